Source: an optimization exercise on an open RTL-to-GDS flow (aim: small area, a short achievable clock period and few clock cycles). Production flows keep margins and buffers that such runs may drop.
Only simulation tests tie the RTL to the original design; equivalence was not proved.
The runs stand in the order in which they began. Some may have run side by side, so a run need not build on the results above it, and the first need not be the original design.
Not every run is shown, and edits may drop behaviour that the tests do not exercise.

$ cat design/flow/run.sh
#!/bin/bash
# synth_recipe.tcl (not shown) runs the flow's synth.tcl, then flattens the netlist and writes it again
# the make line also repeats each setting of config.mk as NAME=value (left out here)
make -C /OpenROAD-flow-scripts/flow DESIGN_CONFIG=/design/flow/config.mk WORK_HOME=/design/flow/orfs CLKGATE_MAP_FILE= SYNTH_SCRIPT=/design/flow/synth_recipe.tcl finish
$ cat design/flow/config.mk
export PLATFORM = sky130hd
export DESIGN_NAME = stepper_microstep_trajectory_unit
export DESIGN_NICKNAME = stepper_microstep_trajectory_unit
export VERILOG_FILES = /design/flow/design.v
export SDC_FILE = /design/flow/constraint.sdc
export NUM_CORES = 4
export LEC_CHECK = 0
export CAP_MARGIN = 20
export CORE_MARGIN = 2
export CORE_UTILIZATION = 40
export SLEW_MARGIN = 20
$ cat design/flow/constraint.sdc
create_clock -name core_clock -period 10.0 [get_ports {i_clk}]
set_input_delay 2.0000 -clock core_clock [delete_from_list [all_inputs] [get_ports {i_clk}]]
set_output_delay 2.0000 -clock core_clock [all_outputs]
set_load 0.01 [all_outputs]
$ cat design/flow/design.v
package smt_pkg;
    localparam int CFG_AW = 4;
    localparam logic [1:0] REG_DAMPING = 2'd0;
    localparam logic [1:0] REG_ACCEL   = 2'd1;
    localparam logic [1:0] REG_VLIMIT  = 2'd2;
    localparam logic [4:0] DAMPING_RST = 5'd9;
    localparam logic [7:0] ACCEL_RST   = 8'd1;
    localparam logic [7:0] VLIMIT_RST  = 8'd128;
    localparam logic [31:0] HOME_POS = 32'd92160;
    localparam logic [9:0] PWM_MID     = 10'd512;
    localparam logic [9:0] PWM_MID_LO  = 10'd511;
    localparam logic [9:0] CLEAR_PWM_A = 10'd1020;
    localparam logic [9:0] CLEAR_PWM_B = 10'd511;
    typedef enum logic [1:0] {
        OP_STEP  = 2'd0,
        OP_CLEAR = 2'd1,
        OP_HOME  = 2'd2,
        OP_NONE  = 2'd3
    } t_op;
    typedef struct packed {
        logic [31:0]        pos1;
        logic [31:0]        pos2;
        logic signed [15:0] vel;
    } t_axis_state;
    function automatic logic [6:0] sine_rom(input logic [6:0] idx);
        logic [6:0] v;
        case (idx)
            7'd0: v = 7'd0;
            7'd1: v = 7'd1;
            7'd2: v = 7'd3;
            7'd3: v = 7'd4;
            7'd4: v = 7'd6;
            7'd5: v = 7'd7;
            7'd6: v = 7'd9;
            7'd7: v = 7'd10;
            7'd8: v = 7'd12;
            7'd9: v = 7'd14;
            7'd10: v = 7'd15;
            7'd11: v = 7'd17;
            7'd12: v = 7'd18;
            7'd13: v = 7'd20;
            7'd14: v = 7'd21;
            7'd15: v = 7'd23;
            7'd16: v = 7'd24;
            7'd17: v = 7'd26;
            7'd18: v = 7'd28;
            7'd19: v = 7'd29;
            7'd20: v = 7'd31;
            7'd21: v = 7'd32;
            7'd22: v = 7'd34;
            7'd23: v = 7'd35;
            7'd24: v = 7'd37;
            7'd25: v = 7'd38;
            7'd26: v = 7'd40;
            7'd27: v = 7'd41;
            7'd28: v = 7'd43;
            7'd29: v = 7'd44;
            7'd30: v = 7'd46;
            7'd31: v = 7'd47;
            7'd32: v = 7'd48;
            7'd33: v = 7'd50;
            7'd34: v = 7'd51;
            7'd35: v = 7'd53;
            7'd36: v = 7'd54;
            7'd37: v = 7'd56;
            7'd38: v = 7'd57;
            7'd39: v = 7'd58;
            7'd40: v = 7'd60;
            7'd41: v = 7'd61;
            7'd42: v = 7'd63;
            7'd43: v = 7'd64;
            7'd44: v = 7'd65;
            7'd45: v = 7'd67;
            7'd46: v = 7'd68;
            7'd47: v = 7'd69;
            7'd48: v = 7'd71;
            7'd49: v = 7'd72;
            7'd50: v = 7'd73;
            7'd51: v = 7'd74;
            7'd52: v = 7'd76;
            7'd53: v = 7'd77;
            7'd54: v = 7'd78;
            7'd55: v = 7'd79;
            7'd56: v = 7'd81;
            7'd57: v = 7'd82;
            7'd58: v = 7'd83;
            7'd59: v = 7'd84;
            7'd60: v = 7'd85;
            7'd61: v = 7'd87;
            7'd62: v = 7'd88;
            7'd63: v = 7'd89;
            7'd64: v = 7'd90;
            7'd65: v = 7'd91;
            7'd66: v = 7'd92;
            7'd67: v = 7'd93;
            7'd68: v = 7'd94;
            7'd69: v = 7'd95;
            7'd70: v = 7'd96;
            7'd71: v = 7'd97;
            7'd72: v = 7'd98;
            7'd73: v = 7'd99;
            7'd74: v = 7'd100;
            7'd75: v = 7'd101;
            7'd76: v = 7'd102;
            7'd77: v = 7'd103;
            7'd78: v = 7'd104;
            7'd79: v = 7'd105;
            7'd80: v = 7'd106;
            7'd81: v = 7'd107;
            7'd82: v = 7'd108;
            7'd83: v = 7'd108;
            7'd84: v = 7'd109;
            7'd85: v = 7'd110;
            7'd86: v = 7'd111;
            7'd87: v = 7'd112;
            7'd88: v = 7'd112;
            7'd89: v = 7'd113;
            7'd90: v = 7'd114;
            7'd91: v = 7'd115;
            7'd92: v = 7'd115;
            7'd93: v = 7'd116;
            7'd94: v = 7'd117;
            7'd95: v = 7'd117;
            7'd96: v = 7'd118;
            7'd97: v = 7'd118;
            7'd98: v = 7'd119;
            7'd99: v = 7'd119;
            7'd100: v = 7'd120;
            7'd101: v = 7'd121;
            7'd102: v = 7'd121;
            7'd103: v = 7'd122;
            7'd104: v = 7'd122;
            7'd105: v = 7'd122;
            7'd106: v = 7'd123;
            7'd107: v = 7'd123;
            7'd108: v = 7'd124;
            7'd109: v = 7'd124;
            7'd110: v = 7'd124;
            7'd111: v = 7'd125;
            7'd112: v = 7'd125;
            7'd113: v = 7'd125;
            7'd114: v = 7'd126;
            7'd115: v = 7'd126;
            7'd116: v = 7'd126;
            7'd117: v = 7'd126;
            7'd118: v = 7'd127;
            7'd119: v = 7'd127;
            7'd120: v = 7'd127;
            7'd121: v = 7'd127;
            7'd122: v = 7'd127;
            7'd123: v = 7'd127;
            7'd124: v = 7'd127;
            7'd125: v = 7'd127;
            7'd126: v = 7'd127;
            7'd127: v = 7'd127;
            default: v = 7'd0;
        endcase
        sine_rom = v;
    endfunction
    function automatic logic [31:0] lp_sum(input logic [31:0] x, input logic [31:0] din,
                                           input logic [4:0] d);
        lp_sum = (x << d) - x + din;
    endfunction
    function automatic logic [31:0] lp_adj(input logic [31:0] sum, input logic [31:0] din,
                                           input logic [4:0] d);
        logic [31:0] t;
        t = sum >> d;
        if (t < din) begin
            lp_adj = t + 32'd1;
        end else if (t != 32'd0) begin
            lp_adj = t - 32'd1;
        end else begin
            lp_adj = t;
        end
    endfunction
    function automatic logic [19:0] drive_pwm(input logic [8:0] pos);
        logic [6:0] idx;
        logic [9:0] s;
        logic [9:0] c;
        logic [9:0] a;
        logic [9:0] b;
        idx = pos[6:0];
        s   = {1'b0, sine_rom(idx), 2'b00};
        c   = {1'b0, sine_rom(~idx), 2'b00};
        case (pos[8:7])
            2'b11: begin
                a = PWM_MID + s;
                b = PWM_MID + c;
            end
            2'b10: begin
                a = PWM_MID - c;
                b = PWM_MID + s;
            end
            2'b01: begin
                a = PWM_MID - s;
                b = PWM_MID_LO - c;
            end
            default: begin
                a = PWM_MID + c;
                b = PWM_MID - s;
            end
        endcase
        drive_pwm = {a, b};
    endfunction
endpackage
module smt_state_mem #(
    parameter int AXES = 4,
    parameter int AW   = 2
) (
    input  logic                 i_clk,
    input  logic                 i_rst_n,
    input  logic                 i_rd_en,
    input  logic [AW-1:0]        i_rd_addr,
    output smt_pkg::t_axis_state o_rd_data,
    input  logic                 i_wr_en,
    input  logic [AW-1:0]        i_wr_addr,
    input  smt_pkg::t_axis_state i_wr_data
);
    logic [79:0] r_mem [0:AXES-1];
    logic [79:0] r_rd_data;
    logic [AXES-1:0]   r_written;
    logic              r_rd_hit;
    always_ff @(posedge i_clk) begin
        if (!i_rst_n) begin
            r_written <= '0;
            r_rd_hit  <= 1'b0;
        end else begin
            if (i_wr_en) begin
                r_written[i_wr_addr] <= 1'b1;
            end
            if (i_rd_en) begin
                r_rd_hit <= r_written[i_rd_addr];
            end
        end
    end
    always_ff @(posedge i_clk) begin
        if (i_wr_en) begin
            r_mem[i_wr_addr] <= i_wr_data;
        end
        if (i_rd_en) begin
            r_rd_data <= r_mem[i_rd_addr];
        end
    end
    assign o_rd_data = r_rd_hit ? r_rd_data : '0;
endmodule
module stepper_microstep_trajectory_unit #(
    parameter int AXES = 4
) (
    input  logic                        i_clk,
    input  logic                        i_rst_n,
    input  logic                        i_valid,
    output logic                        o_stall,
    input  logic [1:0]                  i_opcode,
    input  logic [1:0]                  i_axis,
    input  logic [30:0]                 i_target,
    output logic                        o_valid,
    input  logic                        i_stall,
    output logic [9:0]                  o_pwm_a,
    output logic [9:0]                  o_pwm_b,
    output logic [30:0]                 o_position,
    output logic signed [15:0]          o_velocity,
    input  logic                        psel,
    input  logic                        penable,
    input  logic                        pwrite,
    input  logic [smt_pkg::CFG_AW-1:0]  paddr,
    input  logic [31:0]                 pwdata,
    output logic [31:0]                 prdata,
    output logic                        pready
);
    localparam int AW = (AXES > 1) ? $clog2(AXES) : 1;
    logic [4:0] r_damp;
    logic [7:0] r_accel;
    logic [7:0] r_vlim;
    logic [8:1] r_vld;
    logic [1:0] r_tag_op   [1:8];
    logic [1:0] r_tag_axis [1:8];
    logic       r_tag_ok   [1:8];
    logic       w_adv;
    logic       w_acc;
    logic       w_hazard;
    logic [1:0] n_tag_op;
    logic [1:0] n_tag_axis;
    logic       n_tag_ok;
    logic [AW+1:0] w_ax_ext;
    smt_pkg::t_axis_state w_rd;
    smt_pkg::t_axis_state w_wr_data;
    logic        w_wr_en;
    logic [30:0]        r_s1_tgt;
    logic [31:0]        r_s2_sum, r_s2_old;
    logic [30:0]        r_s2_tgt;
    logic signed [15:0] r_s2_vold;
    logic [31:0]        r_s3_p1, r_s3_old;
    logic signed [15:0] r_s3_vold;
    logic [31:0]        r_s4_sum, r_s4_p1, r_s4_old;
    logic signed [15:0] r_s4_vold;
    logic [31:0]        r_s5_p2, r_s5_p1, r_s5_old;
    logic signed [15:0] r_s5_vold;
    logic [15:0]        r_s6_vraw;
    logic signed [17:0] r_s6_dv;
    logic [31:0]        r_s6_p1, r_s6_old;
    logic signed [15:0] r_s6_vold;
    logic signed [15:0] r_s7_v;
    logic [31:0]        r_s7_p1, r_s7_old;
    logic signed [15:0] r_s7_vold;
    logic [30:0]        r_s8_pos;
    logic signed [15:0] r_s8_vel;
    logic               r_out_vld;
    logic [9:0]         r_pwm_a, r_pwm_b;
    logic [30:0]        r_pos;
    logic signed [15:0] r_vel;
    logic [15:0]        n_vraw;
    logic signed [17:0] n_dv;
    logic signed [17:0] w_amax, w_vmax, w_vold, w_vraw, w_v;
    logic [31:0]        w_np;
    logic [30:0]        n_pos;
    logic signed [15:0] n_vel;
    logic [19:0]        w_pwm;
    assign pready = 1'b1;
    always_ff @(posedge i_clk) begin
        if (!i_rst_n) begin
            r_damp  <= smt_pkg::DAMPING_RST;
            r_accel <= smt_pkg::ACCEL_RST;
            r_vlim  <= smt_pkg::VLIMIT_RST;
        end else if (psel && penable && pwrite) begin
            case (paddr[3:2])
                smt_pkg::REG_DAMPING: r_damp  <= pwdata[4:0];
                smt_pkg::REG_ACCEL:   r_accel <= pwdata[7:0];
                smt_pkg::REG_VLIMIT:  r_vlim  <= pwdata[7:0];
                default: ;
            endcase
        end
    end
    always_comb begin
        case (paddr[3:2])
            smt_pkg::REG_DAMPING: prdata = {27'd0, r_damp};
            smt_pkg::REG_ACCEL:   prdata = {24'd0, r_accel};
            smt_pkg::REG_VLIMIT:  prdata = {24'd0, r_vlim};
            default:     prdata = 32'd0;
        endcase
    end
    assign w_adv = !(r_out_vld && i_stall);
    always_comb begin
        w_hazard = 1'b0;
        for (int k = 1; k <= 7; k++) begin
            if (r_vld[k] && (r_tag_axis[k] == i_axis)) begin
                w_hazard = 1'b1;
            end
        end
    end
    assign o_stall  = !w_adv || w_hazard;
    assign w_acc    = i_valid && !o_stall;
    assign w_ax_ext = (AW+2)'(i_axis);
    always_comb begin
        n_tag_op   = i_opcode;
        n_tag_axis = i_axis;
        n_tag_ok   = (w_ax_ext < (AW+2)'(AXES));
    end
    always_ff @(posedge i_clk) begin
        if (!i_rst_n) begin
            r_vld     <= '0;
            r_out_vld <= 1'b0;
        end else if (w_adv) begin
            r_vld     <= {r_vld[7:1], w_acc};
            r_out_vld <= r_vld[8];
        end
    end
    always_ff @(posedge i_clk) begin
        if (w_adv) begin
            r_tag_op[1]   <= n_tag_op;
            r_tag_axis[1] <= n_tag_axis;
            r_tag_ok[1]   <= n_tag_ok;
            for (int k = 2; k <= 8; k++) begin
                r_tag_op[k]   <= r_tag_op[k-1];
                r_tag_axis[k] <= r_tag_axis[k-1];
                r_tag_ok[k]   <= r_tag_ok[k-1];
            end
        end
    end
    smt_state_mem #(
        .AXES (AXES),
        .AW   (AW)
    ) u_mem (
        .i_clk     (i_clk),
        .i_rst_n   (i_rst_n),
        .i_rd_en   (w_adv),
        .i_rd_addr (w_ax_ext[AW-1:0]),
        .o_rd_data (w_rd),
        .i_wr_en   (w_wr_en),
        .i_wr_addr (AW'(r_tag_axis[7])),
        .i_wr_data (w_wr_data)
    );
    assign n_vraw = r_s5_p2[15:0] - r_s5_old[15:0];
    assign n_dv   = {{2{n_vraw[15]}}, n_vraw} - {{2{r_s5_vold[15]}}, r_s5_vold};
    always_ff @(posedge i_clk) begin
        if (w_adv) begin
            r_s1_tgt  <= i_target;
            r_s2_sum  <= smt_pkg::lp_sum(w_rd.pos1, {1'b0, r_s1_tgt}, r_damp);
            r_s2_tgt  <= r_s1_tgt;
            r_s2_old  <= w_rd.pos2;
            r_s2_vold <= w_rd.vel;
            r_s3_p1   <= smt_pkg::lp_adj(r_s2_sum, {1'b0, r_s2_tgt}, r_damp);
            r_s3_old  <= r_s2_old;
            r_s3_vold <= r_s2_vold;
            r_s4_sum  <= smt_pkg::lp_sum(r_s3_old, r_s3_p1, r_damp);
            r_s4_p1   <= r_s3_p1;
            r_s4_old  <= r_s3_old;
            r_s4_vold <= r_s3_vold;
            r_s5_p2   <= smt_pkg::lp_adj(r_s4_sum, r_s4_p1, r_damp);
            r_s5_p1   <= r_s4_p1;
            r_s5_old  <= r_s4_old;
            r_s5_vold <= r_s4_vold;
            r_s6_vraw <= n_vraw;
            r_s6_dv   <= n_dv;
            r_s6_p1   <= r_s5_p1;
            r_s6_old  <= r_s5_old;
            r_s6_vold <= r_s5_vold;
            r_s7_v    <= w_v[15:0];
            r_s7_p1   <= r_s6_p1;
            r_s7_old  <= r_s6_old;
            r_s7_vold <= r_s6_vold;
            r_s8_pos  <= n_pos;
            r_s8_vel  <= n_vel;
        end
    end
    always_comb begin
        w_amax = {10'd0, r_accel};
        w_vmax = {10'd0, r_vlim};
        w_vold = {{2{r_s6_vold[15]}}, r_s6_vold};
        w_vraw = {{2{r_s6_vraw[15]}}, r_s6_vraw};
        w_v    = w_vraw;
        if (r_s6_dv > 18'sd0) begin
            if (r_s6_dv > w_amax) begin
                w_v = w_vold + w_amax;
                if (w_v > w_vmax) begin
                    w_v = w_vmax;
                end
            end
        end else if (r_s6_dv < -w_amax) begin
            w_v = w_vold - w_amax;
            if (w_v < -w_vmax) begin
                w_v = -w_vmax;
            end
        end
    end
    always_comb begin
        w_np = r_s7_old + {{16{r_s7_v[15]}}, r_s7_v};
        if (w_np[31]) begin
            w_np = 32'd0;
        end
        w_wr_data = '0;
        w_wr_en   = 1'b0;
        n_pos     = 31'd0;
        n_vel     = 16'sd0;
        case (r_tag_op[7])
            smt_pkg::OP_STEP: begin
                w_wr_data.pos1 = r_s7_p1;
                w_wr_data.pos2 = w_np;
                w_wr_data.vel  = r_s7_v;
                w_wr_en        = 1'b1;
                n_pos          = w_np[30:0];
                n_vel          = r_s7_v;
            end
            smt_pkg::OP_CLEAR: begin
                w_wr_en = 1'b1;
            end
            smt_pkg::OP_HOME: begin
                w_wr_data.pos1 = smt_pkg::HOME_POS;
                w_wr_data.pos2 = smt_pkg::HOME_POS;
                w_wr_data.vel  = r_s7_vold;
                w_wr_en        = 1'b1;
                n_pos          = 31'(smt_pkg::HOME_POS);
                n_vel          = r_s7_vold;
            end
            default: begin
                n_pos = r_s7_old[30:0];
                n_vel = r_s7_vold;
            end
        endcase
        if (!(w_adv && r_vld[7] && r_tag_ok[7])) begin
            w_wr_en = 1'b0;
        end
        if (!r_tag_ok[7]) begin
            n_pos = 31'd0;
            n_vel = 16'sd0;
        end
    end
    assign w_pwm = smt_pkg::drive_pwm(r_s8_pos[8:0]);
    always_ff @(posedge i_clk) begin
        if (w_adv) begin
            r_pos <= r_s8_pos;
            r_vel <= r_s8_vel;
            if (!r_tag_ok[8]) begin
                r_pwm_a <= 10'd0;
                r_pwm_b <= 10'd0;
            end else if (r_tag_op[8] == smt_pkg::OP_CLEAR) begin
                r_pwm_a <= smt_pkg::CLEAR_PWM_A;
                r_pwm_b <= smt_pkg::CLEAR_PWM_B;
            end else begin
                r_pwm_a <= w_pwm[19:10];
                r_pwm_b <= w_pwm[9:0];
            end
        end
    end
    assign o_valid    = r_out_vld;
    assign o_pwm_a    = r_pwm_a;
    assign o_pwm_b    = r_pwm_b;
    assign o_position = r_pos;
    assign o_velocity = r_vel;
endmodule
==> reports/qor.yml, run 1 <==
cts_setup_buffers: 0
worstHoldStart: "r_s4_old[4]$_DFFE_PN_"
overflow: 0
path_clk_slew_ps: 60
die-area_um2: 163000
async_flop_share_pct: 0
cts_root_buffer: "clkbuf_16"
synthSimpleGateAreaFrac_pct: 9.87
port_buffers: 126
final_util_pct: 45.2
grt_pass1_vias: 39364
whs_endpoint: "r_s5_old[4]$_DFFE_PN_"
r2r-start: "r_damp[1]$_SDFFE_PN0P_"
yosys_warnings: 5
r2r_end: "r_s2_sum[31]$_DFFE_PN_"
synthAdderAreaFrac_pct: 7.64
coreArea_um2: 158000
grt_pass1_wl_um: 245000
htree_levels: 4
synth_top_area_share_pct: 55.0
rsz0062_at_grt: "no"
hold_class: "reg -> reg"
syn_area_um2: 63900
cts-resized-gates: 0
layout_setup_ws_ps: 3210
cts_tree: "done"
yosysSeqAreaShare_pct: 56.3
gp_congestion: 0.896
drv_cap: 0
worstPathArrival_ps: 7310
rrSetupSlack_ps: 3210
grt_start_max_net_pins: 173
drt-total-wl_um: 163000
dp_hpwl_um: 114000
ys_ff_latch: 1211
synthToLayoutAreaGrowth_pct: 12.2
synth-main-ff-cell: "edfxtp_1"
finalHoldViolCount: 0
synth_area_leaders: "edfxtp_1, mux4_2, ha_1"
ioPinCount: 180
finalCritPeriodShare_pct: 67.9
avgViaCountPerCell: 5.58
max_slew_margin_pct: 27.6
antenna_found_initial: 2
pre_cts_ws_ps: 3220
clk_latency_ps: 780
placed_area_um2: 67200
path_class: "reg -> reg"
synth_area_leader_cell: "edfxtp_1"
synth_xor_area_share_pct: 2.85
setup_viol: 0
hold_path_depth: 0
synth_edf_count: 1169
path_max_fanout: 39
finalSetupTns_ps: 0
synth_common_cells: "edfxtp_1, inv_1, nand2_1"
finalNetCount: 5521
avgRoutedWirePerCell_um: 22.3
synth.mux.area_fraction_pct: 9.63
ys_types: 114
worstPathRequired_ps: 10520
die_y_um: 404
post-route-min-period_ps: 6790
tightest_slew_ps: 1080
ant_nets: 0
numCtsBuffers: 135
finalClockSkew_ps: 51.7
synth_comb_area_leader: "simple AND/OR/NAND/NOR gates"
status: "complete, no violations"
drtPass1Iterations: 7
drive_gt1_share_pct: 10.7
num-fill-cells: 14200
r2r_cells: 21
core.rowCount: 146
track_usage_pct: 19.8
yosysMostFrequentCell: "edfxtp_1"
design_area_um2: 71600
syn_avg_cell_area_um2: 12.8
start_kind: "flip-flop"
synth_compound_area_share_pct: 9.62
die_x_um: 404
final_max_slew_viol_count: 0
cts.sinks: 1211
drt_iter0_drc: 3494
route.detailed.drc: 0
end_kind: "flip-flop"
max-clock-path-buffers: 3
hold_buffers: 0
start_util_pct: 40.3
vias: 40598
clock.fmax_mhz: 147
netlist_instances: 4993
[cells in the final DEF (no fill, tap or decap), drive strengths merged, types with 15 or more instances in the layout]
master	count
xor2	56
nand4	35
conb	27
nor2	313
a31oi	29
a22o	25
fa	67
o21a	40
clkinv	54
and3	39
mux2	48
a21boi	31
buf	65
nor4	21
nor3	80
or3	32
nor3b	21
a21o	89
o211ai	27
xnor2	152
nand3	91
o22ai	17
clkbuf	175
a211oi	49
nor2b	67
nand2	355
mux2i	148
dfxtp	42
nand2b	45
o31ai	22
inv	397
o21bai	17
edfxtp	1169
clkdlybuf4s50	123
mux4	183
ha	283
a22oi	15
a21oi	249
o21ai	187
and2	139
[metrics by stage]
stage / hold WS (ps) / std cells
after floorplan: 400 / 5018
final: 408 / 7276
after global placement: 400 / 7028
after CTS: 400 / 7273
after global routing: 398 / 7273
after detailed placement: 405 / 7028
[critical path: stages (launching register included)]
cell and delay (ps):
dfxtp_4 770, clkinv_1 1060, mux2_2 510, mux2i_1 90
nor2_1 130, nor2_1 60, o21ai_0 290, nand2_1 210
fa_1 570, inv_1 40, ha_1 340, nand2_1 70
o31ai_1 350, o21ai_0 180, a21oi_1 310, a21oi_1 190
a2111o_1 450, a41oi_1 240, and2_1 220, a311o_1 200
a21oi_1 80, xnor2_1 120
[sequential cells by signal, summed over array words and instances (netlist names), 32 cells and up, named ones only]
name and count:
r_s7_p1 32, u_mem.r_mem 316, r_s3_p1 32, r_s5_p1 32, r_s2_sum 32, r_s4_sum 32, r_s6_p1 32, r_s4_p1 32
u_mem.r_rd_data 79
[metal layers]
metal | share of wire [%] | vias to the layer above | track usage (%)
met4 | 2.7 | 2 | 6.09
li1 | - | 18708 | -
met1 | 44 | 20389 | 27.6
met3 | 6.1 | 233 | 3.25
met2 | 47 | 1266 | 31.7
met5 | 0.0080 | - | 0
[how the worst max path moves through the flow]
stage | startpoint | end | slack [ps]
after floorplan | i_stall | u_mem.r_mem[2][0]$_DFFE_PP_ | 1090
after global placement | r_damp[0]$_SDFFE_PN1P_ | r_s2_sum[31]$_DFFE_PN_ | 3230
after detailed placement | r_damp[0]$_SDFFE_PN1P_ | r_s2_sum[31]$_DFFE_PN_ | 3220
after CTS | r_damp[0]$_SDFFE_PN1P_ | r_s2_sum[31]$_DFFE_PN_ | 3190
after global routing | r_damp[1]$_SDFFE_PN0P_ | r_s2_sum[31]$_DFFE_PN_ | 2750
final | r_damp[1]$_SDFFE_PN0P_ | r_s2_sum[31]$_DFFE_PN_ | 3210
[final cells by class]
| cell class | instances | area, µm² | area share, % |
|---|---|---|---|
| Inverter | 392 | 1480 | 2.07 |
| Tap cell | 2072 | 2590 | 3.62 |
| Antenna cell | 3 | 7.51 | 0.0105 |
| Timing Repair Buffer | 188 | 1760 | 2.45 |
| Clock buffer | 175 | 3610 | 5.04 |
| Multi-Input combinational cell | 3165 | 25400 | 35.5 |
| Clock inverter | 70 | 773 | 1.08 |
| Sequential cell | 1211 | 36000 | 50.2 |
[kinds of logic (layout without fill, tap and decap cells)]
family / count (synthesis) / in the layout
buffers and inverters: 642 / 825
adder cells (fa/ha/maj): 350 / 350
XOR/XNOR: 208 / 208
AO/OA/AOI/OAI: 928 / 928
multiplexers: 379 / 379
other: 2 / 30
flip-flops: 1211 / 1211
AND/OR/NAND/NOR: 1273 / 1273
Testbench counts, summed over its fixed seeds: cycles 10,145.
Power of run 1 is not shown: the default activity estimate is doubtful for this run.
==> run 2: changes to the inputs <==
==> design/flow/design.v (replaced) <==
package smt_pkg;
    localparam int CFG_AW = 4;
    localparam logic [1:0] REG_DAMPING = 2'd0;
    localparam logic [1:0] REG_ACCEL   = 2'd1;
    localparam logic [1:0] REG_VLIMIT  = 2'd2;
    localparam logic [4:0] DAMPING_RST = 5'd9;
    localparam logic [7:0] ACCEL_RST   = 8'd1;
    localparam logic [7:0] VLIMIT_RST  = 8'd128;
    localparam logic [31:0] HOME_POS = 32'd92160;
    localparam logic [9:0] PWM_MID     = 10'd512;
    localparam logic [9:0] PWM_MID_LO  = 10'd511;
    localparam logic [9:0] CLEAR_PWM_A = 10'd1020;
    localparam logic [9:0] CLEAR_PWM_B = 10'd511;
    typedef enum logic [1:0] {
        OP_STEP  = 2'd0,
        OP_CLEAR = 2'd1,
        OP_HOME  = 2'd2,
        OP_NONE  = 2'd3
    } t_op;
    typedef struct packed {
        logic [31:0]        pos1;
        logic [31:0]        pos2;
        logic signed [15:0] vel;
    } t_axis_state;
    function automatic logic [6:0] sine_rom(input logic [6:0] idx);
        logic [6:0] v;
        case (idx)
            7'd0: v = 7'd0;
            7'd1: v = 7'd1;
            7'd2: v = 7'd3;
            7'd3: v = 7'd4;
            7'd4: v = 7'd6;
            7'd5: v = 7'd7;
            7'd6: v = 7'd9;
            7'd7: v = 7'd10;
            7'd8: v = 7'd12;
            7'd9: v = 7'd14;
            7'd10: v = 7'd15;
            7'd11: v = 7'd17;
            7'd12: v = 7'd18;
            7'd13: v = 7'd20;
            7'd14: v = 7'd21;
            7'd15: v = 7'd23;
            7'd16: v = 7'd24;
            7'd17: v = 7'd26;
            7'd18: v = 7'd28;
            7'd19: v = 7'd29;
            7'd20: v = 7'd31;
            7'd21: v = 7'd32;
            7'd22: v = 7'd34;
            7'd23: v = 7'd35;
            7'd24: v = 7'd37;
            7'd25: v = 7'd38;
            7'd26: v = 7'd40;
            7'd27: v = 7'd41;
            7'd28: v = 7'd43;
            7'd29: v = 7'd44;
            7'd30: v = 7'd46;
            7'd31: v = 7'd47;
            7'd32: v = 7'd48;
            7'd33: v = 7'd50;
            7'd34: v = 7'd51;
            7'd35: v = 7'd53;
            7'd36: v = 7'd54;
            7'd37: v = 7'd56;
            7'd38: v = 7'd57;
            7'd39: v = 7'd58;
            7'd40: v = 7'd60;
            7'd41: v = 7'd61;
            7'd42: v = 7'd63;
            7'd43: v = 7'd64;
            7'd44: v = 7'd65;
            7'd45: v = 7'd67;
            7'd46: v = 7'd68;
            7'd47: v = 7'd69;
            7'd48: v = 7'd71;
            7'd49: v = 7'd72;
            7'd50: v = 7'd73;
            7'd51: v = 7'd74;
            7'd52: v = 7'd76;
            7'd53: v = 7'd77;
            7'd54: v = 7'd78;
            7'd55: v = 7'd79;
            7'd56: v = 7'd81;
            7'd57: v = 7'd82;
            7'd58: v = 7'd83;
            7'd59: v = 7'd84;
            7'd60: v = 7'd85;
            7'd61: v = 7'd87;
            7'd62: v = 7'd88;
            7'd63: v = 7'd89;
            7'd64: v = 7'd90;
            7'd65: v = 7'd91;
            7'd66: v = 7'd92;
            7'd67: v = 7'd93;
            7'd68: v = 7'd94;
            7'd69: v = 7'd95;
            7'd70: v = 7'd96;
            7'd71: v = 7'd97;
            7'd72: v = 7'd98;
            7'd73: v = 7'd99;
            7'd74: v = 7'd100;
            7'd75: v = 7'd101;
            7'd76: v = 7'd102;
            7'd77: v = 7'd103;
            7'd78: v = 7'd104;
            7'd79: v = 7'd105;
            7'd80: v = 7'd106;
            7'd81: v = 7'd107;
            7'd82: v = 7'd108;
            7'd83: v = 7'd108;
            7'd84: v = 7'd109;
            7'd85: v = 7'd110;
            7'd86: v = 7'd111;
            7'd87: v = 7'd112;
            7'd88: v = 7'd112;
            7'd89: v = 7'd113;
            7'd90: v = 7'd114;
            7'd91: v = 7'd115;
            7'd92: v = 7'd115;
            7'd93: v = 7'd116;
            7'd94: v = 7'd117;
            7'd95: v = 7'd117;
            7'd96: v = 7'd118;
            7'd97: v = 7'd118;
            7'd98: v = 7'd119;
            7'd99: v = 7'd119;
            7'd100: v = 7'd120;
            7'd101: v = 7'd121;
            7'd102: v = 7'd121;
            7'd103: v = 7'd122;
            7'd104: v = 7'd122;
            7'd105: v = 7'd122;
            7'd106: v = 7'd123;
            7'd107: v = 7'd123;
            7'd108: v = 7'd124;
            7'd109: v = 7'd124;
            7'd110: v = 7'd124;
            7'd111: v = 7'd125;
            7'd112: v = 7'd125;
            7'd113: v = 7'd125;
            7'd114: v = 7'd126;
            7'd115: v = 7'd126;
            7'd116: v = 7'd126;
            7'd117: v = 7'd126;
            7'd118: v = 7'd127;
            7'd119: v = 7'd127;
            7'd120: v = 7'd127;
            7'd121: v = 7'd127;
            7'd122: v = 7'd127;
            7'd123: v = 7'd127;
            7'd124: v = 7'd127;
            7'd125: v = 7'd127;
            7'd126: v = 7'd127;
            7'd127: v = 7'd127;
            default: v = 7'd0;
        endcase
        sine_rom = v;
    endfunction
    function automatic logic [31:0] lp_sum(input logic [31:0] x, input logic [31:0] din,
                                           input logic [4:0] d);
        lp_sum = (x << d) - x + din;
    endfunction
    function automatic logic [31:0] lp_adj(input logic [31:0] sum, input logic [31:0] din,
                                           input logic [4:0] d);
        logic [31:0] t;
        t = sum >> d;
        if (t < din) begin
            lp_adj = t + 32'd1;
        end else if (t != 32'd0) begin
            lp_adj = t - 32'd1;
        end else begin
            lp_adj = t;
        end
    endfunction
    function automatic logic [19:0] drive_pwm(input logic [8:0] pos);
        logic [6:0] idx;
        logic [9:0] s;
        logic [9:0] c;
        logic [9:0] a;
        logic [9:0] b;
        idx = pos[6:0];
        s   = {1'b0, sine_rom(idx), 2'b00};
        c   = {1'b0, sine_rom(~idx), 2'b00};
        case (pos[8:7])
            2'b11: begin
                a = PWM_MID + s;
                b = PWM_MID + c;
            end
            2'b10: begin
                a = PWM_MID - c;
                b = PWM_MID + s;
            end
            2'b01: begin
                a = PWM_MID - s;
                b = PWM_MID_LO - c;
            end
            default: begin
                a = PWM_MID + c;
                b = PWM_MID - s;
            end
        endcase
        drive_pwm = {a, b};
    endfunction
    function automatic logic [31:0] add_bk(input logic [31:0] a, input logic [31:0] b,
                                           input logic cin);
        logic [31:0] g;
        logic [31:0] p;
        logic [31:0] gg;
        logic [31:0] pp;
        logic [32:0] c;
        g  = a & b;
        p  = a ^ b;
        gg = g;
        pp = p;
        gg[0] = g[0] | (p[0] & cin);
        for (int l = 0; l < 5; l++) begin
            for (int i = 0; i < 32; i++) begin
                if (((i + 1) % (2 << l)) == 0) begin
                    gg[i] = gg[i] | (pp[i] & gg[i - (1 << l)]);
                    pp[i] = pp[i] & pp[i - (1 << l)];
                end
            end
        end
        for (int l = 3; l >= 0; l--) begin
            for (int i = 0; i < 32; i++) begin
                if ((((i + 1) % (2 << l)) == (1 << l)) && (i >= (2 << l))) begin
                    gg[i] = gg[i] | (pp[i] & gg[i - (1 << l)]);
                    pp[i] = pp[i] & pp[i - (1 << l)];
                end
            end
        end
        c[0] = cin;
        for (int i = 0; i < 32; i++) begin
            c[i + 1] = gg[i];
        end
        add_bk = p ^ c[31:0];
    endfunction
endpackage
module smt_state_mem #(
    parameter int AXES = 4,
    parameter int W    = 32
) (
    input  logic                 i_clk,
    input  logic                 i_rst_n,
    input  logic [AXES-1:0]      i_we,
    input  logic [AXES-1:0]      i_clr,
    input  logic [W-1:0]         i_wdata,
    output logic [AXES*W-1:0]    o_words,
    output logic [AXES-1:0]      o_ok
);
    logic [W-1:0]    r_word [0:AXES-1];
    logic [AXES-1:0] r_ok;
    always_ff @(posedge i_clk) begin
        if (!i_rst_n) begin
            r_ok <= '0;
        end else begin
            r_ok <= (r_ok | i_we) & ~i_clr;
        end
    end
    always_ff @(posedge i_clk) begin
        for (int a = 0; a < AXES; a++) begin
            if (i_we[a]) begin
                r_word[a] <= i_wdata;
            end
        end
    end
    always_comb begin
        for (int a = 0; a < AXES; a++) begin
            o_words[a*W +: W] = r_word[a];
        end
    end
    assign o_ok = r_ok;
endmodule
module stepper_microstep_trajectory_unit #(
    parameter int AXES = 4
) (
    input  logic                        i_clk,
    input  logic                        i_rst_n,
    input  logic                        i_valid,
    output logic                        o_stall,
    input  logic [1:0]                  i_opcode,
    input  logic [1:0]                  i_axis,
    input  logic [30:0]                 i_target,
    output logic                        o_valid,
    input  logic                        i_stall,
    output logic [9:0]                  o_pwm_a,
    output logic [9:0]                  o_pwm_b,
    output logic [30:0]                 o_position,
    output logic signed [15:0]          o_velocity,
    input  logic                        psel,
    input  logic                        penable,
    input  logic                        pwrite,
    input  logic [smt_pkg::CFG_AW-1:0]  paddr,
    input  logic [31:0]                 pwdata,
    output logic [31:0]                 prdata,
    output logic                        pready
);
    localparam logic [30:0] HOME31 = 31'(smt_pkg::HOME_POS);
    logic [4:0] r_damp;
    logic [7:0] r_accel;
    logic [7:0] r_vlim;
    assign pready = 1'b1;
    always_ff @(posedge i_clk) begin
        if (!i_rst_n) begin
            r_damp  <= smt_pkg::DAMPING_RST;
            r_accel <= smt_pkg::ACCEL_RST;
            r_vlim  <= smt_pkg::VLIMIT_RST;
        end else if (psel && penable && pwrite) begin
            case (paddr[3:2])
                smt_pkg::REG_DAMPING: r_damp  <= pwdata[4:0];
                smt_pkg::REG_ACCEL:   r_accel <= pwdata[7:0];
                smt_pkg::REG_VLIMIT:  r_vlim  <= pwdata[7:0];
                default: ;
            endcase
        end
    end
    always_comb begin
        case (paddr[3:2])
            smt_pkg::REG_DAMPING: prdata = {27'd0, r_damp};
            smt_pkg::REG_ACCEL:   prdata = {24'd0, r_accel};
            smt_pkg::REG_VLIMIT:  prdata = {24'd0, r_vlim};
            default:              prdata = 32'd0;
        endcase
    end
    logic [30:0] w_m;       
    logic        w_dnz;     
    assign w_m   = 31'(32'hFFFF_FFFF >> r_damp);
    assign w_dnz = (r_damp != 5'd0);
    logic        r_xv;
    logic [1:0]  r_xop;
    logic [3:0]  r_xsel;
    logic [30:0] r_xtgt;
    logic        r_yv;
    logic [1:0]  r_yop;
    logic [3:0]  r_ysel;
    logic [30:0] r_yp1;
    logic        r_ov;
    logic [3:0]  r_osel;
    logic        r_oclr;
    logic        r_s1, r_s2, r_s3;
    logic        r_selY;
    logic        r_yfix;
    logic [30:0] r_u;
    logic        r_adjp, r_adjz;
    logic        w_xslow, w_yslow;
    logic        w_ofree, w_yok, w_ygo, w_yfree, w_xok, w_xgo, w_xfree, w_acc;
    logic        w_idle, w_yp1_ld;
    logic [31:0] w_xf;
    assign w_idle  = !(r_s1 || r_s2 || r_s3);
    assign w_ofree = !r_ov || !i_stall;
    assign w_yok   = !w_yslow || r_yfix;
    assign w_ygo   = r_yv && w_yok && w_ofree;
    assign w_yfree = !r_yv || w_ygo;
    assign w_xok   = (w_idle && !w_xslow) || (r_s3 && !r_selY);
    assign w_xgo   = r_xv && w_xok && w_yfree;
    assign w_xfree = !r_xv || w_xgo;
    assign w_acc   = i_valid && w_xfree;
    assign o_stall = !w_xfree;
    logic [AXES-1:0]    w_we1, w_clr1, w_we2, w_clr2, w_wev;
    logic [AXES*31-1:0] w_pos1_all, w_pos2_all;
    logic [AXES*16-1:0] w_vel_all;
    logic [AXES-1:0]    w_ok1, w_ok2, w_okv;
    logic [30:0]        w_pos1_wd, w_pos2_wd;
    logic [15:0]        w_v;
    always_comb begin
        for (int a = 0; a < AXES; a++) begin
            w_we1[a]  = w_xgo && r_xsel[a] &&
                        (r_xop == smt_pkg::OP_STEP || r_xop == smt_pkg::OP_HOME);
            w_clr1[a] = w_xgo && r_xsel[a] && (r_xop == smt_pkg::OP_CLEAR);
            w_we2[a]  = w_ygo && r_ysel[a] &&
                        (r_yop == smt_pkg::OP_STEP || r_yop == smt_pkg::OP_HOME);
            w_wev[a]  = w_ygo && r_ysel[a] && (r_yop == smt_pkg::OP_STEP);
            w_clr2[a] = w_ygo && r_ysel[a] && (r_yop == smt_pkg::OP_CLEAR);
        end
    end
    smt_state_mem #(.AXES(AXES), .W(31)) u_pos1 (
        .i_clk (i_clk), .i_rst_n (i_rst_n),
        .i_we (w_we1), .i_clr (w_clr1), .i_wdata (w_pos1_wd),
        .o_words (w_pos1_all), .o_ok (w_ok1)
    );
    smt_state_mem #(.AXES(AXES), .W(31)) u_pos2 (
        .i_clk (i_clk), .i_rst_n (i_rst_n),
        .i_we (w_we2), .i_clr (w_clr2), .i_wdata (w_pos2_wd),
        .o_words (w_pos2_all), .o_ok (w_ok2)
    );
    smt_state_mem #(.AXES(AXES), .W(16)) u_vel (
        .i_clk (i_clk), .i_rst_n (i_rst_n),
        .i_we (w_wev), .i_clr (w_clr2), .i_wdata (w_v),
        .o_words (w_vel_all), .o_ok (w_okv)
    );
    function automatic logic [30:0] pick31(input logic [AXES*31-1:0] all,
                                           input logic [AXES-1:0] sel);
        logic [30:0] r;
        r = '0;
        for (int a = 0; a < AXES; a++) begin
            r = r | (all[a*31 +: 31] & {31{sel[a]}});
        end
        pick31 = r;
    endfunction
    function automatic logic [15:0] pick16(input logic [AXES*16-1:0] all,
                                           input logic [AXES-1:0] sel);
        logic [15:0] r;
        r = '0;
        for (int a = 0; a < AXES; a++) begin
            r = r | (all[a*16 +: 16] & {16{sel[a]}});
        end
        pick16 = r;
    endfunction
    logic [30:0]        r_xpos1, r_ypos2;
    logic [15:0]        r_yvel;
    logic [30:0]        w_xpos1, w_ypos2;
    logic signed [15:0] w_yvel;
    logic [3:0]         w_isel;
    logic [30:0]        w_ipos1, w_xpos2rd;
    logic [15:0]        w_xvelrd;
    logic               w_fwd1, w_fwd2;
    assign w_isel    = 4'b0001 << i_axis;
    assign w_ipos1   = pick31(w_pos1_all, w_isel & w_ok1);
    assign w_xpos2rd = pick31(w_pos2_all, r_xsel & w_ok2);
    assign w_xvelrd  = pick16(w_vel_all, r_xsel & w_okv);
    assign w_fwd1    = w_xgo && (r_xsel == w_isel) && (r_xop != smt_pkg::OP_NONE);
    assign w_fwd2    = w_ygo && (r_ysel == r_xsel);
    always_ff @(posedge i_clk) begin
        if (w_acc) begin
            if (w_fwd1) begin
                r_xpos1 <= (r_xop == smt_pkg::OP_CLEAR) ? 31'd0 : w_pos1_wd;
            end else begin
                r_xpos1 <= w_ipos1;
            end
        end
        if (w_xgo) begin
            if (w_fwd2 && (r_yop != smt_pkg::OP_NONE)) begin
                r_ypos2 <= (r_yop == smt_pkg::OP_CLEAR) ? 31'd0 : w_pos2_wd;
            end else begin
                r_ypos2 <= w_xpos2rd;
            end
            if (w_fwd2 && (r_yop == smt_pkg::OP_STEP || r_yop == smt_pkg::OP_CLEAR)) begin
                r_yvel <= (r_yop == smt_pkg::OP_CLEAR) ? 16'd0 : w_v;
            end else begin
                r_yvel <= w_xvelrd;
            end
        end
    end
    assign w_xpos1 = r_xpos1;
    assign w_ypos2 = r_ypos2;
    assign w_yvel  = r_yvel;
    logic [30:0]        w_xa, w_xd;
    logic signed [31:0] w_xdl;
    logic [31:0]        w_xq, w_xam1, w_xas;
    logic               w_xgt, w_xz, w_xkp, w_xkn;
    assign w_xa = (r_s2 || r_s3) ? r_u : ((r_s1 && r_selY) ? w_ypos2 : w_xpos1);
    assign w_xd = r_s3 ? r_u : (r_selY ? r_yp1 : r_xtgt);
    assign w_xdl = {1'b0, w_xd} - {1'b0, w_xa};
    assign w_xq  = w_xdl >>> r_damp;
    assign w_xgt = !w_xdl[31] && (w_xdl != 32'd0) && w_dnz;
    assign w_xz  = (w_xd == 31'd0) &&
                   (!w_dnz || ((w_xa[30:1] == 30'd0) && !(r_s2 && w_xa[0])));
    always_comb begin
        if (r_s1) begin
            w_xkp = 1'b0;
            w_xkn = 1'b0;
        end else if (r_s3) begin
            w_xkp = r_adjp;
            w_xkn = !r_adjp && !r_adjz;
        end else begin
            w_xkp = w_xgt;
            w_xkn = !w_xgt && !w_xz;
        end
    end
    assign w_xam1    = smt_pkg::add_bk({1'b0, w_xa}, 32'hFFFF_FFFF, 1'b0);
    assign w_xas     = w_xkn ? w_xam1 : {1'b0, w_xa};
    assign w_xf      = w_xas + w_xq + {31'd0, w_xkp};
    assign w_pos1_wd = (r_xop == smt_pkg::OP_HOME) ? HOME31 : w_xf[30:0];
    assign w_xslow = r_xv && (r_xop == smt_pkg::OP_STEP) &&
                     (((w_xpos1 | r_xtgt) & ~w_m) != 31'd0);
    always_ff @(posedge i_clk) begin
        if (!i_rst_n) begin
            r_s1   <= 1'b0;
            r_s2   <= 1'b0;
            r_s3   <= 1'b0;
            r_selY <= 1'b0;
            r_yfix <= 1'b0;
        end else begin
            if (w_idle) begin
                if (w_yslow && !r_yfix) begin
                    r_s1   <= 1'b1;
                    r_selY <= 1'b1;
                end else if (w_xslow) begin
                    r_s1   <= 1'b1;
                    r_selY <= 1'b0;
                end
            end
            if (r_s1) begin
                r_s1 <= 1'b0;
                r_s2 <= 1'b1;
            end
            if (r_s2) begin
                r_s2 <= 1'b0;
                r_s3 <= 1'b1;
            end
            if (r_s3 && (r_selY || w_xgo)) begin
                r_s3   <= 1'b0;
                r_selY <= 1'b0;
            end
            if (r_s3 && r_selY) begin
                r_yfix <= 1'b1;
            end
            if (w_ygo) begin
                r_yfix <= 1'b0;
            end
        end
    end
    always_ff @(posedge i_clk) begin
        if (r_s1) begin
            r_u <= w_xf[30:0] & w_m;
        end
        if (r_s2) begin
            r_adjp <= w_xgt;
            r_adjz <= !w_xgt && w_xz;
        end
    end
    always_ff @(posedge i_clk) begin
        if (!i_rst_n) begin
            r_xv <= 1'b0;
        end else if (w_acc) begin
            r_xv <= 1'b1;
        end else if (w_xgo) begin
            r_xv <= 1'b0;
        end
    end
    always_ff @(posedge i_clk) begin
        if (w_acc) begin
            r_xop  <= i_opcode;
            r_xsel <= 4'b0001 << i_axis;
            r_xtgt <= i_target;
        end
    end
    always_ff @(posedge i_clk) begin
        if (!i_rst_n) begin
            r_yv <= 1'b0;
        end else if (w_xgo) begin
            r_yv <= 1'b1;
        end else if (w_ygo) begin
            r_yv <= 1'b0;
        end
    end
    assign w_yp1_ld = w_xgo || (r_s3 && r_selY);
    always_ff @(posedge i_clk) begin
        if (w_xgo) begin
            r_yop  <= r_xop;
            r_ysel <= r_xsel;
        end
        if (w_yp1_ld) begin
            r_yp1  <= w_xf[30:0];
        end
    end
    logic [4:0]         w_yd;
    logic signed [31:0] w_ydl;
    logic [31:0]        w_yq;
    logic               w_ygt, w_yz;
    logic [15:0]        w_yk, w_vraw;
    assign w_yd  = r_yfix ? 5'd0 : r_damp;
    assign w_ydl = {1'b0, r_yp1} - {1'b0, w_ypos2};
    assign w_yq  = w_ydl >>> w_yd;
    assign w_ygt = !w_ydl[31] && (w_ydl != 32'd0) && w_dnz;
    assign w_yz  = (r_yp1 == 31'd0) && (!w_dnz || (w_ypos2[30:1] == 30'd0));
    always_comb begin
        if (r_yfix) begin
            w_yk = 16'd0;
        end else if (w_ygt) begin
            w_yk = 16'd1;
        end else if (w_yz) begin
            w_yk = 16'd0;
        end else begin
            w_yk = 16'hFFFF;
        end
    end
    assign w_vraw = w_yq[15:0] + w_yk;
    assign w_yslow = r_yv && (r_yop == smt_pkg::OP_STEP) &&
                     (((w_ypos2 | r_yp1) & ~w_m) != 31'd0);
    logic signed [17:0] w_amax, w_vmax, w_vold, w_vr, w_hi, w_lo, w_vu, w_vd;
    logic               w_up, w_dn;
    logic [31:0]        w_hi32, w_lo32;
    always_comb begin
        w_amax = {10'd0, r_accel};
        w_vmax = {10'd0, r_vlim};
        w_vold = 18'(w_yvel);
        w_vr   = {{2{w_vraw[15]}}, w_vraw};
        w_hi32 = smt_pkg::add_bk({{14{w_vold[17]}}, w_vold}, {24'd0, r_accel}, 1'b0);
        w_lo32 = smt_pkg::add_bk({{14{w_vold[17]}}, w_vold}, ~{24'd0, r_accel}, 1'b1);
        w_hi   = w_hi32[17:0];
        w_lo   = w_lo32[17:0];
        w_vu   = (w_hi > w_vmax)  ? w_vmax  : w_hi;
        w_vd   = (w_lo < -w_vmax) ? -w_vmax : w_lo;
        w_up   = (w_vr > w_hi);
        w_dn   = (w_vr < w_lo);
    end
    logic [14:0] w_ph, w_php, w_phm;
    logic        w_phz, w_phf;
    logic [30:0] w_npr, w_npu, w_npd;
    assign w_ph  = w_ypos2[30:16];
    logic [31:0] w_php32, w_phm32;
    assign w_php32 = smt_pkg::add_bk({17'd0, w_ph}, 32'd1, 1'b0);
    assign w_phm32 = smt_pkg::add_bk({17'd0, w_ph}, 32'hFFFF_FFFF, 1'b0);
    assign w_php   = w_php32[14:0];
    assign w_phm   = w_phm32[14:0];
    assign w_phz = (w_ph == 15'd0);
    assign w_phf = (w_ph == 15'h7FFF);
    function automatic logic [30:0] newpos(input logic [16:0] lo, input logic [15:0] v,
                                           input logic [14:0] ph, input logic [14:0] php,
                                           input logic [14:0] phm, input logic phz,
                                           input logic phf);
        logic [14:0] hi;
        if (lo[16] == v[15]) begin
            hi = ph;
        end else if (lo[16]) begin
            hi = php;
        end else begin
            hi = phm;
        end
        if ((!lo[16] && v[15] && phz) || (lo[16] && !v[15] && phf)) begin
            newpos = 31'd0;
        end else begin
            newpos = {hi, lo[15:0]};
        end
    endfunction
    logic [16:0] w_lor, w_lou, w_lod;
    logic [31:0] w_lou32, w_lod32;
    assign w_lor   = {1'b0, w_ypos2[15:0]} + {1'b0, w_vraw};
    assign w_lou32 = smt_pkg::add_bk({16'd0, w_ypos2[15:0]}, {16'd0, w_vu[15:0]}, 1'b0);
    assign w_lod32 = smt_pkg::add_bk({16'd0, w_ypos2[15:0]}, {16'd0, w_vd[15:0]}, 1'b0);
    assign w_lou   = w_lou32[16:0];
    assign w_lod   = w_lod32[16:0];
    assign w_npr = newpos(w_lor, w_vraw,     w_ph, w_php, w_phm, w_phz, w_phf);
    assign w_npu = newpos(w_lou, w_vu[15:0], w_ph, w_php, w_phm, w_phz, w_phf);
    assign w_npd = newpos(w_lod, w_vd[15:0], w_ph, w_php, w_phm, w_phz, w_phf);
    always_comb begin
        if (r_yop == smt_pkg::OP_HOME) begin
            w_pos2_wd = HOME31;
        end else if (w_up) begin
            w_pos2_wd = w_npu;
        end else if (w_dn) begin
            w_pos2_wd = w_npd;
        end else begin
            w_pos2_wd = w_npr;
        end
        if (w_up) begin
            w_v = w_vu[15:0];
        end else if (w_dn) begin
            w_v = w_vd[15:0];
        end else begin
            w_v = w_vraw;
        end
    end
    always_ff @(posedge i_clk) begin
        if (!i_rst_n) begin
            r_ov <= 1'b0;
        end else if (w_ygo) begin
            r_ov <= 1'b1;
        end else if (w_ofree) begin
            r_ov <= 1'b0;
        end
    end
    always_ff @(posedge i_clk) begin
        if (w_ygo) begin
            r_osel <= r_ysel;
            r_oclr <= (r_yop == smt_pkg::OP_CLEAR);
        end
    end
    logic [19:0] w_pwm;
    assign o_valid    = r_ov;
    assign o_position = pick31(w_pos2_all, r_osel & w_ok2);
    assign o_velocity = pick16(w_vel_all, r_osel & w_okv);
    assign w_pwm      = smt_pkg::drive_pwm(o_position[8:0]);
    assign o_pwm_a    = w_pwm[19:10];
    assign o_pwm_b    = r_oclr ? smt_pkg::CLEAR_PWM_B : w_pwm[9:0];
endmodule
--- a/design/flow/config.mk
+++ b/design/flow/config.mk
@@ -5,7 +5,9 @@
 export SDC_FILE = /design/flow/constraint.sdc
 export NUM_CORES = 4
 export LEC_CHECK = 0
+export ABC_AREA = 1
 export CAP_MARGIN = 20
 export CORE_MARGIN = 2
 export CORE_UTILIZATION = 40
+export SETUP_SLACK_MARGIN = 3.0
 export SLEW_MARGIN = 20
==> run 2 against run 1 <==
  * Still clean
  * Final cell count grew 9.7%
  * Via count rose by 12%
  * Sequential share of layout area down 22 points
  * Register-to-register slack worse by 430 ps
  * Global-route usage rose by 10 points
  * Routed wire length grew 11%
  * Synthesized area down 30%
  * Fmax down 6.0%
  * Design area decreased by 21%
  * Die area shrank 30%
  * Clock skew is 15 ps higher
  * Non-clock buffer count is 342 higher
  * Critical endpoint is now u_vel.r_word[3][8]$_DFFE_PP_
==> reports/qor.yml, run 2 <==
status: "complete, no violations"  # unchanged
num-fill-cells: 10432  # was 14,200
worstPathRequired_ps: 10430  # was 10,520 ps
avgViaCountPerCell: 5.71  # was 5.58
grt_pass1_vias: 40724  # was 39,364
drtPass1Iterations: 6  # was 7
r2r-start: "r_ypos2[23]$_DFFE_PP_"  # was r_damp[1]$_SDFFE_PN0P_
gp_congestion: 1.04  # was 0.896
biggestRegsByFlops: "u_pos1.r_word (124), u_pos2.r_word (124), u_vel.r_word (64)"  # was u_mem.r_mem (316), u_mem.r_rd_data (79)
cts_tree: "done"  # unchanged
worstPathArrival_ps: 7650  # was 7310 ps
pre_cts_ws_ps: 843  # was 3220 ps
synth_area_leaders: "edfxtp_1, nand2_1, ha_1"  # was edfxtp_1, mux4_2, ha_1
r2r_cells: 50  # was 21
yosys_warnings: 5  # unchanged
die_x_um: 338  # was 404 µm
worstHoldStart: "r_accel[0]$_SDFFE_PN1P_"  # was r_s4_old[4]$_DFFE_PN_
tightest_slew_ps: 1170  # was 1080 ps
start_util_pct: 40.3  # about the same
max_slew_margin_pct: 21.6  # was 27.6%
finalHoldViolCount: 0  # unchanged
antenna_found_initial: 5  # was 2
final_common_cell: "nand2_1"  # was edfxtp_1
end_kind: "flip-flop"  # unchanged
vias: 45554  # was 40,598
rsz0062_at_grt: "yes"  # was no
final_max_slew_viol_count: 0  # unchanged
path_max_fanout: 6  # was 39
yosysMostFrequentCell: "nand2_1"  # was edfxtp_1
path_clk_slew_ps: 60  # about the same
yosysSeqAreaShare_pct: 35.6  # was 56.3%
core.rowCount: 122  # was 146
port_buffers: 126  # unchanged
route.detailed.drc: 0  # unchanged
drt-total-wl_um: 181000  # was 163,000 µm
finalClockSkew_ps: 66.5  # was 51.7 ps
overflow: 0  # unchanged
synth_edf_count: 502  # was 1,169
grt_pass1_wl_um: 260000  # was 245,000 µm
die_y_um: 338  # was 404 µm
finalNetCount: 6871  # was 5,521
grt_start_max_net_pins: 59  # was 173
drive_gt1_share_pct: 20.8  # was 10.7%
track_usage_pct: 29.8  # was 19.8%
hold_buffers: 0  # unchanged
clock.fmax_mhz: 138  # was 147 MHz
hold_path_depth: 2  # was 0
drv_cap: 0  # unchanged
numCtsBuffers: 60  # was 135
critPathSlowestCell: "edfxtp_1"  # was clkinv_1
drt_iter0_drc: 5524  # was 3,494
avgRoutedWirePerCell_um: 22.7  # was 22.3 µm
clk_latency_ps: 700  # was 780 ps
path_class: "reg -> reg"  # unchanged
crit_path_frequent_cell: "nand2_2"  # was a21oi_1
synthToLayoutAreaGrowth_pct: 26.8  # was 12.2%
syn_area_um2: 44700  # was 63,900 µm²
netlist_instances: 6064  # was 4,993
multiInputGateArea_um2: 27900  # was 25,400 µm²
finalCritPeriodShare_pct: 72.2  # was 67.9%
crit_start: "r_ypos2[23]$_DFFE_PP_"  # was r_damp[1]$_SDFFE_PN0P_
ys_types: 73  # was 114
ys_ff_latch: 543  # was 1,211
start_kind: "flip-flop"  # unchanged
final_cell_mix: "nand2_1, inv_1, edfxtp_1"  # was edfxtp_1, inv_1, nand2_1
max-clock-path-buffers: 3  # unchanged
synth_common_cells: "nand2_1, inv_1, edfxtp_1"  # was edfxtp_1, inv_1, nand2_1
setup_viol: 0  # unchanged
coreArea_um2: 111000  # was 158,000 µm²
ant_nets: 0  # unchanged
synth-main-ff-cell: "edfxtp_1"  # unchanged
async_flop_share_pct: 0  # unchanged
seqCellArea_um2: 15900  # was 36,000 µm²
hold_class: "reg -> reg"  # unchanged
post-route-min-period_ps: 7220  # was 6790 ps
max_stage_delay_ps: 480  # was 1060 ps
die-area_um2: 114000  # was 163,000 µm²
synth_area_leader_cell: "edfxtp_1"  # unchanged
finalSetupTns_ps: 0  # unchanged
layout_setup_ws_ps: 2780  # was 3210 ps
syn_avg_cell_area_um2: 7.36  # was 12.8 µm²
cts_root_buffer: "clkbuf_16"  # unchanged
synth_top_area_share_pct: 33.8  # was 55.0%
dp_hpwl_um: 132000  # was 114,000 µm
ioPinCount: 180  # unchanged
cts.sinks: 543  # was 1,211
htree_levels: 2  # was 4
-- run 2: worst paths after layout --
check,slack (ps),to
min,500,r_accel[0]$_SDFFE_PN1P_
max reg2reg,2780,u_vel.r_word[3][8]$_DFFE_PP_
min reg2reg,500,r_accel[0]$_SDFFE_PN1P_
max,2780,u_vel.r_word[3][8]$_DFFE_PP_
-- run 2: metal layers --
| layer | track usage (%) | part of all wire, % | up-vias |
|---|---|---|---|
| met3 | 5.45 | 11 | 441 |
| met1 | 43.4 | 43 | 21540 |
| li1 | - | - | 21134 |
| met5 | 0 | 0.032 | - |
| met4 | 12.9 | 5.2 | 8 |
| met2 | 42.9 | 41 | 2431 |
-- run 2: through the flow --
stage | util (%) | hold slack [ps] | instances | instance area [µm²]
2_1_floorplan | - | 424 | 6089 | 44700
3_3_place_gp | 42.9 | 489 | 7555 | 47500
3_5_place_dp | 42.9 | 505 | 7556 | 47500
4_1_cts | 48.3 | 504 | 7864 | 53500
5_1_grt | 51.2 | 533 | 7982 | 56600
6_report | 51.2 | 499 | 7983 | 56600
-- run 2: cells by family after synthesis --
logic type	synth area share [%]
buf+inv	10.9
compound gates	17.3
xor+xnor	2.59
simple gates	23.1
other cells	0.0168
flops	35.6
mux	0.291
fa+ha+maj	10.2
-- run 2: repair_timing --
item                                    4_1_cts  5_1_grt
setup buffers                               183      110
pin swaps                                   151      206
endpoints found under the setup margin      447      416
gates cloned                                 16        4
resized for setup                           616      556
-- run 2: final cells by class --
class                      instances  area share, %
multi-input combinational       4334           49.2
sequential                       543           28.1
timing repair buffer             530           9.10
inverter                         974           6.73
tap                             1488           3.29
clock buffer                      76           2.76
clock inverter                    33          0.756
timing repair inverter             4         0.0486
antenna                            1        0.00442
-- run 2: worst max-delay path, delay by kind of cell (launching register included) --
kind            cells  cell delay [ps]
flops               1              480
simple gates       25             2690
buf+inv            10             1200
compound gates     12             1690
fa+ha+maj           3              890
Testbench counts for the RTL of run 2, summed over its fixed seeds: cycles 4,120.
Power of run 2 is not shown: the default activity estimate is doubtful for this run.
==> run 3: changes to the inputs <==
--- a/design/flow/config.mk
+++ b/design/flow/config.mk
@@ -8,6 +8,6 @@
 export ABC_AREA = 1
 export CAP_MARGIN = 20
 export CORE_MARGIN = 2
-export CORE_UTILIZATION = 40
-export SETUP_SLACK_MARGIN = 3.0
+export CORE_UTILIZATION = 55
+export SETUP_SLACK_MARGIN = 2.0
 export SLEW_MARGIN = 20
==> run 3 against run 2 <==
  * Still clean on timing, DRC and antenna
  * Design area fell by 9.8%
  * Global-route usage rose by 9.6 points
  * Sequential share of layout area rose by 3.0 points
  * Hold slack improved by 4.6 ps
  * Critical path depth rose by 5
  * Die area fell by 27%
  * Non-clock buffer count fell by 223
  * Final cell count fell by 8.2%
  * Synthesized cell count did not move
  * Critical endpoint is now r_ypos2[14]$_DFFE_PP_
==> reports/qor.yml, run 3 <==
status: "complete, no violations"  # unchanged
vias: 44405  # was 45,554
r2r_cells: 55  # was 50
setup_viol: 0  # unchanged
finalNetCount: 6641  # was 6,871
syn_area_um2: 44700  # unchanged
core.rowCount: 104  # was 122
final_common_cell: "nand2_1"  # unchanged
avgRoutedWirePerCell_um: 23.4  # was 22.7 µm
worstPathArrival_ps: 8110  # was 7650 ps
yosys_warnings: 5  # unchanged
ant_nets: 0  # unchanged
async_flop_share_pct: 0  # unchanged
die-area_um2: 83500  # was 114,000 µm²
syn_avg_cell_area_um2: 7.36  # unchanged
path_clk_slew_ps: 70  # was 60 ps
design_area_um2: 51100  # was 56,600 µm²
cts_tree: "done"  # unchanged
hold_class: "reg -> reg"  # unchanged
finalCritPeriodShare_pct: 77.4  # was 72.2%
r2r-start: "r_yp1[19]$_DFFE_PP_"  # was r_ypos2[23]$_DFFE_PP_
drive_gt1_share_pct: 9.97  # was 20.8%
gp_congestion: 1.09  # was 1.04
tightest_slew_ps: 1180  # was 1170 ps
drt_iter0_drc: 4848  # was 5,524
coreArea_um2: 80400  # was 111,000 µm²
grt_pass1_wl_um: 246000  # was 260,000 µm
max_stage_delay_ps: 520  # was 480 ps
overflow: 0  # unchanged
final_max_slew_viol_count: 0  # unchanged
end_kind: "flip-flop"  # unchanged
start_util_pct: 55.5  # was 40.3%
htree_levels: 2  # unchanged
finalSetupTns_ps: 0  # unchanged
die_x_um: 289  # was 338 µm
placed_area_um2: 46900  # was 47,500 µm²
ys_types: 73  # unchanged
num-fill-cells: 7221  # was 10,432
grt_start_max_net_pins: 58  # was 59
synth_common_cells: "nand2_1, inv_1, edfxtp_1"  # unchanged
path_max_fanout: 8  # was 6
yosysMostFrequentCell: "nand2_1"  # unchanged
synth_area_leaders: "edfxtp_1, nand2_1, ha_1"  # unchanged
path_class: "reg -> reg"  # unchanged
ioPinCount: 180  # unchanged
grt_pass1_vias: 40312  # was 40,724
final_cell_mix: "nand2_1, inv_1, edfxtp_1"  # unchanged
synth_top_area_share_pct: 33.8  # unchanged
numCtsBuffers: 60  # unchanged
synth_edf_count: 502  # unchanged
die_y_um: 289  # was 338 µm
dp_hpwl_um: 130000  # was 132,000 µm
rrSetupSlack_ps: 2260  # was 2780 ps
max-clock-path-buffers: 3  # unchanged
worstPathRequired_ps: 10360  # was 10,430 ps
synthToLayoutAreaGrowth_pct: 14.4  # was 26.8%
synth_area_leader_cell: "edfxtp_1"  # unchanged
critPathSlowestCell: "edfxtp_1"  # unchanged
whs_endpoint: "r_osel[2]$_DFFE_PP_"  # was r_accel[0]$_SDFFE_PN1P_
route.detailed.drc: 0  # unchanged
finalHoldViolCount: 0  # unchanged
ys_ff_latch: 543  # unchanged
r2r_end: "r_ypos2[14]$_DFFE_PP_"  # was u_vel.r_word[3][8]$_DFFE_PP_
cts_root_buffer: "clkbuf_16"  # unchanged
max_slew_margin_pct: 20.3  # was 21.6%
antenna_found_initial: 5  # unchanged
avgViaCountPerCell: 6.06  # was 5.71
port_buffers: 126  # unchanged
drv_cap: 0  # unchanged
drt-total-wl_um: 171000  # was 181,000 µm
rsz0062_at_grt: "yes"  # unchanged
biggestRegsByFlops: "u_pos1.r_word (124), u_pos2.r_word (124), u_vel.r_word (64)"  # unchanged
start_kind: "flip-flop"  # unchanged
drtPass1Iterations: 9  # was 6
cts.sinks: 543  # unchanged
hold_buffers: 0  # unchanged
yosysSeqAreaShare_pct: 35.6  # unchanged
netlist_instances: 6064  # unchanged
clock.fmax_mhz: 129  # was 138 MHz
clk_latency_ps: 700  # about the same
crit_path_frequent_cell: "nand2_1"  # was nand2_2
post-route-min-period_ps: 7740  # was 7220 ps
worstHoldStart: "r_ysel[2]$_DFFE_PP_"  # was r_accel[0]$_SDFFE_PN1P_
hold_path_depth: 0  # was 2
track_usage_pct: 39.4  # was 29.8%
synth-main-ff-cell: "edfxtp_1"  # unchanged
finalClockSkew_ps: 89.8  # was 66.5 ps
-- run 3: cell counts after synthesis --
Identical to the previous run, type by type.
-- run 3: cell type report --
type / instances / area, µm² / area share (%)
diodes: 1 / 2.50 / 0.00490
clock buffers: 72 / 1590 / 3.11
clock inverters: 41 / 543 / 1.06
inverters: 974 / 3710 / 7.27
multi-input cells: 4329 / 25200 / 49.3
flip-flops and latches: 543 / 15900 / 31.1
well taps: 1060 / 1330 / 2.60
repair buffers: 307 / 2840 / 5.55
repair inverters: 2 / 12.5 / 0.0245
-- run 3: timing repair --
item	4_1_cts	5_1_grt
setup buffers	23	68
pin swaps	5	30
endpoints found under the setup margin	261	360
gates resized for setup	95	267
cloned	0	5
-- run 3: cells by family (layout without fill, tap and decap cells) --
logic type                 count (synthesis)  count (layout)  synth area share (%)
AOI/OAI and AO/OA                       1356            1356                  17.3
xor gates and xnor gates                 132             132                  2.59
adders and majority gates                346             346                  10.2
buffers and inverters                   1219            1396                  10.9
DFF                                      543             543                  35.6
muxes                                     13              13                 0.291
other                                      2              28                0.0168
and+or+nand+nor                         2453            2455                  23.1
-- run 3: critical path: cells and delay by family, from the launching register on --
| family | cells | cell delay (ps) |
|---|---|---|
| and+or+nand+nor | 31 | 3200 |
| buffers and inverters | 10 | 1150 |
| AOI/OAI and AO/OA | 10 | 1370 |
| adders and majority gates | 3 | 870 |
| DFF | 1 | 520 |
| xor gates and xnor gates | 1 | 300 |
-- run 3: worst max path at each step --
stage / from / depth (start not counted) / endpoint
after CTS: r_selY$_SDFFE_PP0P_ / 38 / r_xpos1[20]$_DFFE_PP_
after detailed placement: r_ypos2[4]$_DFFE_PP_ / 50 / r_ypos2[8]$_DFFE_PP_
after floorplan: r_ypos2[14]$_DFFE_PP_ / 51 / u_pos2.r_word[0][26]$_DFFE_PP_
final: r_yp1[19]$_DFFE_PP_ / 55 / r_ypos2[14]$_DFFE_PP_
after global routing: r_ypos2[3]$_DFFE_PP_ / 54 / r_ypos2[11]$_DFFE_PP_
after global placement: r_ypos2[4]$_DFFE_PP_ / 52 / r_ypos2[8]$_DFFE_PP_
-- run 3: layer usage --
layer / up-vias / routed length (µm) / track usage [%]
met2: 2535 / 76400 / 62.8
li1: 20632 / - / -
met1: 20572 / 63600 / 48.4
met5: - / 172 / 0
met4: 12 / 13300 / 25.1
met3: 654 / 17900 / 8.94
-- run 3: per-stage QoR --
step	std cells	hold slack, ps	setup slack [ps]	utilization [%]
floorplan	6089	424	2990	-
global placement	7115	484	1010	58.3
detailed placement	7115	487	712	58.3
CTS	7251	502	1990	61.5
global route	7328	534	1880	63.5
finish	7329	503	2260	63.5
Power of run 3 is not shown: the default activity estimate is doubtful for this run.
==> run 4: changes to the inputs <==
--- a/design/flow/design.v
+++ b/design/flow/design.v
@@ -407,49 +407,18 @@
         end
         pick16 = r;
     endfunction
-    logic [30:0]        r_xpos1, r_ypos2;
-    logic [15:0]        r_yvel;
     logic [30:0]        w_xpos1, w_ypos2;
     logic signed [15:0] w_yvel;
-    logic [3:0]         w_isel;
-    logic [30:0]        w_ipos1, w_xpos2rd;
-    logic [15:0]        w_xvelrd;
-    logic               w_fwd1, w_fwd2;
-    assign w_isel    = 4'b0001 << i_axis;
-    assign w_ipos1   = pick31(w_pos1_all, w_isel & w_ok1);
-    assign w_xpos2rd = pick31(w_pos2_all, r_xsel & w_ok2);
-    assign w_xvelrd  = pick16(w_vel_all, r_xsel & w_okv);
-    assign w_fwd1    = w_xgo && (r_xsel == w_isel) && (r_xop != smt_pkg::OP_NONE);
-    assign w_fwd2    = w_ygo && (r_ysel == r_xsel);
-    always_ff @(posedge i_clk) begin
-        if (w_acc) begin
-            if (w_fwd1) begin
-                r_xpos1 <= (r_xop == smt_pkg::OP_CLEAR) ? 31'd0 : w_pos1_wd;
-            end else begin
-                r_xpos1 <= w_ipos1;
-            end
-        end
-        if (w_xgo) begin
-            if (w_fwd2 && (r_yop != smt_pkg::OP_NONE)) begin
-                r_ypos2 <= (r_yop == smt_pkg::OP_CLEAR) ? 31'd0 : w_pos2_wd;
-            end else begin
-                r_ypos2 <= w_xpos2rd;
-            end
-            if (w_fwd2 && (r_yop == smt_pkg::OP_STEP || r_yop == smt_pkg::OP_CLEAR)) begin
-                r_yvel <= (r_yop == smt_pkg::OP_CLEAR) ? 16'd0 : w_v;
-            end else begin
-                r_yvel <= w_xvelrd;
-            end
-        end
-    end
-    assign w_xpos1 = r_xpos1;
-    assign w_ypos2 = r_ypos2;
-    assign w_yvel  = r_yvel;
+    assign w_xpos1 = pick31(w_pos1_all, r_xsel & w_ok1);
+    assign w_ypos2 = pick31(w_pos2_all, r_ysel & w_ok2);
+    assign w_yvel  = pick16(w_vel_all, r_ysel & w_okv);
     logic [30:0]        w_xa, w_xd;
     logic signed [31:0] w_xdl;
     logic [31:0]        w_xq, w_xam1, w_xas;
     logic               w_xgt, w_xz, w_xkp, w_xkn;
-    assign w_xa = (r_s2 || r_s3) ? r_u : ((r_s1 && r_selY) ? w_ypos2 : w_xpos1);
+    assign w_xa = pick31(w_pos1_all, r_xsel & w_ok1 & {4{w_idle || (r_s1 && !r_selY)}}) |
+                  pick31(w_pos2_all, r_ysel & w_ok2 & {4{r_s1 && r_selY}}) |
+                  (r_u & {31{r_s2 || r_s3}});
     assign w_xd = r_s3 ? r_u : (r_selY ? r_yp1 : r_xtgt);
     assign w_xdl = {1'b0, w_xd} - {1'b0, w_xa};
     assign w_xq  = w_xdl >>> r_damp;
--- a/design/flow/config.mk
+++ b/design/flow/config.mk
@@ -8,6 +8,6 @@
 export ABC_AREA = 1
 export CAP_MARGIN = 20
 export CORE_MARGIN = 2
-export CORE_UTILIZATION = 55
+export CORE_UTILIZATION = 40
 export SETUP_SLACK_MARGIN = 2.0
 export SLEW_MARGIN = 20
==> run 4 against run 3 <==
  * First-iteration DRC count shrank 3.3%
  * Highest routed layer unchanged
  * Critical endpoint is now u_pos2.r_word[2][9]$_DFFE_PP_
  * Sequential share of layout area shrank 4.6 points
  * Fmax shrank 5.0%
==> reports/qor.yml, run 4 <==
ys_types: 81  # was 73
core.rowCount: 118  # was 104
die-area_um2: 106000  # was 83,500 µm²
dp_hpwl_um: 142000  # was 130,000 µm
grt_pass1_wl_um: 264000  # was 246,000 µm
cpLargestDelayFamily: "simple AND/OR/NAND/NOR gates"  # unchanged
final_max_slew_viol_count: 0  # unchanged
overflow: 0  # unchanged
rsz0062_at_grt: "yes"  # unchanged
worstPathRequired_ps: 10430  # was 10,360 ps
synth_edf_count: 424  # was 502
netlist_instances: 5776  # was 6,064
max-clock-path-buffers: 3  # unchanged
finalCritPeriodShare_pct: 81.5  # was 77.4%
final_cell_mix: "nand2_1, inv_1, nor2_1"  # was nand2_1, inv_1, edfxtp_1
start_util_pct: 40.2  # was 55.5%
max_stage_delay_ps: 410  # was 520 ps
final_cells: 7538  # was 7,329
synth_area_leaders: "edfxtp_1, nand2_1, ha_1"  # unchanged
clock.fmax_mhz: 123  # was 129 MHz
max_slew_margin_pct: 27.9  # was 20.3%
path_class: "reg -> reg"  # unchanged
synth_common_cells: "nand2_1, inv_1, nor2_1"  # was nand2_1, inv_1, edfxtp_1
status: "complete, no violations"  # unchanged
end_kind: "flip-flop"  # unchanged
biggestRegsByFlops: "u_pos1.r_word (124), u_pos2.r_word (124), u_vel.r_word (64)"  # unchanged
crit_path_frequent_cell: "buf_4"  # was nand2_1
finalSetupTns_ps: 0  # unchanged
track_usage_pct: 33.1  # was 39.4%
synth-main-ff-cell: "edfxtp_1"  # unchanged
avgViaCountPerCell: 5.77  # was 6.06
avgRoutedWirePerCell_um: 24.5  # was 23.4 µm
tightest_slew_ps: 1080  # was 1180 ps
syn_avg_cell_area_um2: 7.19  # was 7.36 µm²
worstPathArrival_ps: 8580  # was 8110 ps
ant_nets: 0  # unchanged
cts_tree: "done"  # unchanged
synth_top_area_share_pct: 30.6  # was 33.8%
synth_area_leader_cell: "edfxtp_1"  # unchanged
drtPass1Iterations: 7  # was 9
syn_area_um2: 41600  # was 44,700 µm²
finalHoldViolCount: 0  # unchanged
async_flop_share_pct: 0  # unchanged
start_kind: "flip-flop"  # unchanged
drt-total-wl_um: 185000  # was 171,000 µm
yosysMostFrequentCell: "nand2_1"  # unchanged
yosysSeqAreaShare_pct: 32.6  # was 35.6%
htree_levels: 2  # unchanged
yosys_warnings: 5  # unchanged
critPathSlowestCell: "edfxtp_1"  # unchanged
ys_ff_latch: 465  # was 543
cts.sinks: 465  # was 543
path_clk_slew_ps: 60  # was 70 ps
gp_congestion: 1.04  # was 1.09
die_x_um: 326  # was 289 µm
finalClockSkew_ps: 61.1  # was 89.8 ps
coreArea_um2: 103000  # was 80,400 µm²
critPathBufInv: 17  # was 10
drive_gt1_share_pct: 18.3  # was 9.97%
hold_class: "reg -> reg"  # unchanged
route.detailed.drc: 0  # unchanged
finalNetCount: 6480  # was 6,641
synthToLayoutAreaGrowth_pct: 23.0  # was 14.4%
vias: 43518  # was 44,405
whs_ps: 534  # was 503 ps
drv_cap: 0  # unchanged
port_buffers: 126  # unchanged
die_y_um: 326  # was 289 µm
numCtsBuffers: 52  # was 60
ioPinCount: 180  # unchanged
antenna_found_initial: 3  # was 5
grt_pass1_vias: 40518  # was 40,312
placed_cells: 7251  # was 7,115
clk_latency_ps: 650  # was 700 ps
path_max_fanout: 6  # was 8
drt_iter0_drc: 4688  # was 4,848
grt_start_max_net_pins: 50  # was 58
cts_root_buffer: "clkbuf_16"  # unchanged
final_common_cell: "nand2_1"  # unchanged
setup_viol: 0  # unchanged
post-route-min-period_ps: 8150  # was 7740 ps
-- run 4: cell families after synthesis --
kind of cell               after synthesis  share of synthesized area [%]
AOI/OAI and AO/OA                     1123                           15.9
other                                    2                         0.0181
adders and majority gates              287                           9.04
DFF                                    465                           32.6
muxes                                   14                          0.337
xor gates and xnor gates               142                           3.01
and+or+nand+nor                       2779                           29.4
buffers and inverters                  964                           9.64
-- run 4: what timing repair did --
| action | 4_1_cts | 5_1_grt |
|---|---|---|
| endpoints found under the setup margin | 301 | 273 |
| pin swaps | 114 | 93 |
| gates resized for setup | 381 | 335 |
| hold buffers | 0 | 0 |
| setup buffers | 121 | 58 |
| cloned | 5 | 5 |
-- run 4: through the flow --
step / area, µm² / worst slack [ps] / util (%)
after global routing: 51100 / 1470 / 49.5
after global placement: 44800 / 450 / 43.3
after CTS: 49300 / 2000 / 47.7
after detailed placement: 44800 / 475 / 43.3
final: 51100 / 1850 / 49.5
after floorplan: 41600 / 2050 / -
-- run 4: path summary, 6_finish.rpt --
path | start | endpoint | slack (ps) | cells after the start
min reg2reg | r_xsel[3]$_SDFFCE_PN0P_ | r_ysel[3]$_DFFE_PP_ | 530 | 0
max | r_ysel[2]$_DFFE_PP_ | u_pos2.r_word[2][9]$_DFFE_PP_ | 1850 | 54
max reg2reg | r_ysel[2]$_DFFE_PP_ | u_pos2.r_word[2][9]$_DFFE_PP_ | 1850 | 54
min | r_xsel[3]$_SDFFCE_PN0P_ | r_ysel[3]$_DFFE_PP_ | 530 | 0
-- run 4: layout make-up --
| type | instances | area [µm²] |
|---|---|---|
| multi-input cells | 4374 | 26700 |
| inverters | 737 | 2870 |
| repair buffers | 481 | 4510 |
| clock inverters | 34 | 417 |
| repair inverters | 4 | 28.8 |
| well taps | 1380 | 1730 |
| fillers | 10387 | 52200 |
| clock buffers | 61 | 1340 |
| diodes | 2 | 5.00 |
| flip-flops and latches | 465 | 13600 |
-- run 4: layer usage --
metal  share of wire, %  vias to the layer above  track usage (%)
li1                   -                    20166                -
met3                8.1                      512             4.47
met4                6.2                        4             16.8
met2                 47                     2184             55.7
met1                 39                    20652             41.5
met5              0.014                        -                0
Testbench counts for the RTL of run 4, summed over its fixed seeds: cycles 4,120.
Power of run 4 is not shown: the default activity estimate is doubtful for this run.
==> run 5: changes to the inputs <==
--- a/design/flow/design.v
+++ b/design/flow/design.v
@@ -407,18 +407,49 @@
         end
         pick16 = r;
     endfunction
+    logic [30:0]        r_xpos1, r_ypos2;
+    logic [15:0]        r_yvel;
     logic [30:0]        w_xpos1, w_ypos2;
     logic signed [15:0] w_yvel;
-    assign w_xpos1 = pick31(w_pos1_all, r_xsel & w_ok1);
-    assign w_ypos2 = pick31(w_pos2_all, r_ysel & w_ok2);
-    assign w_yvel  = pick16(w_vel_all, r_ysel & w_okv);
+    logic [3:0]         w_isel;
+    logic [30:0]        w_ipos1, w_xpos2rd;
+    logic [15:0]        w_xvelrd;
+    logic               w_fwd1, w_fwd2;
+    assign w_isel    = 4'b0001 << i_axis;
+    assign w_ipos1   = pick31(w_pos1_all, w_isel & w_ok1);
+    assign w_xpos2rd = pick31(w_pos2_all, r_xsel & w_ok2);
+    assign w_xvelrd  = pick16(w_vel_all, r_xsel & w_okv);
+    assign w_fwd1    = w_xgo && (r_xsel == w_isel) && (r_xop != smt_pkg::OP_NONE);
+    assign w_fwd2    = w_ygo && (r_ysel == r_xsel);
+    always_ff @(posedge i_clk) begin
+        if (w_acc) begin
+            if (w_fwd1) begin
+                r_xpos1 <= (r_xop == smt_pkg::OP_CLEAR) ? 31'd0 : w_pos1_wd;
+            end else begin
+                r_xpos1 <= w_ipos1;
+            end
+        end
+        if (w_xgo) begin
+            if (w_fwd2 && (r_yop != smt_pkg::OP_NONE)) begin
+                r_ypos2 <= (r_yop == smt_pkg::OP_CLEAR) ? 31'd0 : w_pos2_wd;
+            end else begin
+                r_ypos2 <= w_xpos2rd;
+            end
+            if (w_fwd2 && (r_yop == smt_pkg::OP_STEP || r_yop == smt_pkg::OP_CLEAR)) begin
+                r_yvel <= (r_yop == smt_pkg::OP_CLEAR) ? 16'd0 : w_v;
+            end else begin
+                r_yvel <= w_xvelrd;
+            end
+        end
+    end
+    assign w_xpos1 = r_xpos1;
+    assign w_ypos2 = r_ypos2;
+    assign w_yvel  = r_yvel;
     logic [30:0]        w_xa, w_xd;
     logic signed [31:0] w_xdl;
     logic [31:0]        w_xq, w_xam1, w_xas;
     logic               w_xgt, w_xz, w_xkp, w_xkn;
-    assign w_xa = pick31(w_pos1_all, r_xsel & w_ok1 & {4{w_idle || (r_s1 && !r_selY)}}) |
-                  pick31(w_pos2_all, r_ysel & w_ok2 & {4{r_s1 && r_selY}}) |
-                  (r_u & {31{r_s2 || r_s3}});
+    assign w_xa = (r_s2 || r_s3) ? r_u : ((r_s1 && r_selY) ? w_ypos2 : w_xpos1);
     assign w_xd = r_s3 ? r_u : (r_selY ? r_yp1 : r_xtgt);
     assign w_xdl = {1'b0, w_xd} - {1'b0, w_xa};
     assign w_xq  = w_xdl >>> r_damp;
--- a/design/flow/config.mk
+++ b/design/flow/config.mk
@@ -9,5 +9,5 @@
 export CAP_MARGIN = 20
 export CORE_MARGIN = 2
 export CORE_UTILIZATION = 40
-export SETUP_SLACK_MARGIN = 2.0
+export SETUP_SLACK_MARGIN = 2.5
 export SLEW_MARGIN = 20
==> run 5 against run 4 <==
  * Sequential cell count increased by 78
  * Clock skew decreased by 5.6 ps
  * Setup slack improved by 780 ps
  * First-iteration DRC count grew 13%
  * Routed wire length shrank 3.8%
  * Critical endpoint is now u_pos2.r_word[0][0]$_DFFE_PP_
==> reports/qor.yml, run 5 <==
start_kind: "flip-flop"  # unchanged
final_cells: 7873  # was 7,538
ant_nets: 0  # unchanged
coreArea_um2: 111000  # was 103,000 µm²
cpLargestDelayFamily: "simple AND/OR/NAND/NOR gates"  # unchanged
synth_edf_count: 502  # was 424
finalNetCount: 6758  # was 6,480
syn_area_um2: 44700  # was 41,600 µm²
clk_latency_ps: 710  # was 650 ps
ys_types: 73  # was 81
antenna_found_initial: 2  # was 3
start_util_pct: 40.3  # was 40.2%
layout_setup_ws_ps: 2630  # was 1850 ps
netlist_instances: 6064  # was 5,776
die_y_um: 338  # was 326 µm
ioPinCount: 180  # unchanged
biggestRegsByFlops: "u_pos1.r_word (124), u_pos2.r_word (124), u_vel.r_word (64)"  # unchanged
drtPass1Iterations: 7  # unchanged
cts.sinks: 543  # was 465
synth_compound_area_share_pct: 17.3  # was 15.9%
cts_root_buffer: "clkbuf_16"  # unchanged
port_buffers: 126  # unchanged
grt_pass1_wl_um: 254000  # was 264,000 µm
max_stage_delay_ps: 520  # was 410 ps
post-route-min-period_ps: 7370  # was 8150 ps
ys_ff_latch: 543  # was 465
final_cell_mix: "nand2_1, inv_1, edfxtp_1"  # was nand2_1, inv_1, nor2_1
final_max_slew_viol_count: 0  # unchanged
finalCritPeriodShare_pct: 73.7  # was 81.5%
end_kind: "flip-flop"  # unchanged
path_max_fanout: 6  # unchanged
placed_cells: 7554  # was 7,251
final_common_cell: "nand2_1"  # unchanged
worstPathArrival_ps: 7790  # was 8580 ps
drive_gt1_share_pct: 15.6  # was 18.3%
die-area_um2: 114000  # was 106,000 µm²
grt_start_max_net_pins: 69  # was 50
drv_cap: 0  # unchanged
htree_levels: 2  # unchanged
synth_comb_area_leader: "simple AND/OR/NAND/NOR gates"  # unchanged
synthToLayoutAreaGrowth_pct: 21.1  # was 23.0%
hold_class: "reg -> reg"  # unchanged
gp_congestion: 1.01  # was 1.04
synth-main-ff-cell: "edfxtp_1"  # unchanged
finalClockSkew_ps: 55.5  # was 61.1 ps
async_flop_share_pct: 0  # unchanged
yosys_warnings: 5  # unchanged
synthSimpleGateAreaFrac_pct: 23.1  # was 29.4%
track_usage_pct: 29.2  # was 33.1%
max-clock-path-buffers: 3  # unchanged
yosysSeqAreaShare_pct: 35.6  # was 32.6%
crit_path_frequent_cell: "nand2_1"  # was buf_4
num-fill-cells: 10900  # was 10,387
path_class: "reg -> reg"  # unchanged
yosysMostFrequentCell: "nand2_1"  # unchanged
multiInputGateArea_um2: 26600  # was 26,700 µm²
avgRoutedWirePerCell_um: 22.6  # was 24.5 µm
pre_cts_ws_ps: 674  # was 475 ps
cts_tree: "done"  # unchanged
syn_avg_cell_area_um2: 7.36  # was 7.19 µm²
hold_buffers: 0  # unchanged
placed_area_um2: 47500  # was 44,800 µm²
seqCellArea_um2: 15900  # was 13,600 µm²
max_slew_margin_pct: 31.5  # was 27.9%
synth_xor_area_share_pct: 2.59  # was 3.01%
synth_area_leaders: "edfxtp_1, nand2_1, ha_1"  # unchanged
finalHoldViolCount: 0  # unchanged
avgViaCountPerCell: 5.66  # was 5.77
synth_top_area_share_pct: 33.8  # was 30.6%
path_clk_slew_ps: 60  # about the same
tightest_slew_ps: 1030  # was 1080 ps
setup_viol: 0  # unchanged
synth_area_leader_cell: "edfxtp_1"  # unchanged
worstPathRequired_ps: 10420  # was 10,430 ps
route.detailed.drc: 0  # unchanged
vias: 44528  # was 43,518
synth.mux.area_fraction_pct: 0.291  # was 0.337%
design_area_um2: 54100  # was 51,100 µm²
finalSetupTns_ps: 0  # unchanged
rsz0062_at_grt: "yes"  # unchanged
numCtsBuffers: 60  # was 52
core.rowCount: 122  # was 118
die_x_um: 338  # was 326 µm
dp_hpwl_um: 133000  # was 142,000 µm
critPathBufInv: 10  # was 17
synthAdderAreaFrac_pct: 10.2  # was 9.04%
critPathSlowestCell: "edfxtp_1"  # unchanged
overflow: 0  # unchanged
drt-total-wl_um: 178000  # was 185,000 µm
grt_pass1_vias: 39553  # was 40,518
drt_iter0_drc: 5316  # was 4,688
clock.fmax_mhz: 136  # was 123 MHz
status: "complete, no violations"  # unchanged
synth_common_cells: "nand2_1, inv_1, edfxtp_1"  # was nand2_1, inv_1, nor2_1
## run 5: changes by cell type after synthesis, moves of 27 or more
cell / change
inv_1: +266
o21ai_0: +114
nand3_1: -94
edfxtp_1: +78
o211ai_1: +65
o21ai_1: +63
o22ai_1: +60
nand2_1: -56
nor2_1: -52
ha_1: +51
nand2_2: -41
inv_2: -27
## run 5: cells by family after synthesis
group,count (synthesis)
AND/OR/NAND/NOR,2453
AO/OA/AOI/OAI,1356
buffers and inverters,1219
flip-flops,543
adder cells (fa/ha/maj),346
XOR/XNOR,132
multiplexers,13
other,2
## run 5: final timing paths
kind	startpoint	endpoint	slack, ps	cells after the start
worst max-delay path	r_ypos2[4]$_DFFE_PP_	u_pos2.r_word[0][0]$_DFFE_PP_	2630	46
worst min-delay path	r_ysel[0]$_DFFE_PP_	r_osel[0]$_DFFE_PP_	500	0
worst max register to register	r_ypos2[4]$_DFFE_PP_	u_pos2.r_word[0][0]$_DFFE_PP_	2630	46
worst min register to register	r_ysel[0]$_DFFE_PP_	r_osel[0]$_DFFE_PP_	500	0
## run 5: layer usage
layer	wire (µm)	vias up	global-route usage, %
met2	73400	2274	42.5
met5	13	-	0
li1	-	20878	-
met4	7720	2	10.1
met1	77800	21008	43.2
met3	19100	366	5.28
## run 5: stage by stage
step	util, %	hold slack, ps
final	48.9	497
after global routing	48.9	520
after CTS	46.2	498
after detailed placement	42.9	483
after global placement	42.9	487
after floorplan	-	424
## run 5: timing repair
item / CTS / global route
resized for setup: 265 / 487
hold endpoints to repair: 0 / 0
cloned: 4 / 10
setup endpoints to repair: 430 / 351
setup buffers: 77 / 110
pin swaps: 40 / 137
## run 5: final cells by class
type / instances / area share [%]
Timing Repair Buffer: 422 / 7.30
Sequential cell: 543 / 29.4
Clock buffer: 78 / 2.99
Clock inverter: 34 / 0.736
Tap cell: 1488 / 3.44
Multi-Input combinational cell: 4333 / 49.1
Antenna cell: 1 / 0.00463
Inverter: 974 / 6.94
Testbench counts for the RTL of run 5, summed over its fixed seeds: cycles 4,120.
Power of run 5 is not shown: the default activity estimate is doubtful for this run.
==> run 6: changes to the inputs <==
--- a/design/flow/design.v
+++ b/design/flow/design.v
@@ -323,6 +323,9 @@
             default:              prdata = 32'd0;
         endcase
     end
+    logic [4:0] n_damp;
+    assign n_damp = (psel && penable && pwrite && (paddr[3:2] == smt_pkg::REG_DAMPING)) ?
+                    pwdata[4:0] : r_damp;
     logic [30:0] w_m;       
     logic        w_dnz;     
     assign w_m   = 31'(32'hFFFF_FFFF >> r_damp);
@@ -449,11 +452,11 @@
     logic signed [31:0] w_xdl;
     logic [31:0]        w_xq, w_xam1, w_xas;
     logic               w_xgt, w_xz, w_xkp, w_xkn;
-    assign w_xa = (r_s2 || r_s3) ? r_u : ((r_s1 && r_selY) ? w_ypos2 : w_xpos1);
-    assign w_xd = r_s3 ? r_u : (r_selY ? r_yp1 : r_xtgt);
+    assign w_xa = (r_u & {31{r_xa_u}}) | (w_ypos2 & {31{r_xa_p2}}) | (w_xpos1 & {31{r_xa_p1}});
+    assign w_xd = (r_u & {31{r_xd_u}}) | (r_yp1 & {31{r_xd_p1}}) | (r_xtgt & {31{r_xd_t}});
     assign w_xdl = {1'b0, w_xd} - {1'b0, w_xa};
     assign w_xq  = w_xdl >>> r_damp;
-    assign w_xgt = !w_xdl[31] && (w_xdl != 32'd0) && w_dnz;
+    assign w_xgt = (w_xd > w_xa) && w_dnz;
     assign w_xz  = (w_xd == 31'd0) &&
                    (!w_dnz || ((w_xa[30:1] == 30'd0) && !(r_s2 && w_xa[0])));
     always_comb begin
@@ -474,41 +477,70 @@
     assign w_pos1_wd = (r_xop == smt_pkg::OP_HOME) ? HOME31 : w_xf[30:0];
     assign w_xslow = r_xv && (r_xop == smt_pkg::OP_STEP) &&
                      (((w_xpos1 | r_xtgt) & ~w_m) != 31'd0);
+    logic n_s1, n_s2, n_s3, n_selY, n_yfix;
+    logic [4:0] r_yd;    
+    logic r_xa_u, r_xa_p2, r_xa_p1, r_xd_u, r_xd_p1, r_xd_t;
+    always_comb begin
+        n_s1   = r_s1;
+        n_s2   = r_s2;
+        n_s3   = r_s3;
+        n_selY = r_selY;
+        n_yfix = r_yfix;
+        if (w_idle) begin
+            if (w_yslow && !r_yfix) begin
+                n_s1   = 1'b1;
+                n_selY = 1'b1;
+            end else if (w_xslow) begin
+                n_s1   = 1'b1;
+                n_selY = 1'b0;
+            end
+        end
+        if (r_s1) begin
+            n_s1 = 1'b0;
+            n_s2 = 1'b1;
+        end
+        if (r_s2) begin
+            n_s2 = 1'b0;
+            n_s3 = 1'b1;
+        end
+        if (r_s3 && (r_selY || w_xgo)) begin
+            n_s3   = 1'b0;
+            n_selY = 1'b0;
+        end
+        if (r_s3 && r_selY) begin
+            n_yfix = 1'b1;
+        end
+        if (w_ygo) begin
+            n_yfix = 1'b0;
+        end
+    end
     always_ff @(posedge i_clk) begin
         if (!i_rst_n) begin
-            r_s1   <= 1'b0;
-            r_s2   <= 1'b0;
-            r_s3   <= 1'b0;
-            r_selY <= 1'b0;
-            r_yfix <= 1'b0;
+            r_yd    <= smt_pkg::DAMPING_RST;
+            r_s1    <= 1'b0;
+            r_s2    <= 1'b0;
+            r_s3    <= 1'b0;
+            r_selY  <= 1'b0;
+            r_yfix  <= 1'b0;
+            r_xa_u  <= 1'b0;
+            r_xa_p2 <= 1'b0;
+            r_xa_p1 <= 1'b1;
+            r_xd_u  <= 1'b0;
+            r_xd_p1 <= 1'b0;
+            r_xd_t  <= 1'b1;
         end else begin
-            if (w_idle) begin
-                if (w_yslow && !r_yfix) begin
-                    r_s1   <= 1'b1;
-                    r_selY <= 1'b1;
-                end else if (w_xslow) begin
-                    r_s1   <= 1'b1;
-                    r_selY <= 1'b0;
-                end
-            end
-            if (r_s1) begin
-                r_s1 <= 1'b0;
-                r_s2 <= 1'b1;
-            end
-            if (r_s2) begin
-                r_s2 <= 1'b0;
-                r_s3 <= 1'b1;
-            end
-            if (r_s3 && (r_selY || w_xgo)) begin
-                r_s3   <= 1'b0;
-                r_selY <= 1'b0;
-            end
-            if (r_s3 && r_selY) begin
-                r_yfix <= 1'b1;
-            end
-            if (w_ygo) begin
-                r_yfix <= 1'b0;
-            end
+            r_yd    <= n_yfix ? 5'd0 : n_damp;
+            r_s1    <= n_s1;
+            r_s2    <= n_s2;
+            r_s3    <= n_s3;
+            r_selY  <= n_selY;
+            r_yfix  <= n_yfix;
+            r_xa_u  <= n_s2 || n_s3;
+            r_xa_p2 <= n_s1 && n_selY;
+            r_xa_p1 <= !(n_s2 || n_s3) && !(n_s1 && n_selY);
+            r_xd_u  <= n_s3;
+            r_xd_p1 <= !n_s3 && n_selY;
+            r_xd_t  <= !n_s3 && !n_selY;
         end
     end
     always_ff @(posedge i_clk) begin
@@ -558,83 +590,87 @@
     logic [4:0]         w_yd;
     logic signed [31:0] w_ydl;
     logic [31:0]        w_yq;
-    logic               w_ygt, w_yz;
-    logic [15:0]        w_yk, w_vraw;
-    assign w_yd  = r_yfix ? 5'd0 : r_damp;
+    logic               w_ygt, w_yz, w_ykp, w_ykn, w_ywrap, w_ys;
+    logic [15:0]        w_q, w_vraw;
+    assign w_yd  = r_yd;
     assign w_ydl = {1'b0, r_yp1} - {1'b0, w_ypos2};
     assign w_yq  = w_ydl >>> w_yd;
-    assign w_ygt = !w_ydl[31] && (w_ydl != 32'd0) && w_dnz;
+    assign w_q   = w_yq[15:0];
+    assign w_ygt = (r_yp1 > w_ypos2) && w_dnz;
     assign w_yz  = (r_yp1 == 31'd0) && (!w_dnz || (w_ypos2[30:1] == 30'd0));
-    always_comb begin
-        if (r_yfix) begin
-            w_yk = 16'd0;
-        end else if (w_ygt) begin
-            w_yk = 16'd1;
-        end else if (w_yz) begin
-            w_yk = 16'd0;
-        end else begin
-            w_yk = 16'hFFFF;
-        end
-    end
-    assign w_vraw = w_yq[15:0] + w_yk;
+    assign w_ykp = !r_yfix && w_ygt;
+    assign w_ykn = !r_yfix && !w_ygt && !w_yz;
+    assign w_vraw  = w_q + {{15{w_ykn}}, w_ykn | w_ykp};
+    assign w_ywrap = (w_ykp && (w_q == 16'h7FFF)) || (w_ykn && (w_q == 16'h8000));
+    assign w_ys    = w_q[15] ^ w_ywrap;     
     assign w_yslow = r_yv && (r_yop == smt_pkg::OP_STEP) &&
                      (((w_ypos2 | r_yp1) & ~w_m) != 31'd0);
-    logic signed [17:0] w_amax, w_vmax, w_vold, w_vr, w_hi, w_lo, w_vu, w_vd;
+    logic signed [17:0] w_vmax, w_vold, w_qs, w_hi, w_lo, w_vu, w_vd, w_thh, w_thl;
     logic               w_up, w_dn;
-    logic [31:0]        w_hi32, w_lo32;
+    logic [31:0]        w_v32, w_am1;
+    logic [31:0]        w_hi32, w_hip32, w_him32, w_lo32, w_lop32, w_lom32;
     always_comb begin
-        w_amax = {10'd0, r_accel};
-        w_vmax = {10'd0, r_vlim};
-        w_vold = 18'(w_yvel);
-        w_vr   = {{2{w_vraw[15]}}, w_vraw};
-        w_hi32 = smt_pkg::add_bk({{14{w_vold[17]}}, w_vold}, {24'd0, r_accel}, 1'b0);
-        w_lo32 = smt_pkg::add_bk({{14{w_vold[17]}}, w_vold}, ~{24'd0, r_accel}, 1'b1);
-        w_hi   = w_hi32[17:0];
-        w_lo   = w_lo32[17:0];
-        w_vu   = (w_hi > w_vmax)  ? w_vmax  : w_hi;
-        w_vd   = (w_lo < -w_vmax) ? -w_vmax : w_lo;
-        w_up   = (w_vr > w_hi);
-        w_dn   = (w_vr < w_lo);
+        w_vmax  = {10'd0, r_vlim};
+        w_vold  = 18'(w_yvel);
+        w_qs    = {{2{w_q[15]}}, w_q};
+        w_v32   = {{14{w_vold[17]}}, w_vold};
+        w_am1   = {24'd0, r_accel} - 32'd1;
+        w_hi32  = smt_pkg::add_bk(w_v32, {24'd0, r_accel}, 1'b0);    
+        w_hip32 = smt_pkg::add_bk(w_v32, {24'd0, r_accel}, 1'b1);    
+        w_him32 = smt_pkg::add_bk(w_v32, w_am1, 1'b0);               
+        w_lo32  = smt_pkg::add_bk(w_v32, ~{24'd0, r_accel}, 1'b1);   
+        w_lom32 = smt_pkg::add_bk(w_v32, ~{24'd0, r_accel}, 1'b0);   
+        w_lop32 = smt_pkg::add_bk(w_v32, ~w_am1, 1'b1);              
+        w_hi    = w_hi32[17:0];
+        w_lo    = w_lo32[17:0];
+        w_vu    = (w_hi > w_vmax)  ? w_vmax  : w_hi;
+        w_vd    = (w_lo < -w_vmax) ? -w_vmax : w_lo;
+        w_thh   = w_ykp ? w_him32[17:0] : (w_ykn ? w_hip32[17:0] : w_hi);
+        w_thl   = w_ykp ? w_lom32[17:0] : (w_ykn ? w_lop32[17:0] : w_lo);
+        if (w_ywrap) begin
+            w_up = w_ykn && (w_hi < 18'sd32767);
+            w_dn = w_ykp && (w_lo > -18'sd32768);
+        end else begin
+            w_up = (w_qs > w_thh);
+            w_dn = (w_qs < w_thl);
+        end
     end
-    logic [14:0] w_ph, w_php, w_phm;
-    logic        w_phz, w_phf;
-    logic [30:0] w_npr, w_npu, w_npd;
-    assign w_ph  = w_ypos2[30:16];
-    logic [31:0] w_php32, w_phm32;
-    assign w_php32 = smt_pkg::add_bk({17'd0, w_ph}, 32'd1, 1'b0);
-    assign w_phm32 = smt_pkg::add_bk({17'd0, w_ph}, 32'hFFFF_FFFF, 1'b0);
-    assign w_php   = w_php32[14:0];
-    assign w_phm   = w_phm32[14:0];
-    assign w_phz = (w_ph == 15'd0);
-    assign w_phf = (w_ph == 15'h7FFF);
-    function automatic logic [30:0] newpos(input logic [16:0] lo, input logic [15:0] v,
-                                           input logic [14:0] ph, input logic [14:0] php,
-                                           input logic [14:0] phm, input logic phz,
-                                           input logic phf);
-        logic [14:0] hi;
-        if (lo[16] == v[15]) begin
+    function automatic logic [30:0] newpos(input logic [16:0] lo, input logic s,
+                                           input logic [15:0] ph, input logic [15:0] php,
+                                           input logic [15:0] phm);
+        logic [15:0] hi;
+        if (lo[16] == s) begin
             hi = ph;
         end else if (lo[16]) begin
             hi = php;
         end else begin
             hi = phm;
         end
-        if ((!lo[16] && v[15] && phz) || (lo[16] && !v[15] && phf)) begin
-            newpos = 31'd0;
-        end else begin
-            newpos = {hi, lo[15:0]};
-        end
+        newpos = hi[15] ? 31'd0 : {hi[14:0], lo[15:0]};
     endfunction
+    logic [31:0] w_p2m1, w_pr, w_h0p, w_h0m, w_hrp, w_hrm;
+    logic [15:0] w_h0, w_hr;
+    logic [30:0] w_npr, w_npu, w_npd;
     logic [16:0] w_lor, w_lou, w_lod;
     logic [31:0] w_lou32, w_lod32;
-    assign w_lor   = {1'b0, w_ypos2[15:0]} + {1'b0, w_vraw};
+    assign w_p2m1 = smt_pkg::add_bk({1'b0, w_ypos2}, 32'hFFFF_FFFF, 1'b0);
+    assign w_pr   = w_ykn ? w_p2m1 : {1'b0, w_ypos2};
+    assign w_h0   = {1'b0, w_ypos2[30:16]};
+    assign w_hr   = w_pr[31:16];
+    assign w_h0p  = smt_pkg::add_bk({16'd0, w_h0}, 32'd1, 1'b0);
+    assign w_h0m  = smt_pkg::add_bk({16'd0, w_h0}, 32'hFFFF_FFFF, 1'b0);
+    assign w_hrp  = smt_pkg::add_bk({16'd0, w_hr}, 32'd1, 1'b0);
+    assign w_hrm  = smt_pkg::add_bk({16'd0, w_hr}, 32'hFFFF_FFFF, 1'b0);
+    logic [31:0] w_lor32;
+    assign w_lor32 = smt_pkg::add_bk({16'd0, w_pr[15:0]}, {16'd0, w_q}, w_ykp);
+    assign w_lor   = w_lor32[16:0];
     assign w_lou32 = smt_pkg::add_bk({16'd0, w_ypos2[15:0]}, {16'd0, w_vu[15:0]}, 1'b0);
     assign w_lod32 = smt_pkg::add_bk({16'd0, w_ypos2[15:0]}, {16'd0, w_vd[15:0]}, 1'b0);
     assign w_lou   = w_lou32[16:0];
     assign w_lod   = w_lod32[16:0];
-    assign w_npr = newpos(w_lor, w_vraw,     w_ph, w_php, w_phm, w_phz, w_phf);
-    assign w_npu = newpos(w_lou, w_vu[15:0], w_ph, w_php, w_phm, w_phz, w_phf);
-    assign w_npd = newpos(w_lod, w_vd[15:0], w_ph, w_php, w_phm, w_phz, w_phf);
+    assign w_npr = newpos(w_lor, w_ys,       w_hr, w_hrp[15:0], w_hrm[15:0]);
+    assign w_npu = newpos(w_lou, w_vu[15],   w_h0, w_h0p[15:0], w_h0m[15:0]);
+    assign w_npd = newpos(w_lod, w_vd[15],   w_h0, w_h0p[15:0], w_h0m[15:0]);
     always_comb begin
         if (r_yop == smt_pkg::OP_HOME) begin
             w_pos2_wd = HOME31;
==> run 6 against run 5 <==
  * Setup slack lost 16 ps
  * Sequential share of layout area is 0.94 points lower
  * Non-clock buffer count shrank 35
  * Sequential cell count increased by 10
  * Register-to-register slack better by 50 ps
  * Clock skew is 4.0 ps higher
  * Count of clock-buffer cells in the layout grew 4
  * Hold slack is essentially flat
  * Final cell count increased by 7.3%
  * Via count grew 7.5%
  * Core utilization fell by 1.7 points
  * Critical endpoint is now o_stall
==> reports/qor.yml, run 6 <==
status: "complete, no violations"  # unchanged
drive_gt1_share_pct: 11.5  # was 15.6%
ant_nets: 0  # unchanged
cts.sinks: 553  # was 543
path_class: "reg -> out"  # was reg -> reg
post-route-min-period_ps: 7390  # was 7370 ps
cts_root_buffer: "clkbuf_16"  # unchanged
synth-main-ff-cell: "edfxtp_1"  # unchanged
finalClockSkew_ps: 59.5  # was 55.5 ps
ys_types: 67  # was 73
tightest_slew_ps: 1120  # was 1030 ps
worstPathArrival_ps: 5390  # was 7790 ps
final_common_cell: "nand2_1"  # unchanged
yosys_warnings: 5  # unchanged
grt_pass1_wl_um: 280000  # was 254,000 µm
yosysMostFrequentCell: "nand2_1"  # unchanged
start_util_pct: 40.3  # about the same
synthToLayoutAreaGrowth_pct: 17.0  # was 21.1%
path_max_fanout: 32  # was 6
max_slew_margin_pct: 24.8  # was 31.5%
finalHoldViolCount: 0  # unchanged
rsz0062_at_grt: "yes"  # unchanged
max-clock-path-buffers: 3  # unchanged
synth_edf_count: 502  # unchanged
gp_congestion: 1.02  # was 1.01
worstHoldStart: "r_ysel[3]$_DFFE_PP_"  # was r_ysel[0]$_DFFE_PP_
avgViaCountPerCell: 5.66  # about the same
overflow: 0  # unchanged
die_x_um: 352  # was 338 µm
worstPathRequired_ps: 8000  # was 10,420 ps
hold_class: "reg -> reg"  # unchanged
path_clk_slew_ps: 60  # about the same
synth_top_area_share_pct: 31.2  # was 33.8%
drv_cap: 0  # unchanged
dp_hpwl_um: 144000  # was 133,000 µm
finalSetupTns_ps: 0  # unchanged
end_kind: "output port"  # was flip-flop
antenna_found_initial: 4  # was 2
synth_area_leader_cell: "edfxtp_1"  # unchanged
core.rowCount: 127  # was 122
die_y_um: 352  # was 338 µm
grt_pass1_vias: 44126  # was 39,553
yosysSeqAreaShare_pct: 33.3  # was 35.6%
netlist_instances: 6577  # was 6,064
route.detailed.drc: 0  # unchanged
whs_ps: 497  # about the same
rrSetupSlack_ps: 2680  # was 2630 ps
synth_area_leaders: "edfxtp_1, nand2_1, ha_1"  # unchanged
start_kind: "flip-flop"  # unchanged
final_cell_mix: "nand2_1, inv_1, nand3_1"  # was nand2_1, inv_1, edfxtp_1
final_max_slew_viol_count: 0  # unchanged
track_usage_pct: 30.1  # was 29.2%
drt-total-wl_um: 193000  # was 178,000 µm
ys_ff_latch: 553  # was 543
cts_tree: "done"  # unchanged
finalCritPeriodShare_pct: 73.9  # was 73.7%
biggestRegsByFlops: "u_pos1.r_word (124), u_pos2.r_word (124), u_vel.r_word (64)"  # unchanged
port_buffers: 126  # unchanged
vias: 47846  # was 44,528
grt_start_max_net_pins: 69  # unchanged
htree_levels: 3  # was 2
clock.fmax_mhz: 135  # was 136 MHz
async_flop_share_pct: 0  # unchanged
crit_start: "r_damp[1]$_SDFFE_PN0P_"  # was r_ypos2[4]$_DFFE_PP_
avgRoutedWirePerCell_um: 22.8  # was 22.6 µm
synth_common_cells: "nand2_1, inv_1, nand3_1"  # was nand2_1, inv_1, edfxtp_1
r2r-start: "r_ypos2[16]$_DFFE_PP_"  # was r_ypos2[4]$_DFFE_PP_
drtPass1Iterations: 7  # unchanged
clk_latency_ps: 680  # was 710 ps
finalNetCount: 7311  # was 6,758
die-area_um2: 124000  # was 114,000 µm²
coreArea_um2: 120000  # was 111,000 µm²
drt_iter0_drc: 5197  # was 5,316
ioPinCount: 180  # unchanged
numCtsBuffers: 66  # was 60
setup_viol: 0  # unchanged
syn_avg_cell_area_um2: 7.36  # about the same
syn_area_um2: 48400  # was 44,700 µm²
## run 6: repair_timing
action | CTS | global route
pin swaps | 14 | 52
cloned | 3 | 10
endpoints found under the setup margin | 361 | 329
setup buffers | 43 | 120
gates resized for setup | 161 | 227
hold buffers | 0 | 0
hold endpoints to repair | 0 | 0
## run 6: critical path, stage by stage, from the launching register on
cell,delay [ps]
dfxtp_1,330
buf_4,390
nand2_1,370
nor2_1,600
o21ai_0,420
o22ai_1,240
nor4_1,90
nand4_1,130
nand4_1,140
nand3_1,430
nand2_1,130
nand2_1,160
inv_2,110
nor2_1,480
clkdlybuf4s50_1,660
## run 6: worst paths after layout
kind	endpoint	depth (start not counted)
worst min-delay path	r_osel[3]$_DFFE_PP_	0
worst min register to register	r_osel[3]$_DFFE_PP_	0
worst max-delay path	o_stall	14
worst max register to register	u_pos1.r_word[0][30]$_DFFE_PP_	44
## run 6: area by class of cell
type	instances	area, µm²
Sequential cell	553	16100
Antenna cell	2	5.00
Timing Repair inverter	3	17.5
Clock buffer	82	1790
Inverter	895	3430
Multi-Input combinational cell	4876	29100
Fill cell	11929	63400
Timing Repair Buffer	387	3550
Tap cell	1612	2020
Clock inverter	39	548
## run 6: logic make-up after synthesis
logic type / Yosys count / share of synthesized area [%]
and+or+nand+nor: 2990 / 26.7
buffers and inverters: 1182 / 9.59
AOI/OAI and AO/OA: 1181 / 13.8
DFF: 553 / 33.3
adders and majority gates: 451 / 12.7
xor gates and xnor gates: 206 / 3.73
muxes: 12 / 0.272
other: 2 / 0.0155
## run 6: through the flow
stage	cells	worst slack [ps]	area, µm²	util (%)
detailed placement	8143	1030	51200	42.7
finish	8449	2610	56600	47.2
CTS	8310	2500	54500	45.5
floorplan	6602	2780	48500	-
global placement	8143	1190	51200	42.7
global route	8447	2350	56600	47.2
## run 6: metal layers
layer	wire (µm)	global-route usage [%]
met2	90600	50.4
met3	14700	3.79
met4	9870	13.8
met5	0	0
met1	77600	38.7
Testbench counts for the RTL of run 6, summed over its fixed seeds: cycles 4,120.
Power of run 6 is not shown: the default activity estimate is doubtful for this run.
==> run 7: changes to the inputs <==
==> design/flow/design.v: back to that of run 2 <==
--- a/design/flow/config.mk
+++ b/design/flow/config.mk
@@ -11,3 +11,4 @@
 export CORE_UTILIZATION = 40
 export SETUP_SLACK_MARGIN = 2.5
 export SLEW_MARGIN = 20
+export TNS_END_PERCENT = 5
==> run 7 against run 6 <==
  * Clock skew decreased by 2.0 ps
  * Global-route usage decreased by 0.92 points
  * Core utilization rose by 1.2 points
  * Hold slack barely moved
==> reports/qor.yml, run 7 <==
yosys_warnings: 5  # unchanged
die_y_um: 338  # was 352 µm
max_stage_delay_ps: 580  # was 660 ps
drive_gt1_share_pct: 14.5  # was 11.5%
async_flop_share_pct: 0  # unchanged
whs_ps: 497  # about the same
synth_area_leader_cell: "edfxtp_1"  # unchanged
synthAdderAreaFrac_pct: 10.2  # was 12.7%
finalCritPeriodShare_pct: 74.3  # was 73.9%
grt_pass1_vias: 39558  # was 44,126
path_class: "reg -> reg"  # was reg -> out
synth_edf_count: 502  # unchanged
grt_start_max_net_pins: 69  # unchanged
placed_cells: 7554  # was 8,143
final_max_slew_viol_count: 0  # unchanged
netlist_instances: 6064  # was 6,577
avgViaCountPerCell: 5.67  # was 5.66
finalSetupTns_ps: 0  # unchanged
ioPinCount: 180  # unchanged
coreArea_um2: 111000  # was 120,000 µm²
route.detailed.drc: 0  # unchanged
ant_nets: 0  # unchanged
clock.fmax_mhz: 135  # about the same
crit_path_frequent_cell: "nand2_1"  # unchanged
antennaDiodeCount: 0  # was 2
port_buffers: 126  # unchanged
worstPathArrival_ps: 7880  # was 5390 ps
biggestRegsByFlops: "u_pos1.r_word (124), u_pos2.r_word (124), u_vel.r_word (64)"  # unchanged
max_slew_margin_pct: 29.7  # was 24.8%
ys_types: 73  # was 67
worstPathRequired_ps: 10440  # was 8000 ps
synth_xor_area_share_pct: 2.59  # was 3.73%
post-route-min-period_ps: 7430  # was 7390 ps
syn_area_um2: 44700  # was 48,400 µm²
rsz0062_at_grt: "yes"  # unchanged
layout_setup_ws_ps: 2570  # was 2610 ps
final_common_cell: "nand2_1"  # unchanged
gp_congestion: 1.01  # was 1.02
numCtsBuffers: 60  # was 66
end_kind: "flip-flop"  # was output port
hold_class: "reg -> reg"  # unchanged
clk_latency_ps: 700  # was 680 ps
antenna_found_initial: 3  # was 4
synth-main-ff-cell: "edfxtp_1"  # unchanged
path_clk_slew_ps: 60  # about the same
core.rowCount: 122  # was 127
synth_top_area_share_pct: 33.8  # was 31.2%
cts.sinks: 543  # was 553
finalNetCount: 6739  # was 7,311
htree_levels: 2  # was 3
final_cells: 7853  # was 8,449
synthSimpleGateAreaFrac_pct: 23.1  # was 26.7%
synth_comb_area_leader: "simple AND/OR/NAND/NOR gates"  # unchanged
die-area_um2: 114000  # was 124,000 µm²
finalHoldViolCount: 0  # unchanged
avgRoutedWirePerCell_um: 22.6  # was 22.8 µm
track_usage_pct: 29.2  # was 30.1%
drt_iter0_drc: 5344  # was 5,197
drtPass1Iterations: 6  # was 7
yosysSeqAreaShare_pct: 35.6  # was 33.3%
grt_pass1_wl_um: 254000  # was 280,000 µm
synth.mux.area_fraction_pct: 0.291  # was 0.272%
overflow: 0  # unchanged
tightest_slew_ps: 1040  # was 1120 ps
drt-total-wl_um: 178000  # was 193,000 µm
vias: 44543  # was 47,846
ys_ff_latch: 543  # was 553
final_cell_mix: "nand2_1, inv_1, edfxtp_1"  # was nand2_1, inv_1, nand3_1
max-clock-path-buffers: 3  # unchanged
cts_tree: "done"  # unchanged
setup_viol: 0  # unchanged
cts_root_buffer: "clkbuf_16"  # unchanged
synth_area_leaders: "edfxtp_1, nand2_1, ha_1"  # unchanged
yosysMostFrequentCell: "nand2_1"  # unchanged
start_kind: "flip-flop"  # unchanged
synth_common_cells: "nand2_1, inv_1, edfxtp_1"  # was nand2_1, inv_1, nand3_1
pre_cts_ws_ps: 674  # was 1030 ps
dp_hpwl_um: 133000  # was 144,000 µm
syn_avg_cell_area_um2: 7.36  # about the same
die_x_um: 338  # was 352 µm
finalClockSkew_ps: 57.5  # was 59.5 ps
synthToLayoutAreaGrowth_pct: 19.9  # was 17.0%
synth_compound_area_share_pct: 17.3  # was 13.8%
path_max_fanout: 54  # was 32
start_util_pct: 40.3  # about the same
drv_cap: 0  # unchanged
status: "complete, no violations"  # unchanged
critPathSlowestCell: "xor2_1"  # was clkdlybuf4s50_1
[run 7: cell types whose count changed after synthesis, sizes merged, moves of 53 or more]
| cell | before | now |
|---|---|---|
| a21oi | 282 | 347 |
| clkbuf | 189 | 136 |
| ha | 387 | 316 |
| inv | 885 | 967 |
| nand2 | 1522 | 1432 |
| nand3 | 709 | 338 |
[run 7: worst max-delay path: cells and delay by family (launching register included)]
| kind | cells | cell delay (ps) |
|---|---|---|
| simple gates | 16 | 2610 |
| compound gates | 9 | 1720 |
| fa+ha+maj | 2 | 880 |
| buf+inv | 4 | 790 |
| xor+xnor | 2 | 720 |
| flops | 1 | 410 |
[run 7: cell families (layout without fill, tap and decap cells)]
kind of cell | Yosys count | after routing
compound gates | 1356 | 1356
xor+xnor | 132 | 132
fa+ha+maj | 346 | 346
buf+inv | 1219 | 1488
flops | 543 | 543
mux | 13 | 13
other cells | 2 | 27
simple gates | 2453 | 2460
[run 7: cell type report]
cell class | count | area [µm²]
clock buffers | 78 | 1620
clock inverters | 34 | 398
fillers | 10955 | 57200
inverters | 974 | 3730
multi-input cells | 4334 | 26300
flip-flops and latches | 543 | 15900
well taps | 1488 | 1860
repair buffers | 402 | 3710
[run 7: metrics by stage]
| stage | cell area, µm² | utilization, % |
|---|---|---|
| detailed placement | 47500 | 42.9 |
| CTS | 50900 | 46.0 |
| floorplan | 44700 | - |
| finish | 53500 | 48.4 |
| global placement | 47500 | 42.9 |
| global route | 53500 | 48.4 |
[run 7: timing repair]
action                     in CTS  in global routing
setup endpoints to repair     430                360
cloned                          4                  8
resized for setup             248                409
hold buffers                    0                  0
pin swaps                      32                130
setup buffers                  66                104
[run 7: metal layers]
metal / vias up / track usage [%] / part of all wire (%)
met5: - / 0 / 0.0073
met4: 2 / 10.6 / 4.3
met3: 350 / 5.39 / 11
met2: 2260 / 42.4 / 41
met1: 21108 / 42.9 / 44
li1: 20823 / - / -
[run 7: worst paths after layout]
path / from / endpoint / slack, ps / depth (start not counted)
setup / recovery: r_selY$_SDFFE_PP0P_ / r_xpos1[12]$_DFFE_PP_ / 2570 / 33
hold / removal: r_ysel[0]$_DFFE_PP_ / r_osel[0]$_DFFE_PP_ / 500 / 0
setup reg to reg: r_selY$_SDFFE_PP0P_ / r_xpos1[12]$_DFFE_PP_ / 2570 / 33
hold reg to reg: r_ysel[0]$_DFFE_PP_ / r_osel[0]$_DFFE_PP_ / 500 / 0
Testbench counts for the RTL of run 7, summed over its fixed seeds: cycles 4,120.
Power of run 7 is not shown: the default activity estimate is doubtful for this run.
==> run 8: changes to the inputs <==
--- a/design/flow/config.mk
+++ b/design/flow/config.mk
@@ -8,7 +8,7 @@
 export ABC_AREA = 1
 export CAP_MARGIN = 20
 export CORE_MARGIN = 2
-export CORE_UTILIZATION = 40
-export SETUP_SLACK_MARGIN = 2.5
+export CORE_UTILIZATION = 45
+export SETUP_SLACK_MARGIN = 2.75
 export SLEW_MARGIN = 20
 export TNS_END_PERCENT = 5
==> run 8 against run 7 <==
  * Still clean on timing, DRC and antenna
  * Via count up 0.76%
  * Core utilization up 6.3 points
  * Critical endpoint is now r_xpos1[20]$_DFFE_PP_
  * Final cell count down 2.5%
  * Non-clock buffer count up 19
==> reports/qor.yml, run 8 <==
core.rowCount: 115  # was 122
max-clock-path-buffers: 3  # unchanged
die_x_um: 319  # was 338 µm
rsz0062_at_grt: "yes"  # unchanged
synth.mux.area_fraction_pct: 0.291  # unchanged
cts_tree: "done"  # unchanged
gp_congestion: 1.05  # was 1.01
setup_viol: 0  # unchanged
critPathSlowestCell: "edfxtp_1"  # was xor2_1
finalClockSkew_ps: 68.9  # was 57.5 ps
vias: 44880  # was 44,543
netlist_instances: 6064  # unchanged
avgRoutedWirePerCell_um: 23.4  # was 22.6 µm
hold_class: "reg -> reg"  # unchanged
finalSetupTns_ps: 0  # unchanged
async_flop_share_pct: 0  # unchanged
antenna_found_initial: 7  # was 3
route.detailed.drc: 0  # unchanged
numCtsBuffers: 56  # was 60
drtPass1Iterations: 7  # was 6
port_buffers: 126  # unchanged
tightest_slew_ps: 1010  # was 1040 ps
path_clk_slew_ps: 70  # was 60 ps
grt_pass1_wl_um: 258000  # was 254,000 µm
synth-main-ff-cell: "edfxtp_1"  # unchanged
die-area_um2: 102000  # was 114,000 µm²
die_y_um: 319  # was 338 µm
path_class: "reg -> reg"  # unchanged
drt-total-wl_um: 179000  # was 178,000 µm
cts_root_buffer: "clkbuf_16"  # unchanged
end_kind: "flip-flop"  # unchanged
max_slew_margin_pct: 32.5  # was 29.7%
synthSimpleGateAreaFrac_pct: 23.1  # unchanged
antennaDiodeCount: 0  # unchanged
start_util_pct: 45.4  # was 40.3%
overflow: 0  # unchanged
synth_area_leader_cell: "edfxtp_1"  # unchanged
track_usage_pct: 33.6  # was 29.2%
syn_area_um2: 44700  # unchanged
clock.fmax_mhz: 136  # was 135 MHz
yosysSeqAreaShare_pct: 35.6  # unchanged
yosys_warnings: 5  # unchanged
grt_pass1_vias: 40302  # was 39,558
rrSetupSlack_ps: 2650  # was 2570 ps
synth_top_area_share_pct: 33.8  # unchanged
worstHoldStart: "r_ysel[2]$_DFFE_PP_"  # was r_ysel[0]$_DFFE_PP_
biggestRegsByFlops: "u_pos1.r_word (124), u_pos2.r_word (124), u_vel.r_word (64)"  # unchanged
synthAdderAreaFrac_pct: 10.2  # unchanged
finalCritPeriodShare_pct: 73.5  # was 74.3%
drv_cap: 0  # unchanged
num-fill-cells: 9437  # was 10,955
crit_path_frequent_cell: "nand2_1"  # unchanged
max_stage_delay_ps: 470  # was 580 ps
drive_gt1_share_pct: 15.1  # was 14.5%
coreArea_um2: 98400  # was 111,000 µm²
synth_compound_area_share_pct: 17.3  # unchanged
final_cell_mix: "nand2_1, inv_1, edfxtp_1"  # unchanged
worstPathArrival_ps: 7890  # was 7880 ps
syn_avg_cell_area_um2: 7.36  # unchanged
hold_path_depth: 0  # unchanged
avgViaCountPerCell: 5.86  # was 5.67
clk_latency_ps: 670  # was 700 ps
synth_common_cells: "nand2_1, inv_1, edfxtp_1"  # unchanged
final_common_cell: "nand2_1"  # unchanged
finalNetCount: 6751  # was 6,739
synth_xor_area_share_pct: 2.59  # unchanged
cts.sinks: 543  # unchanged
crit_start: "r_ypos2[15]$_DFFE_PP_"  # was r_selY$_SDFFE_PP0P_
drt_iter0_drc: 5519  # was 5,344
dp_hpwl_um: 135000  # was 133,000 µm
grt_start_max_net_pins: 69  # unchanged
ant_nets: 0  # unchanged
synthToLayoutAreaGrowth_pct: 20.4  # was 19.9%
final_max_slew_viol_count: 0  # unchanged
r2r_cells: 42  # was 33
synth_edf_count: 502  # unchanged
ioPinCount: 180  # unchanged
synth_comb_area_leader: "simple AND/OR/NAND/NOR gates"  # unchanged
path_max_fanout: 5  # was 54
r2r-start: "r_ypos2[15]$_DFFE_PP_"  # was r_selY$_SDFFE_PP0P_
worstPathRequired_ps: 10540  # was 10,440 ps
synth_area_leaders: "edfxtp_1, nand2_1, ha_1"  # unchanged
ys_types: 73  # unchanged
finalHoldViolCount: 0  # unchanged
yosysMostFrequentCell: "nand2_1"  # unchanged
ys_ff_latch: 543  # unchanged
start_kind: "flip-flop"  # unchanged
htree_levels: 2  # unchanged
status: "complete, no violations"  # unchanged
post-route-min-period_ps: 7350  # was 7430 ps
[run 8: logic make-up (layout without fill, tap and decap cells)]
family / count (synthesis) / count (layout)
muxes: 13 / 13
buffers and inverters: 1219 / 1498
other: 2 / 27
adders and majority gates: 346 / 346
DFF: 543 / 543
xor gates and xnor gates: 132 / 132
AOI/OAI and AO/OA: 1356 / 1356
and+or+nand+nor: 2453 / 2457
[run 8: path summary, 6_finish.rpt]
| kind | end |
|---|---|
| setup / recovery | r_xpos1[20]$_DFFE_PP_ |
| hold reg to reg | r_osel[2]$_DFFE_PP_ |
| hold / removal | r_osel[2]$_DFFE_PP_ |
| setup reg to reg | r_xpos1[20]$_DFFE_PP_ |
[run 8: what timing repair did]
action,CTS,global route
setup endpoints to repair,367,381
setup buffers,100,69
hold endpoints to repair,0,0
gates resized for setup,351,397
pin swaps,61,136
hold buffers,0,0
gates cloned,5,6
[run 8: metrics by stage]
stage                     cells  instance area [µm²]  util (%)  setup WS [ps]  hold WS, ps
after global routing       7659                53800      54.6           2300          507
after global placement     7370                47300      48.1            977          484
after detailed placement   7371                47400      48.1            896          483
after floorplan            6089                44700         -           2990          424
after CTS                  7579                51500      52.3           2690          498
final                      7659                53800      54.6           2650          496
[run 8: worst max-delay path: cells and delay by family (launching register included)]
kind | cells | cell delay [ps]
adders and majority gates | 3 | 1070
AOI/OAI and AO/OA | 14 | 2520
DFF | 1 | 470
buffers and inverters | 8 | 1110
and+or+nand+nor | 16 | 1710
xor gates and xnor gates | 1 | 350
[run 8: layout make-up]
type                            instances  area (µm²)  share of cell area [%]
Clock buffer                           63        1430                    2.66
Sequential cell                       543       15900                    29.6
Inverter                              974        3750                    6.98
Clock inverter                         40         596                    1.11
Multi-Input combinational cell       4331       26500                    49.3
Tap cell                             1287        1610                    2.99
Timing Repair Buffer                  421        3960                    7.36
[run 8: metal layers]
| metal | vias to the layer above | global-route usage, % | part of all wire [%] |
|---|---|---|---|
| met5 | - | 0 | 0.042 |
| met1 | 21168 | 48.2 | 42 |
| met4 | 12 | 11.2 | 4.0 |
| li1 | 20867 | - | - |
| met3 | 406 | 6.13 | 11 |
| met2 | 2427 | 50.9 | 43 |
Power of run 8 is not shown: the default activity estimate is doubtful for this run.

static timing again, ports no longer ideal:
The flow's constraints put no driver on any port. The routed layouts listed below were extracted and timed again, unchanged, in two steps.
Step 1 (the two cells are an assumption about what drives the block):
set clk [get_ports {i_clk}]
set_driving_cell -lib_cell sky130_fd_sc_hd__clkbuf_16 $clk
set_driving_cell -lib_cell sky130_fd_sc_hd__buf_2 [delete_from_list [all_inputs] $clk]
Step 2 times the ports against the registers' clock, not the clock port: input delays grow and output delays shrink by t, the midpoint of the rising clock arrivals with the driver on.
a / b / c = ideal / step 1 / step 2; a / b = the first two.
| run | t, ns | slack for setup (ns) | worst setup path after step 2 | clock arrival spread, ns |
|---|---|---|---|---|
| run 1 | 0.841 | 3.212 / 3.212 / 3.212 | register to register | 0.054 / 0.054 |
| run 2 | 0.746 | 2.778 / 2.778 / 2.778 | register to register | 0.067 / 0.066 |
| run 3 | 0.728 | 2.258 / 2.258 / 2.258 | register to register | 0.091 / 0.090 |
| run 4 | 0.693 | 1.851 / 1.851 / 1.851 | register to register | 0.061 / 0.061 |
| run 5 | 0.754 | 2.631 / 2.631 / 2.631 | register to register | 0.059 / 0.058 |
| run 6 | 0.726 | 2.614 / 2.543 / 2.682 | register to register | 0.060 / 0.059 |
| run 7 | 0.748 | 2.569 / 2.569 / 2.569 | register to register | 0.061 / 0.061 |
| run 8 | 0.704 | 2.649 / 2.649 / 2.649 | register to register | 0.072 / 0.072 |
After both steps setup and hold are still met in every run listed.
